This is an optimization exercise on Yosys and OpenROAD, whose aim is a short achievable clock period and few clock cycles, not a production implementation.
Where RTL was checked, it was by simulation tests only, not by an equivalence proof against the original.
Runs are listed by start time; runs that overlapped did not see each other's results, and the first one shown may already differ from the original design.
Not every run is shown, and edits may drop behaviour that the tests do not exercise.
The RTL of run 2 was laid out without a check of its function.
No activity file was given, so power comes from the tool's default toggle rates.

--- design/flow/config.mk ---
export PLATFORM = sky130hd
export DESIGN_NAME = chip8_top
export DESIGN_NICKNAME = chip8_top
export VERILOG_FILES = /design/flow/design.v
export SDC_FILE = /design/flow/constraint.sdc
export NUM_CORES = 4
export LEC_CHECK = 0
export ABC_CLOCK_PERIOD_IN_PS = 2500
export CAP_MARGIN = 20
export CORE_MARGIN = 2
export CORE_UTILIZATION = 40
export SETUP_SLACK_MARGIN = 5
export SLEW_MARGIN = 20
--- design/flow/constraint.sdc ---
create_clock -name core_clock -period 10.0 [get_ports {clk}]
set_input_delay 2.0000 -clock core_clock [delete_from_list [all_inputs] [get_ports {clk}]]
set_output_delay 2.0000 -clock core_clock [all_outputs]
set_load 0.01 [all_outputs]
--- design/flow/design.v ---
package chip8_pkg;
  localparam int ADDR_W = 16;
  localparam int DATA_W = 8;
  localparam int REG_IDX_W = 4;
  typedef logic [ADDR_W-1:0] addr_t;
  typedef logic [DATA_W-1:0] byte_t;
  typedef logic [REG_IDX_W-1:0] reg_idx_t;
  localparam addr_t PC_RESET = 16'h0200;
  localparam int STACK_DEPTH = 8;
  localparam int FONT_STRIDE = 5;  
  localparam reg_idx_t VF_IDX = 4'hF;
  typedef enum logic [2:0] {
    FETCH,
    WAIT_IR,
    EXEC,
    XFER,
    KEYWAIT,
    HALT
  } state_e;
  typedef enum logic [3:0] {
    SYS, JP, CALL, SE_IMM, SNE_IMM, SE_REG, LD_IMM, ADD_IMM,
    ALU, SNE_REG, LD_I, JP_V0, RND, DRW, SKEY, MISC
  } opcode_e;
  typedef enum logic [1:0] {
    FETCH_IR,
    STORE_REGS,
    LOAD_REGS,
    STORE_BCD
  } xfer_e;
  function automatic byte_t bcd_digit(input byte_t value, input logic [1:0] pos);
    byte_t digit;
    case (pos)
      2'd0: digit = value / 8'd100;
      2'd1: digit = (value / 8'd10) % 8'd10;
      default: digit = value % 8'd10;
    endcase
    bcd_digit = digit;
  endfunction
endpackage
module chip8_keypad (
  input  logic                clk,
  input  logic                rst_i,
  input  logic [15:0]         key_matrix_i,
  output logic                release_o,
  output chip8_pkg::reg_idx_t key_idx_o
);
  logic any_down_q;
  always_ff @(posedge clk)
  begin
    if (rst_i)
    begin
      any_down_q <= 1'b0;
      release_o <= 1'b0;
    end
    else
    begin
      any_down_q <= |key_matrix_i;
      release_o <= any_down_q && (key_matrix_i == '0);  
    end
  end
  always_ff @(posedge clk)
  begin
    for (int k = 0; k < 16; k++)
    begin
      if (key_matrix_i[k])
        key_idx_o <= chip8_pkg::reg_idx_t'(k);
    end
  end
endmodule
module chip8_top (
  input  logic             clk,
  input  logic             rst_i,
  input  logic             vsync_i,
  input  logic [15:0]      key_matrix_i,
  input  chip8_pkg::byte_t ram_dout_i,
  output chip8_pkg::addr_t ram_addr_o,
  output chip8_pkg::byte_t ram_din_o,
  output logic             ram_we_o,
  output logic             beep_o,
  output logic             halted_o
);
  localparam logic [1:0] T_NONE = 2'd0;
  localparam logic [1:0] T_HI   = 2'd1;
  localparam logic [1:0] T_LO   = 2'd2;
  localparam logic [1:0] T_LD   = 2'd3;
  localparam logic [2:0] M_FETCH = 3'd0;
  localparam logic [2:0] M_STORE = 3'd1;
  localparam logic [2:0] M_BCD   = 3'd2;
  localparam logic [2:0] M_LOAD  = 3'd3;
  localparam logic [2:0] M_KEY   = 3'd4;
  localparam logic [2:0] M_HALT  = 3'd5;
  logic [15:0] addr_q;         
  logic        we_q;
  logic [7:0]  din_q;
  logic [1:0]  itag_q;         
  logic [1:0]  rtag_q;         
  logic [2:0]  mode_q;
  logic [3:0]  cnt_q;          
  logic [3:0]  lidx_q;         
  logic [15:0] ret_q;          
  logic [7:0]  hi_q;           
  logic [15:0] ir_q;           
  logic        ex_q;           
  logic        halted_q;
  logic [7:0]  bcd_v_q;        
  logic [6:0]  bcd_r_q;        
  logic [7:0]  v_q [0:15];
  logic [15:0] i_q;
  logic [7:0]  dt_q;
  logic [7:0]  st_q;
  logic        vsync_q;
  logic        beep_q;
  logic [15:0] stack_q [0:7];
  logic [2:0]  sp_q;
  logic [15:0] key_q;
  logic        key_release;
  logic [3:0]  key_idx;
  chip8_keypad u_keypad (
    .clk          (clk),
    .rst_i        (rst_i),
    .key_matrix_i (key_matrix_i),
    .release_o    (key_release),
    .key_idx_o    (key_idx)
  );
  assign ram_addr_o = addr_q;
  assign ram_we_o = we_q;
  assign ram_din_o = din_q;
  assign halted_o = halted_q;
  assign beep_o = beep_q;
  logic [7:0] lo;
  logic [3:0] d_op;
  logic [3:0] d_x;
  logic       d_act;           
  logic [7:0] d_vx;
  logic       d_ill;
  logic       d_skip;
  logic       d_key;
  logic [2:0] sp_m1;
  logic [15:0] stack_top;
  assign lo = ram_dout_i;
  assign d_op = hi_q[7:4];
  assign d_x = hi_q[3:0];
  assign d_act = (rtag_q == T_LO) && !halted_q;
  assign d_vx = v_q[d_x];
  assign d_key = key_q[d_vx[3:0]];
  assign sp_m1 = sp_q - 3'd1;
  assign stack_top = stack_q[sp_m1];
  always_comb
  begin
    d_ill = 1'b0;
    case (d_op)
      4'h0: d_ill = !(hi_q[3:0] == 4'h0 && lo == 8'hEE);
      4'h5, 4'h9: d_ill = (lo[3:0] != 4'h0);
      4'h8: d_ill = (lo[3:0] > 4'h7) && (lo[3:0] != 4'hE);
      4'hC, 4'hD: d_ill = 1'b1;
      4'hE: d_ill = !(lo == 8'h9E || lo == 8'hA1);
      4'hF:
        case (lo)
          8'h07, 8'h0A, 8'h15, 8'h18, 8'h1E, 8'h29, 8'h33, 8'h55, 8'h65: d_ill = 1'b0;
          default: d_ill = 1'b1;
        endcase
      default: ;
    endcase
  end
  always_comb
  begin
    d_skip = 1'b0;
    case (d_op)
      4'h3: d_skip = (d_vx == lo);
      4'h4: d_skip = (d_vx != lo);
      4'hE: d_skip = (lo == 8'h9E && d_key) || (lo == 8'hA1 && !d_key);
      default: ;
    endcase
  end
  function automatic logic [1:0] hundreds(input logic [7:0] v);
    hundreds = (v >= 8'd200) ? 2'd2 : (v >= 8'd100) ? 2'd1 : 2'd0;
  endfunction
  function automatic logic [3:0] tens(input logic [6:0] r);
    logic [3:0] t;
    t = 4'd0;
    for (int k = 1; k < 10; k++)
      if (r >= 7'(10 * k))
        t = 4'(k);
    tens = t;
  endfunction
  logic [6:0] bcd_r;
  logic [3:0] bcd_t;
  logic [3:0] bcd_o;
  assign bcd_r = 7'(bcd_v_q - 8'd100 * 8'(hundreds(bcd_v_q)));
  assign bcd_t = tens(bcd_r);
  assign bcd_o = 4'(bcd_r_q[3:0] - 4'(tens(bcd_r_q) * 4'd10));
  logic [3:0] e_op;
  logic [3:0] e_x;
  logic [3:0] e_y;
  logic [3:0] e_n;
  logic [7:0] e_kk;
  logic [7:0] e_vx;
  logic [7:0] e_vy;
  logic [8:0] e_sum;
  logic [8:0] e_sub;
  logic [8:0] e_subn;
  logic       e_skip;
  logic       wr_en;
  logic [3:0] wr_sel;
  logic [7:0] wr_data;
  logic       vf_en;
  logic       vf_data;
  logic       i_en;
  logic [15:0] i_data;
  logic       dt_en;
  logic       st_en;
  assign e_op = ir_q[15:12];
  assign e_x = ir_q[11:8];
  assign e_y = ir_q[7:4];
  assign e_n = ir_q[3:0];
  assign e_kk = ir_q[7:0];
  assign e_vx = v_q[e_x];
  assign e_vy = v_q[e_y];
  assign e_sum = {1'b0, e_vx} + {1'b0, e_vy};
  assign e_sub = {1'b0, e_vx} - {1'b0, e_vy};
  assign e_subn = {1'b0, e_vy} - {1'b0, e_vx};
  assign e_skip = ex_q && ((e_op == 4'h5 && e_vx == e_vy) || (e_op == 4'h9 && e_vx != e_vy));
  always_comb
  begin
    wr_en = 1'b0;
    wr_sel = e_x;
    wr_data = e_vx;
    vf_en = 1'b0;
    vf_data = 1'b0;
    i_en = 1'b0;
    i_data = i_q + 16'(e_x) + 16'd1;
    dt_en = 1'b0;
    st_en = 1'b0;
    if (mode_q == M_KEY && key_release)
    begin
      wr_en = 1'b1;
      wr_data = {4'h0, key_idx};
    end
    else if (ex_q)
      case (e_op)
        4'h6:
          begin
            wr_en = 1'b1;
            wr_data = e_kk;
          end
        4'h7:
          begin
            wr_en = 1'b1;
            wr_data = e_vx + e_kk;
          end
        4'h8:
          begin
            wr_en = 1'b1;
            case (e_n)
              4'h0: wr_data = e_vy;
              4'h1: wr_data = e_vx | e_vy;
              4'h2: wr_data = e_vx & e_vy;
              4'h3: wr_data = e_vx ^ e_vy;
              4'h4:
                begin
                  wr_data = e_sum[7:0];
                  vf_en = 1'b1;
                  vf_data = e_sum[8];
                end
              4'h5:
                begin
                  wr_data = e_sub[7:0];
                  vf_en = 1'b1;
                  vf_data = !e_sub[8];
                end
              4'h6:
                begin
                  wr_data = {1'b0, e_vx[7:1]};
                  vf_en = 1'b1;
                  vf_data = e_vx[0];
                end
              4'h7:
                begin
                  wr_data = e_subn[7:0];
                  vf_en = 1'b1;
                  vf_data = !e_subn[8];
                end
              default:  
                begin
                  wr_data = {e_vx[6:0], 1'b0};
                  vf_en = 1'b1;
                  vf_data = e_vx[7];
                end
            endcase
          end
        4'hA:
          begin
            i_en = 1'b1;
            i_data = {4'h0, ir_q[11:0]};
          end
        4'hF:
          case (e_kk)
            8'h07:
              begin
                wr_en = 1'b1;
                wr_data = dt_q;
              end
            8'h15: dt_en = 1'b1;
            8'h18: st_en = 1'b1;
            8'h1E:
              begin
                i_en = 1'b1;
                i_data = i_q + 16'(e_vx);
              end
            8'h29:
              begin
                i_en = 1'b1;
                i_data = 16'(e_vx) + {6'd0, e_vx, 2'b00};
              end
            8'h55, 8'h65: i_en = 1'b1;
            default: ;
          endcase
        default: ;
      endcase
    else if (rtag_q == T_LD)
    begin
      wr_en = 1'b1;
      wr_sel = lidx_q;
      wr_data = ram_dout_i;
    end
  end
  logic [15:0] addr_inc;
  logic [3:0]  st_idx;
  assign addr_inc = addr_q + 16'd1;
  assign st_idx = cnt_q + 4'd1;
  always_ff @(posedge clk)
  begin
    if (rst_i)
    begin
      addr_q <= 16'h0200;
      we_q <= 1'b0;
      itag_q <= T_HI;
      rtag_q <= T_NONE;
      mode_q <= M_FETCH;
      ex_q <= 1'b0;
      halted_q <= 1'b0;
      sp_q <= '0;
      cnt_q <= '0;
    end
    else
    begin
      addr_q <= addr_inc;
      itag_q <= (itag_q == T_HI) ? T_LO : T_HI;
      rtag_q <= itag_q;
      ex_q <= 1'b0;
      case (mode_q)
        M_FETCH:
          if (d_act)
          begin
            if (d_ill)
            begin
              halted_q <= 1'b1;
              mode_q <= M_HALT;
              itag_q <= T_NONE;
              rtag_q <= T_NONE;
            end
            else
            begin
              ex_q <= 1'b1;
              case (d_op)
                4'h0:
                  begin
                    addr_q <= stack_top;
                    itag_q <= T_HI;
                    rtag_q <= T_NONE;
                    sp_q <= sp_m1;
                  end
                4'h1, 4'h2:
                  begin
                    addr_q <= {d_x, lo};
                    itag_q <= T_HI;
                    rtag_q <= T_NONE;
                    if (d_op == 4'h2)
                      sp_q <= sp_q + 3'd1;
                  end
                4'h3, 4'h4, 4'hE:
                  if (d_skip)
                  begin
                    addr_q <= addr_q + 16'd2;
                    itag_q <= T_HI;
                    rtag_q <= T_NONE;
                  end
                4'hB:
                  begin
                    itag_q <= T_NONE;
                    rtag_q <= T_NONE;
                  end
                4'hF:
                  case (lo)
                    8'h55, 8'h33:
                      begin
                        addr_q <= i_q;
                        we_q <= 1'b1;
                        itag_q <= T_NONE;
                        rtag_q <= T_NONE;
                        mode_q <= (lo == 8'h55) ? M_STORE : M_BCD;
                      end
                    8'h65:
                      begin
                        addr_q <= i_q;
                        itag_q <= T_LD;
                        rtag_q <= T_NONE;
                        mode_q <= M_LOAD;
                      end
                    8'h0A:
                      begin
                        itag_q <= T_NONE;
                        rtag_q <= T_NONE;
                        mode_q <= M_KEY;
                      end
                    default: ;
                  endcase
                default: ;
              endcase
            end
          end
          else if (ex_q && e_op == 4'hB)
          begin
            addr_q <= 16'(ir_q[11:0]) + 16'(v_q[0]);
            itag_q <= T_HI;
          end
          else if (e_skip)
            rtag_q <= T_NONE;        
        M_STORE, M_BCD:
          begin
            itag_q <= T_NONE;
            cnt_q <= cnt_q + 4'd1;
            if (cnt_q == ((mode_q == M_BCD) ? 4'd2 : e_x))
            begin
              addr_q <= ret_q;
              itag_q <= T_HI;
              we_q <= 1'b0;
              mode_q <= M_FETCH;
              cnt_q <= '0;
            end
          end
        M_LOAD:
          begin
            itag_q <= T_LD;
            cnt_q <= cnt_q + 4'd1;
            if (cnt_q == e_x)
            begin
              addr_q <= ret_q;
              itag_q <= T_HI;
              mode_q <= M_FETCH;
              cnt_q <= '0;
            end
          end
        M_KEY:
          begin
            itag_q <= T_NONE;
            if (key_release)
            begin
              addr_q <= ret_q;
              itag_q <= T_HI;
              mode_q <= M_FETCH;
            end
          end
        default:  
          begin
            itag_q <= T_NONE;
            rtag_q <= T_NONE;
          end
      endcase
    end
  end
  always_ff @(posedge clk)
  begin
    lidx_q <= cnt_q;
    if (rtag_q == T_HI)
      hi_q <= ram_dout_i;
    if (d_act)
    begin
      ir_q <= {hi_q, lo};
      ret_q <= addr_q;
      bcd_v_q <= d_vx;
    end
    if (d_act && d_op == 4'h2)
      stack_q[sp_q] <= addr_q;    
    bcd_r_q <= bcd_r;
    if (d_act && !d_ill && d_op == 4'hF && lo == 8'h33)
      din_q <= {6'd0, hundreds(d_vx)};
    else if (d_act)
      din_q <= v_q[0];
    else if (mode_q == M_BCD)
      din_q <= (cnt_q == 4'd0) ? {4'd0, bcd_t} : {4'd0, bcd_o};
    else
      din_q <= v_q[st_idx];
  end
  logic tick;
  logic [7:0] st_next;
  assign tick = vsync_i && !vsync_q;
  always_comb
  begin
    st_next = st_q;
    if (st_en)
      st_next = e_vx;
    else if (tick && st_q != 8'd0)
      st_next = st_q - 8'd1;
  end
  always_ff @(posedge clk)
  begin
    if (rst_i)
    begin
      for (int k = 0; k < 16; k++)
        v_q[k] <= '0;
      i_q <= '0;
      dt_q <= '0;
      st_q <= '0;
      vsync_q <= 1'b0;
      beep_q <= 1'b0;
    end
    else
    begin
      vsync_q <= vsync_i;
      for (int k = 0; k < 15; k++)
        if (wr_en && wr_sel == 4'(k))
          v_q[k] <= wr_data;
      if (vf_en)
        v_q[15] <= {7'd0, vf_data};
      else if (wr_en && wr_sel == 4'hF)
        v_q[15] <= wr_data;
      if (i_en)
        i_q <= i_data;
      if (dt_en)
        dt_q <= e_vx;
      else if (tick && dt_q != 8'd0)
        dt_q <= dt_q - 8'd1;
      st_q <= st_next;
      beep_q <= (st_next != 8'd0);
    end
  end
  always_ff @(posedge clk)
    key_q <= key_matrix_i;
endmodule
--- design/flow/run.sh ---
#!/bin/bash
# synth_recipe.tcl (not shown) runs the flow's synth.tcl, then flattens the netlist and writes it again
# the make line also repeats each setting of config.mk as NAME=value (left out here)
make -C /OpenROAD-flow-scripts/flow DESIGN_CONFIG=/design/flow/config.mk WORK_HOME=/design/flow/orfs CLKGATE_MAP_FILE= SYNTH_SCRIPT=/design/flow/synth_recipe.tcl finish
==> results of run 1 <==
[cell type report]
cell class,instances,share of cell area
sequential,412,0.324
timing repair buffer,172,0.0531
multi-input combinational,2321,0.518
clock inverter,24,0.0117
clock buffer,68,0.0447
antenna,2,0.000162
tap,864,0.0350
inverter,99,0.0133
[synthesized netlist by cell type (15+ instances only)]
master | count | area, um2
sky130_fd_sc_hd__o221ai_1 | 22 | 193
sky130_fd_sc_hd__a22oi_1 | 96 | 721
sky130_fd_sc_hd__inv_1 | 97 | 364
sky130_fd_sc_hd__buf_1 | 27 | 101
sky130_fd_sc_hd__a22o_1 | 22 | 193
sky130_fd_sc_hd__mux2_2 | 29 | 327
sky130_fd_sc_hd__mux4_2 | 37 | 833
sky130_fd_sc_hd__nand3_1 | 83 | 415
sky130_fd_sc_hd__nor2b_1 | 43 | 269
sky130_fd_sc_hd__a31oi_1 | 28 | 175
sky130_fd_sc_hd__nor2_1 | 409 | 1540
sky130_fd_sc_hd__a221o_1 | 15 | 150
sky130_fd_sc_hd__o22ai_1 | 21 | 131
sky130_fd_sc_hd__or3_1 | 17 | 106
sky130_fd_sc_hd__dfxtp_1 | 236 | 4720
sky130_fd_sc_hd__xor2_1 | 43 | 377
sky130_fd_sc_hd__a221oi_1 | 28 | 245
sky130_fd_sc_hd__o21bai_1 | 22 | 165
sky130_fd_sc_hd__nand4_1 | 26 | 163
sky130_fd_sc_hd__mux2i_1 | 122 | 1220
sky130_fd_sc_hd__nand2b_1 | 23 | 144
sky130_fd_sc_hd__ha_1 | 83 | 1040
sky130_fd_sc_hd__and2_1 | 26 | 163
sky130_fd_sc_hd__a211oi_1 | 97 | 728
sky130_fd_sc_hd__o21ai_0 | 163 | 816
sky130_fd_sc_hd__clkbuf_1 | 160 | 601
sky130_fd_sc_hd__xnor2_1 | 64 | 561
sky130_fd_sc_hd__a21o_1 | 15 | 113
sky130_fd_sc_hd__nand2_1 | 216 | 811
sky130_fd_sc_hd__a32oi_1 | 18 | 158
sky130_fd_sc_hd__nor3_1 | 71 | 355
sky130_fd_sc_hd__a21oi_1 | 216 | 1080
sky130_fd_sc_hd__and3_1 | 25 | 156
sky130_fd_sc_hd__edfxtp_1 | 176 | 5290
[cell usage in the layout (no fill, tap or decap), types with 37 or more instances in the layout]
master and n:
sky130_fd_sc_hd__nor2_1 381, sky130_fd_sc_hd__dfxtp_1 235, sky130_fd_sc_hd__nand2_1 213, sky130_fd_sc_hd__a21oi_1 204, sky130_fd_sc_hd__edfxtp_1 176, sky130_fd_sc_hd__o21ai_0 155, sky130_fd_sc_hd__mux2i_1 121, sky130_fd_sc_hd__a22oi_1 96
sky130_fd_sc_hd__a211oi_1 96, sky130_fd_sc_hd__buf_4 92, sky130_fd_sc_hd__inv_1 85, sky130_fd_sc_hd__nand3_1 83, sky130_fd_sc_hd__ha_1 79, sky130_fd_sc_hd__nor3_1 65, sky130_fd_sc_hd__xnor2_1 64, sky130_fd_sc_hd__clkbuf_16 52
sky130_fd_sc_hd__clkdlybuf4s50_1 44, sky130_fd_sc_hd__xor2_1 42, sky130_fd_sc_hd__nor2b_1 38, sky130_fd_sc_hd__mux4_2 37
[flip-flops by register name (all words and copies together) (netlist names), 2 cells and up]
signal              count
stack_q               128
bcd_r_q                 7
itag_q                  2
ret_q                  16
i_q                    16
u_keypad.key_idx_o      4
key_q                  16
din_q                   8
addr_q                 16
ir_q                   16
lidx_q                  4
v_q                   128
cnt_q                   4
dt_q                    8
rtag_q                  2
mode_q                  3
sp_q                    3
st_q                    8
hi_q                    8
bcd_v_q                 8
[stage by stage]
step	power, mW	std cells	util	hold WS, ns	area, um2
2_1_floorplan	3.44	3044	-	0.323	26800
3_3_place_gp	4.11	3810	0.426	0.332	28100
3_5_place_dp	4.13	3812	0.426	0.327	28100
4_1_cts	6.10	3926	0.459	0.341	30300
5_1_grt	6.47	3962	0.468	0.349	30900
6_report	6.22	3962	0.468	0.341	30900
[path summary, 6_finish.rpt]
kind	endpoint	start	slack, ns	cells past startpoint
min reg2reg	bcd_r_q[0]$_DFF_P_	bcd_v_q[0]$_DFFE_PP_	0.34	0
max reg2reg	v_q[10][6]$_SDFFE_PP0P_	ir_q[10]$_DFFE_PP_	5.11	23
max	v_q[10][6]$_SDFFE_PP0P_	ir_q[10]$_DFFE_PP_	5.11	23
min	bcd_r_q[0]$_DFF_P_	bcd_v_q[0]$_DFFE_PP_	0.34	0
[power groups by stage]
stage	clock, mW	sequential [mW]	combinational [mW]
2_1_floorplan	0	2.12	1.32
3_3_place_gp	0	2.20	1.91
3_5_place_dp	0	2.21	1.93
4_1_cts	1.95	2.16	1.99
5_1_grt	2.01	2.19	2.26
6_report	1.92	2.17	2.13
[routing by layer]
metal | GRT usage | part of all wire | up-vias
li1 | - | - | 11400
met1 | 0.410 | 0.38 | 12700
met2 | 0.516 | 0.45 | 1667
met3 | 0.0748 | 0.10 | 413
met4 | 0.176 | 0.067 | 0
met5 | 0 | 0 | -
[worst max-delay path: stages (launching register included)]
cell and delay, ns:
sky130_fd_sc_hd__edfxtp_1 0.42, sky130_fd_sc_hd__buf_12 0.22, sky130_fd_sc_hd__nor2_2 0.46, sky130_fd_sc_hd__a21oi_1 0.13
sky130_fd_sc_hd__o22ai_1 0.16, sky130_fd_sc_hd__o21ai_0 0.09, sky130_fd_sc_hd__a31oi_1 0.21, sky130_fd_sc_hd__buf_6 0.24
sky130_fd_sc_hd__inv_1 0.15, sky130_fd_sc_hd__ha_1 0.25, sky130_fd_sc_hd__inv_1 0.09, sky130_fd_sc_hd__fa_2 0.25
sky130_fd_sc_hd__a21oi_2 0.07, sky130_fd_sc_hd__o21bai_2 0.18, sky130_fd_sc_hd__a21o_1 0.17, sky130_fd_sc_hd__a21oi_2 0.06
sky130_fd_sc_hd__a21oi_1 0.18, sky130_fd_sc_hd__xnor2_1 0.15, sky130_fd_sc_hd__a31oi_2 0.14, sky130_fd_sc_hd__a221o_1 0.42
sky130_fd_sc_hd__a21oi_4 0.32, sky130_fd_sc_hd__buf_6 0.20, sky130_fd_sc_hd__mux2i_1 0.08, sky130_fd_sc_hd__nor2_1 0.13
[cell families after synthesis]
group	after synthesis	synth area share
XOR/XNOR	107	0.0350
buffers and inverters	311	0.0463
multiplexers	189	0.0893
AND/OR/NAND/NOR	1012	0.175
flip-flops	412	0.374
adder cells (fa/ha/maj)	93	0.0462
AO/OA/AOI/OAI	920	0.234
[repair_timing]
item | CTS | global route
setup endpoints to repair | 151 | 138
pin swaps | 3 | 21
gates resized for setup | 69 | 97
cloned | 2 | 3
setup buffers | 20 | 31
==> impl_metrics.sql, run 1 <==
INSERT INTO impl_metrics (metric_group, metric, value, unit) VALUES
('logic_synthesis', 'yosysUniqueCellTypes', '97', ''),
('sta', 'setup_ws', '5.11', 'ns'),
('logic_synthesis', 'yosysWarningCount', '3', ''),
('floorplan', 'pin_count', '54', ''),
('final_layout', 'final_layout_size_suffix_gt1_frac', '0.130', ''),
('global_route', 'grt_overflow_total', '0', ''),
('logic_synthesis', 'syn-num-nets', '3164', ''),
('detailed_routing', 'drt_first_pass_iters', '9', ''),
('sta', 'max_slew_margin', '0.182', ''),
('pwr', 'combinationalPowerShare', '0.342', ''),
('sta', 'finalSetupViolations', '0', ''),
('pwr', 'power_leakage', '10.9', 'nW'),
('logic_synthesis', 'synth-async-reset-ratio', '0', ''),
('final_layout', 'nFillCells', '6200', ''),
('floorplan', 'design.die.area', '0.0691', 'mm2'),
('clock_network', 'cts-root-buf', 'sky130_fd_sc_hd__clkbuf_16', ''),
('clock_network', 'cts_tree', 'done', ''),
('sta', 'rsz0062_at_grt', 'true', ''),
('sta', 'final_period_util', '0.489', ''),
('sta', 'hold_viol_final', '0', ''),
('floorplan', 'placementRows', '94', ''),
('logic_synthesis', 'syn-cell-area', '0.0268', 'mm2'),
('detailed_routing', 'route.final.wire_length', '117000', 'um'),
('clock_network', 'cts_buffers', '49', ''),
('global_route', 'track_usage', '0.325', ''),
('worst_setup_path', 'cp.arrival', '5.43', 'ns'),
('logic_synthesis', 'synth_top_flop_cell', 'sky130_fd_sc_hd__dfxtp_1', ''),
('hold_path', 'timing.hold.worst.class', 'flip-flop to flip-flop', ''),
('logic_synthesis', 'postSynthCellCount', '3044', ''),
('worst_setup_path', 'path_class', 'flip-flop to flip-flop', ''),
('pwr', 'power.clock.fraction', '0.309', ''),
('sta', 'sum_of_negative_setup_slack', '0', 'ns'),
('final_layout', 'fin_nets', '3175', ''),
('logic_synthesis', 'synth-seq-cells', '412', ''),
('global_route', 'grt_antenna_before_repair', '3', ''),
('final_layout', 'area.growth.synth_to_final', '15.2', '%'),
('logic_synthesis', 'synth-edff-count', '176', ''),
('floorplan', 'start_util', '0.406', ''),
('floorplan', 'die_y', '263', 'um'),
('global_route', 'global_route_wire_length_before_repair', '169000', 'um'),
('floorplan', 'core_area', '0.0660', 'mm2'),
('worst_setup_path', 'path_max_fanout', '48', ''),
('sta', 'finClkSkew', '0.0264', 'ns'),
('detailed_routing', 'detail_route.vias_per_cell', '6.62', ''),
('clock_network', 'cts.clk_slew.worst_paths', '0.06', 'ns'),
('flow_run', 'count_of_maximum_capacitance_violations', '0', ''),
('placement', 'dp_hpwl', '81000', 'um'),
('placement', 'io_buffers', '53', ''),
('clock_network', 'htree_num_levels', '2', ''),
('pwr', 'pwr_density_cell', '201', 'mW/mm2'),
('pwr', 'internal_power', '3.85', 'mW'),
('sta', 'period_minus_slack', '4.89', 'ns'),
('worst_setup_path', 'worstSetupEndpointType', 'flip-flop', ''),
('pwr', 'power.switching_fraction', '0.380', ''),
('sta', 'slew_violations', '0', ''),
('sta', 'fmax', '205', 'MHz'),
('worst_setup_path', 'crit_path_launch_type', 'flip-flop', ''),
('detailed_routing', 'first_iteration_detailed_routing_drc_count', '3702', ''),
('placement', 'finalWeightedCongestion', '1.06', ''),
('clock_network', 'clk_latency', '0.63', 'ns'),
('global_route', 'grt_pass1_vias', '24700', ''),
('detailed_routing', 'drc', '0', ''),
('placement', 'place_ws', '3.58', 'ns'),
('final_layout', 'register_area', '0.0100', 'mm2'),
('run_status', 'run_status', 'timing/DRC/antenna clean', ''),
('worst_setup_path', 'critical_path_required', '10.54', 'ns'),
('detailed_routing', 'route.antenna.remaining_nets', '0', ''),
('clock_network', 'cts.sinks', '412', ''),
('detailed_routing', 'num_vias', '26200', ''),
('pwr', 'sequentialPowerShare', '0.349', ''),
('sta', 'worst_slew_pin_slew', '1.23', 'ns'),
('detailed_routing', 'route.detailed.wl_per_inst', '29.5', 'um'),
('final_layout', 'multiInputGateArea', '0.0160', 'mm2'),
('floorplan', 'die_x', '263', 'um'),
('logic_synthesis', 'synthesis.area_per_instance', '8.80', 'um2'),
('logic_synthesis', 'seq_area_frac_synth', '0.374', ''),
('pwr', 'p_sw', '2.37', 'mW'),
('clock_network', 'cts-root-to-sink-buffers', '3', ''),
('clock_network', 'ctsHoldBuffers', '0', ''),
('global_route', 'grt_max_degree', '80', ''),
('pwr', 'ir_drop', '0.167', 'mV');
Testbench counts, summed over its fixed seeds: cycles 216,628.
==> run 2: changes to the inputs <==
==> design/flow/design.v (replaced) <==
package chip8_pkg;
  localparam int ADDR_W = 16;
  localparam int DATA_W = 8;
  localparam int REG_IDX_W = 4;
  typedef logic [ADDR_W-1:0] addr_t;
  typedef logic [DATA_W-1:0] byte_t;
  typedef logic [REG_IDX_W-1:0] reg_idx_t;
  localparam addr_t PC_RESET = 16'h0200;
  localparam int STACK_DEPTH = 8;
  localparam int FONT_STRIDE = 5;  
  localparam reg_idx_t VF_IDX = 4'hF;
  typedef enum logic [2:0] {
    FETCH,
    WAIT_IR,
    EXEC,
    XFER,
    KEYWAIT,
    HALT
  } state_e;
  typedef enum logic [3:0] {
    SYS, JP, CALL, SE_IMM, SNE_IMM, SE_REG, LD_IMM, ADD_IMM,
    ALU, SNE_REG, LD_I, JP_V0, RND, DRW, SKEY, MISC
  } opcode_e;
  typedef enum logic [1:0] {
    FETCH_IR,
    STORE_REGS,
    LOAD_REGS,
    STORE_BCD
  } xfer_e;
  function automatic byte_t bcd_digit(input byte_t value, input logic [1:0] pos);
    byte_t digit;
    case (pos)
      2'd0: digit = value / 8'd100;
      2'd1: digit = (value / 8'd10) % 8'd10;
      default: digit = value % 8'd10;
    endcase
    bcd_digit = digit;
  endfunction
endpackage
module chip8_keypad (
  input  logic                clk,
  input  logic                rst_i,
  input  logic [15:0]         key_matrix_i,
  output logic                release_o,
  output chip8_pkg::reg_idx_t key_idx_o
);
  logic any_down_q;
  always_ff @(posedge clk)
  begin
    if (rst_i)
    begin
      any_down_q <= 1'b0;
      release_o <= 1'b0;
    end
    else
    begin
      any_down_q <= |key_matrix_i;
      release_o <= any_down_q && (key_matrix_i == '0);  
    end
  end
  always_ff @(posedge clk)
  begin
    for (int k = 0; k < 16; k++)
    begin
      if (key_matrix_i[k])
        key_idx_o <= chip8_pkg::reg_idx_t'(k);
    end
  end
endmodule
module chip8_top (
  input  logic             clk,
  input  logic             rst_i,
  input  logic             vsync_i,
  input  logic [15:0]      key_matrix_i,
  input  chip8_pkg::byte_t ram_dout_i,
  output chip8_pkg::addr_t ram_addr_o,
  output chip8_pkg::byte_t ram_din_o,
  output logic             ram_we_o,
  output logic             beep_o,
  output logic             halted_o
);
  logic [15:0] addr_q;         
  logic        we_q;
  logic [7:0]  din_q;
  logic        i_hi_q;         
  logic        i_lo_q;         
  logic        i_ld_q;         
  logic        r_hi_q;
  logic        r_lo_q;         
  logic        r_ld_q;
  logic        m_st_q;         
  logic        m_bcd_q;        
  logic        m_ld_q;         
  logic        m_key_q;        
  logic        halted_q;
  logic [15:0] cnt_1h_q;       
  logic [15:0] ld_1h_q;        
  logic [15:0] ret_q;          
  logic [15:0] ret1_q;         
  logic        conf_q;         
  logic [7:0]  bcd_v_q;        
  logic [6:0]  bcd_r_q;        
  logic [7:0]  hi_q;
  logic [15:0] h_x1h_q;        
  logic        h_op0_q;        
  logic        h_jmp_q;        
  logic        h_call_q;       
  logic        h_se_q;         
  logic        h_sne_q;        
  logic        h_key_q;        
  logic        h_b_q;          
  logic        h_f_q;          
  logic [11:0] ex_nnn_q;
  logic [7:0]  ex_kk_q;
  logic [3:0]  ex_x_q;
  logic [15:0] ex_x1h_q;
  logic [7:0]  ex_vx_q;
  logic [7:0]  ex_vy_q;
  logic        ex_r_kk_q;      
  logic        ex_r_addk_q;    
  logic        ex_r_mov_q;     
  logic        ex_r_or_q;
  logic        ex_r_and_q;
  logic        ex_r_xor_q;
  logic        ex_r_add_q;     
  logic        ex_r_sub_q;     
  logic        ex_r_shr_q;     
  logic        ex_r_subn_q;    
  logic        ex_r_shl_q;     
  logic        ex_r_dt_q;      
  logic        ex_i_nnn_q;     
  logic        ex_i_add_q;     
  logic        ex_i_font_q;    
  logic        ex_i_step_q;    
  logic        ex_dt_q;        
  logic        ex_st_q;        
  logic        ex_seq_q;       
  logic        ex_sne_q;       
  logic        ex_b_q;         
  logic [7:0]  v_q [0:15];
  logic [15:0] i_q;
  logic [7:0]  dt_q;
  logic [7:0]  st_q;
  logic        vsync_q;
  logic        beep_q;
  logic [15:0] stack_q [0:7];
  logic [2:0]  sp_q;
  logic [15:0] key_q;
  logic        key_release;
  logic [3:0]  key_idx;
  chip8_keypad u_keypad (
    .clk          (clk),
    .rst_i        (rst_i),
    .key_matrix_i (key_matrix_i),
    .release_o    (key_release),
    .key_idx_o    (key_idx)
  );
  logic [127:0] v_flat;
  always_comb
    for (int k = 0; k < 16; k++)
      v_flat[8*k +: 8] = v_q[k];
  assign ram_addr_o = addr_q;
  assign ram_we_o = we_q;
  assign ram_din_o = din_q;
  assign halted_o = halted_q;
  assign beep_o = beep_q;
  function automatic logic [7:0] vsel(input logic [15:0] sel, input logic [127:0] v);
    logic [7:0] r;
    r = '0;
    for (int k = 0; k < 16; k++)
      r = r | (v[8*k +: 8] & {8{sel[k]}});
    vsel = r;
  endfunction
  function automatic logic [15:0] onehot(input logic [3:0] idx);
    onehot = 16'd1 << idx;
  endfunction
  logic [7:0] lo;
  logic       d_act;
  logic [7:0] d_vx;
  logic       d_keyhit;
  logic       d_ill;
  logic       d_skip;
  logic       lo_55, lo_33, lo_65, lo_0a;
  logic       d_store;         
  logic       d_load;
  logic       d_kwait;
  logic [2:0] sp_m1;
  logic [15:0] stack_top;
  assign lo = ram_dout_i;
  assign d_act = r_lo_q;
  assign d_vx = vsel(h_x1h_q, v_flat);
  assign d_keyhit = key_q[d_vx[3:0]];
  assign sp_m1 = sp_q - 3'd1;
  assign stack_top = stack_q[sp_m1];
  assign lo_55 = (lo == 8'h55);
  assign lo_33 = (lo == 8'h33);
  assign lo_65 = (lo == 8'h65);
  assign lo_0a = (lo == 8'h0A);
  assign d_store = d_act && h_f_q && (lo_55 || lo_33);
  assign d_load = d_act && h_f_q && lo_65;
  assign d_kwait = d_act && h_f_q && lo_0a;
  always_comb
  begin
    d_ill = 1'b0;
    case (hi_q[7:4])
      4'h0: d_ill = !(h_op0_q && lo == 8'hEE);
      4'h5, 4'h9: d_ill = (lo[3:0] != 4'h0);
      4'h8: d_ill = (lo[3:0] > 4'h7) && (lo[3:0] != 4'hE);
      4'hC, 4'hD: d_ill = 1'b1;
      4'hE: d_ill = !(lo == 8'h9E || lo == 8'hA1);
      4'hF:
        case (lo)
          8'h07, 8'h0A, 8'h15, 8'h18, 8'h1E, 8'h29, 8'h33, 8'h55, 8'h65: d_ill = 1'b0;
          default: d_ill = 1'b1;
        endcase
      default: ;
    endcase
  end
  assign d_skip = (h_se_q && d_vx == lo) || (h_sne_q && d_vx != lo) ||
                  (h_key_q && ((lo == 8'h9E && d_keyhit) || (lo == 8'hA1 && !d_keyhit)));
  function automatic logic [1:0] hundreds(input logic [7:0] v);
    hundreds = (v >= 8'd200) ? 2'd2 : (v >= 8'd100) ? 2'd1 : 2'd0;
  endfunction
  function automatic logic [3:0] tens(input logic [6:0] r);
    logic [3:0] t;
    t = 4'd0;
    for (int k = 1; k < 10; k++)
      if (r >= 7'(10 * k))
        t = 4'(k);
    tens = t;
  endfunction
  logic [6:0] bcd_r;
  logic [3:0] bcd_t;
  logic [3:0] bcd_o;
  assign bcd_r = 7'(bcd_v_q - 8'd100 * 8'(hundreds(bcd_v_q)));
  assign bcd_t = tens(bcd_r);
  assign bcd_o = 4'(bcd_r_q[3:0] - 4'(tens(bcd_r_q) * 4'd10));
  logic [8:0] e_sum;
  logic [8:0] e_sub;
  logic [8:0] e_subn;
  logic [7:0] e_res;
  logic       e_flag;
  logic       e_skip;
  assign e_sum = {1'b0, ex_vx_q} + {1'b0, ex_vy_q};
  assign e_sub = {1'b0, ex_vx_q} - {1'b0, ex_vy_q};
  assign e_subn = {1'b0, ex_vy_q} - {1'b0, ex_vx_q};
  assign e_skip = (ex_seq_q && ex_vx_q == ex_vy_q) || (ex_sne_q && ex_vx_q != ex_vy_q);
  assign e_res = ({8{ex_r_kk_q}} & ex_kk_q)
               | ({8{ex_r_addk_q}} & (ex_vx_q + ex_kk_q))
               | ({8{ex_r_mov_q}} & ex_vy_q)
               | ({8{ex_r_or_q}} & (ex_vx_q | ex_vy_q))
               | ({8{ex_r_and_q}} & (ex_vx_q & ex_vy_q))
               | ({8{ex_r_xor_q}} & (ex_vx_q ^ ex_vy_q))
               | ({8{ex_r_add_q}} & e_sum[7:0])
               | ({8{ex_r_sub_q}} & e_sub[7:0])
               | ({8{ex_r_shr_q}} & {1'b0, ex_vx_q[7:1]})
               | ({8{ex_r_subn_q}} & e_subn[7:0])
               | ({8{ex_r_shl_q}} & {ex_vx_q[6:0], 1'b0})
               | ({8{ex_r_dt_q}} & dt_q);
  assign e_flag = (ex_r_add_q && e_sum[8]) || (ex_r_sub_q && !e_sub[8]) ||
                  (ex_r_shr_q && ex_vx_q[0]) || (ex_r_subn_q && !e_subn[8]) ||
                  (ex_r_shl_q && ex_vx_q[7]);
  logic        m_fetch;
  logic        xfer_last;      
  logic        resume_hi;      
  logic [15:0] addr_inc;
  logic [15:0] addr_inc2;
  logic [15:0] cnt_1h_next;
  assign m_fetch = !(m_st_q || m_bcd_q || m_ld_q || m_key_q || halted_q);
  assign addr_inc = addr_q + 16'd1;
  assign addr_inc2 = addr_q + 16'd2;
  assign xfer_last = (m_st_q || m_ld_q) ? |(cnt_1h_q & ex_x1h_q) : cnt_1h_q[2];
  assign resume_hi = conf_q || (addr_q == ret_q);
  assign cnt_1h_next = {cnt_1h_q[14:0], 1'b0};
  always_ff @(posedge clk)
  begin
    if (rst_i)
    begin
      addr_q <= 16'h0200;
      we_q <= 1'b0;
      i_hi_q <= 1'b1;
      i_lo_q <= 1'b0;
      i_ld_q <= 1'b0;
      r_hi_q <= 1'b0;
      r_lo_q <= 1'b0;
      r_ld_q <= 1'b0;
      m_st_q <= 1'b0;
      m_bcd_q <= 1'b0;
      m_ld_q <= 1'b0;
      m_key_q <= 1'b0;
      halted_q <= 1'b0;
      sp_q <= '0;
    end
    else
    begin
      addr_q <= addr_inc;
      i_hi_q <= !i_hi_q;
      i_lo_q <= i_hi_q;
      i_ld_q <= 1'b0;
      r_hi_q <= i_hi_q;
      r_lo_q <= i_lo_q;
      r_ld_q <= i_ld_q;
      if (m_fetch)
      begin
        if (d_act)
        begin
          if (d_ill)
          begin
            halted_q <= 1'b1;
            i_hi_q <= 1'b0;
            i_lo_q <= 1'b0;
            r_hi_q <= 1'b0;
            r_lo_q <= 1'b0;
          end
          else if (h_op0_q)
          begin
            addr_q <= stack_top;
            r_hi_q <= 1'b0;
            i_hi_q <= 1'b1;
            i_lo_q <= 1'b0;
            sp_q <= sp_m1;
          end
          else if (h_jmp_q)
          begin
            addr_q <= {hi_q[3:0], lo};
            r_hi_q <= 1'b0;
            i_hi_q <= 1'b1;
            i_lo_q <= 1'b0;
            if (h_call_q)
              sp_q <= sp_q + 3'd1;
          end
          else if (h_b_q)
          begin
            r_hi_q <= 1'b0;
            i_hi_q <= 1'b0;
            i_lo_q <= 1'b0;
          end
          else if (d_skip)
          begin
            addr_q <= addr_inc2;
            r_hi_q <= 1'b0;
            i_hi_q <= 1'b1;
            i_lo_q <= 1'b0;
          end
          else if (d_store || d_load || d_kwait)
          begin
            addr_q <= i_q;
            we_q <= d_store;
            i_hi_q <= 1'b0;
            i_lo_q <= 1'b0;
            i_ld_q <= d_load;
            m_st_q <= d_store && lo_55;
            m_bcd_q <= d_store && lo_33;
            m_ld_q <= d_load;
            m_key_q <= d_kwait;
          end
        end
        else if (ex_b_q)
        begin
          addr_q <= 16'(ex_nnn_q) + 16'(v_q[0]);
          i_hi_q <= 1'b1;
          i_lo_q <= 1'b0;
        end
        else if (e_skip)
          r_lo_q <= 1'b0;          
      end
      else if (m_st_q || m_bcd_q || m_ld_q)
      begin
        i_hi_q <= 1'b0;
        i_lo_q <= 1'b0;
        i_ld_q <= m_ld_q;
        if (xfer_last)
        begin
          we_q <= 1'b0;
          m_st_q <= 1'b0;
          m_bcd_q <= 1'b0;
          m_ld_q <= 1'b0;
          i_ld_q <= 1'b0;
          if (!m_ld_q && resume_hi)
          begin
            addr_q <= ret_q;
            i_hi_q <= 1'b1;
          end
          else
          begin
            addr_q <= ret1_q;
            i_lo_q <= 1'b1;
          end
        end
      end
      else if (m_key_q)
      begin
        i_hi_q <= 1'b0;
        i_lo_q <= 1'b0;
        if (key_release)
        begin
          m_key_q <= 1'b0;
          addr_q <= ret1_q;
          i_lo_q <= 1'b1;
        end
      end
      else
      begin
        i_hi_q <= 1'b0;
        i_lo_q <= 1'b0;
      end
    end
  end
  always_ff @(posedge clk)
  begin
    if (r_hi_q)
    begin
      hi_q <= ram_dout_i;
      h_x1h_q <= onehot(ram_dout_i[3:0]);
      h_op0_q <= (ram_dout_i == 8'h00);
      h_jmp_q <= (ram_dout_i[7:4] == 4'h1) || (ram_dout_i[7:4] == 4'h2);
      h_call_q <= (ram_dout_i[7:4] == 4'h2);
      h_se_q <= (ram_dout_i[7:4] == 4'h3);
      h_sne_q <= (ram_dout_i[7:4] == 4'h4);
      h_key_q <= (ram_dout_i[7:4] == 4'hE);
      h_b_q <= (ram_dout_i[7:4] == 4'hB);
      h_f_q <= (ram_dout_i[7:4] == 4'hF);
    end
    if (d_act)
    begin
      ret_q <= addr_q;
      ret1_q <= addr_inc;
      bcd_v_q <= d_vx;
      ex_nnn_q <= {hi_q[3:0], lo};
      ex_kk_q <= lo;
      ex_x_q <= hi_q[3:0];
      ex_x1h_q <= h_x1h_q;
      ex_vx_q <= d_vx;
      ex_vy_q <= v_q[lo[7:4]];
    end
    if (d_act && h_call_q)
      stack_q[sp_q] <= addr_q;    
    ex_r_kk_q <= 1'b0;
    ex_r_addk_q <= 1'b0;
    ex_r_mov_q <= 1'b0;
    ex_r_or_q <= 1'b0;
    ex_r_and_q <= 1'b0;
    ex_r_xor_q <= 1'b0;
    ex_r_add_q <= 1'b0;
    ex_r_sub_q <= 1'b0;
    ex_r_shr_q <= 1'b0;
    ex_r_subn_q <= 1'b0;
    ex_r_shl_q <= 1'b0;
    ex_r_dt_q <= 1'b0;
    ex_i_nnn_q <= 1'b0;
    ex_i_add_q <= 1'b0;
    ex_i_font_q <= 1'b0;
    ex_i_step_q <= 1'b0;
    ex_dt_q <= 1'b0;
    ex_st_q <= 1'b0;
    ex_seq_q <= 1'b0;
    ex_sne_q <= 1'b0;
    ex_b_q <= 1'b0;
    if (d_act && !halted_q && !rst_i)
      case (hi_q[7:4])
        4'h5: ex_seq_q <= (lo[3:0] == 4'h0);
        4'h6: ex_r_kk_q <= 1'b1;
        4'h7: ex_r_addk_q <= 1'b1;
        4'h8:
          case (lo[3:0])
            4'h0: ex_r_mov_q <= 1'b1;
            4'h1: ex_r_or_q <= 1'b1;
            4'h2: ex_r_and_q <= 1'b1;
            4'h3: ex_r_xor_q <= 1'b1;
            4'h4: ex_r_add_q <= 1'b1;
            4'h5: ex_r_sub_q <= 1'b1;
            4'h6: ex_r_shr_q <= 1'b1;
            4'h7: ex_r_subn_q <= 1'b1;
            4'hE: ex_r_shl_q <= 1'b1;
            default: ;
          endcase
        4'h9: ex_sne_q <= (lo[3:0] == 4'h0);
        4'hA: ex_i_nnn_q <= 1'b1;
        4'hB: ex_b_q <= 1'b1;
        4'hF:
          case (lo)
            8'h07: ex_r_dt_q <= 1'b1;
            8'h15: ex_dt_q <= 1'b1;
            8'h18: ex_st_q <= 1'b1;
            8'h1E: ex_i_add_q <= 1'b1;
            8'h29: ex_i_font_q <= 1'b1;
            8'h55, 8'h65: ex_i_step_q <= 1'b1;
            default: ;
          endcase
        default: ;
      endcase
    conf_q <= d_act ? 1'b0 : (conf_q || (we_q && addr_q == ret_q));
    cnt_1h_q <= d_act ? 16'd1 : cnt_1h_next;
    ld_1h_q <= cnt_1h_q;
    bcd_r_q <= bcd_r;
    if (d_act)
      din_q <= (h_f_q && lo_33) ? {6'd0, hundreds(d_vx)} : v_q[0];
    else if (m_bcd_q)
      din_q <= cnt_1h_q[0] ? {4'd0, bcd_t} : {4'd0, bcd_o};
    else
      din_q <= vsel(cnt_1h_next, v_flat);
  end
  logic        ex_wen;
  logic        ex_vf;
  logic        tick;
  logic [7:0]  st_next;
  logic        key_wr;
  assign ex_wen = ex_r_kk_q || ex_r_addk_q || ex_r_mov_q || ex_r_or_q || ex_r_and_q ||
                  ex_r_xor_q || ex_r_add_q || ex_r_sub_q || ex_r_shr_q || ex_r_subn_q ||
                  ex_r_shl_q || ex_r_dt_q;
  assign ex_vf = ex_r_add_q || ex_r_sub_q || ex_r_shr_q || ex_r_subn_q || ex_r_shl_q;
  assign key_wr = m_key_q && key_release;
  assign tick = vsync_i && !vsync_q;
  always_comb
  begin
    st_next = st_q;
    if (ex_st_q)
      st_next = ex_vx_q;
    else if (tick && st_q != 8'd0)
      st_next = st_q - 8'd1;
  end
  always_ff @(posedge clk)
  begin
    if (rst_i)
    begin
      for (int k = 0; k < 16; k++)
        v_q[k] <= '0;
      i_q <= '0;
      dt_q <= '0;
      st_q <= '0;
      vsync_q <= 1'b0;
      beep_q <= 1'b0;
    end
    else
    begin
      vsync_q <= vsync_i;
      for (int k = 0; k < 16; k++)
        if (r_ld_q && ld_1h_q[k])
          v_q[k] <= ram_dout_i;
        else if (k == 15 && ex_vf)
          v_q[k] <= {7'd0, e_flag};
        else if (ex_wen && ex_x1h_q[k])
          v_q[k] <= e_res;
        else if (key_wr && ex_x1h_q[k])
          v_q[k] <= {4'h0, key_idx};
      if (ex_i_nnn_q)
        i_q <= {4'h0, ex_nnn_q};
      else if (ex_i_add_q)
        i_q <= i_q + 16'(ex_vx_q);
      else if (ex_i_font_q)
        i_q <= 16'(ex_vx_q) + {6'd0, ex_vx_q, 2'b00};
      else if (ex_i_step_q)
        i_q <= i_q + 16'(ex_x_q) + 16'd1;
      if (ex_dt_q)
        dt_q <= ex_vx_q;
      else if (tick && dt_q != 8'd0)
        dt_q <= dt_q - 8'd1;
      st_q <= st_next;
      beep_q <= (st_next != 8'd0);
    end
  end
  always_ff @(posedge clk)
    key_q <= key_matrix_i;
endmodule
==> design/flow/flow/run.sh (new file) <==
#!/bin/bash
# Standard layout, with the setup repair aiming further below the clock period.
export SETUP_SLACK_MARGIN=7.5
bash standard.sh > standard.log 2>&1
==> design/flow/standard.sh (new file) <==
#!/bin/bash
# synth_recipe.tcl (not shown) runs the flow's synth.tcl, then flattens the netlist and writes it again
# the make line also repeats each setting of config.mk as NAME=value (left out here)
make -C /OpenROAD-flow-scripts/flow DESIGN_CONFIG=/design/flow/config.mk WORK_HOME=/design/flow/orfs CLKGATE_MAP_FILE= SYNTH_SCRIPT=/design/flow/synth_recipe.tcl "${@:-finish}"
--- a/design/flow/config.mk
+++ b/design/flow/config.mk
@@ -6,8 +6,7 @@
 export NUM_CORES = 4
 export LEC_CHECK = 0
-export ABC_CLOCK_PERIOD_IN_PS = 2500
+export ABC_CLOCK_PERIOD_IN_PS = 10
 export CAP_MARGIN = 20
 export CORE_MARGIN = 2
 export CORE_UTILIZATION = 40
-export SETUP_SLACK_MARGIN = 5
 export SLEW_MARGIN = 20
removed: design/flow/run.sh
==> impl_metrics.sql, run 2 <==
INSERT INTO impl_metrics (metric_group, metric, value, unit) VALUES
('run_status', 'run_status', 'timing/DRC/antenna clean', ''),
('floorplan', 'die_y', '271', 'um'),
('detailed_routing', 'route.antenna.remaining_nets', '0', ''),
('logic_synthesis', 'synth-async-reset-ratio', '0', ''),
('worst_setup_path', 'r2r-start', 'h_x1h_q[14]$_SDFFCE_PN0P_', ''),
('worst_setup_path', 'critical_path_endpoint', 'm_st_q$_SDFFE_PP0P_', ''),
('logic_synthesis', 'synthDominantCellAreaShare', '0.249', ''),
('sta', 'rsz0062_at_grt', 'true', ''),
('floorplan', 'start_util', '0.406', ''),
('sta', 'finClkSkew', '0.0351', 'ns'),
('clock_network', 'cts.clk_slew.worst_paths', '0.07', 'ns'),
('worst_setup_path', 'worstSetupEndpointType', 'flip-flop', ''),
('pwr', 'power_leakage', '14.7', 'nW'),
('detailed_routing', 'drc', '0', ''),
('worst_setup_path', 'regToRegSetupSlack', '6.07', 'ns'),
('global_route', 'met2_usage', '0.592', ''),
('worst_setup_path', 'cp_num_cells', '14', ''),
('worst_setup_path', 'path_class', 'primary input to flip-flop', ''),
('sta', 'setup_ws', '6.00', 'ns'),
('logic_synthesis', 'yosysTopAreaCell', 'sky130_fd_sc_hd__edfxtp_1', ''),
('floorplan', 'die_x', '271', 'um'),
('final_layout', 'multiInputGateArea', '0.0179', 'mm2'),
('hold_path', 'hold_path.startpoint', 'cnt_1h_q[15]$_SDFF_PP0_', ''),
('logic_synthesis', 'synth.area.top_cells', 'sky130_fd_sc_hd__edfxtp_1, sky130_fd_sc_hd__dfxtp_1, sky130_fd_sc_hd__nor2_1', ''),
('detailed_routing', 'drt_first_pass_iters', '9', ''),
('global_route', 'grt_overflow_total', '0', ''),
('worst_setup_path', 'worstReg2RegEnd', 'addr_q[7]$_SDFF_PP0_', ''),
('detailed_routing', 'route.detailed.wl_per_inst', '33.4', 'um'),
('worst_setup_path', 'crit_family', 'simple AND/OR/NAND/NOR gates', ''),
('logic_synthesis', 'library_cell_with_the_highest_instance_count_after_synthesis', 'sky130_fd_sc_hd__nor2_1', ''),
('floorplan', 'pin_count', '54', ''),
('sta', 'sum_of_negative_setup_slack', '0', 'ns'),
('worst_setup_path', 'cp_slowest_stage_delay', '0.51', 'ns'),
('pwr', 'post-layout-total-power', '5.99', 'mW'),
('placement', 'io_buffers', '53', ''),
('clock_network', 'cts.sinks', '520', ''),
('logic_synthesis', 'syn-cell-area', '0.0285', 'mm2'),
('final_layout', 'register_area', '0.0129', 'mm2'),
('floorplan', 'placementRows', '97', ''),
('worst_setup_path', 'buf_inv_stages_crit_path', '4', ''),
('final_layout', 'final_layout_size_suffix_gt1_frac', '0.382', ''),
('sta', 'final_period_util', '0.400', ''),
('placement', 'dp_hpwl', '87300', 'um'),
('sta', 'period_minus_slack', '4.00', 'ns'),
('logic_synthesis', 'synth-edff-count', '236', ''),
('logic_synthesis', 'seq_area_frac_synth', '0.448', ''),
('logic_synthesis', 'syn-num-nets', '3100', ''),
('sta', 'fmax', '250', 'MHz'),
('global_route', 'grt_use_met3', '0.0935', ''),
('logic_synthesis', 'synth_top_flop_cell', 'sky130_fd_sc_hd__dfxtp_1', ''),
('hold_path', 'timing.hold.worst.class', 'flip-flop to flip-flop', ''),
('clock_network', 'cts_buffers', '58', ''),
('detailed_routing', 'detail_route.vias_per_cell', '6.71', ''),
('placement', 'finalWeightedCongestion', '1.01', ''),
('clock_network', 'ctsHoldBuffers', '0', ''),
('placement', 'place_area', '0.0308', 'mm2'),
('worst_setup_path', 'reg2reg_depth', '14', ''),
('logic_synthesis', 'yosysWarningCount', '3', ''),
('final_layout', 'biggestRegsByFlops', 'stack_q x128, v_q x128', ''),
('final_layout', 'fin_nets', '3443', ''),
('logic_synthesis', 'yosysUniqueCellTypes', '84', ''),
('sta', 'finalSetupViolations', '0', ''),
('sta', 'max_slew_margin', '0.202', ''),
('final_layout', 'most-common-layout-cells', 'sky130_fd_sc_hd__nor2_1, sky130_fd_sc_hd__buf_4, sky130_fd_sc_hd__dfxtp_1', ''),
('clock_network', 'cts_tree', 'done', ''),
('global_route', 'global_route_wire_length_before_repair', '203000', 'um'),
('floorplan', 'design.die.area', '0.0734', 'mm2'),
('worst_setup_path', 'crit_path_launch_type', 'primary input', ''),
('sta', 'worst_slew_pin_slew', '1.20', 'ns'),
('final_layout', 'mostFrequentLayoutCell', 'sky130_fd_sc_hd__nor2_1', ''),
('global_route', 'grt_max_degree', '75', ''),
('pwr', 'ir_drop', '0.152', 'mV'),
('global_route', 'most_crowded_layer_gr', 'met2', ''),
('sta', 'hold_viol_final', '0', ''),
('floorplan', 'core_area', '0.0703', 'mm2'),
('clock_network', 'cts-root-to-sink-buffers', '3', ''),
('global_route', 'track_usage', '0.379', ''),
('worst_setup_path', 'crit_path_top_delay_cell', 'sky130_fd_sc_hd__or4_4', ''),
('worst_setup_path', 'path_max_fanout', '7', ''),
('logic_synthesis', 'synthesis.area_per_instance', '9.54', 'um2'),
('clock_network', 'clk_latency', '0.68', 'ns'),
('worst_setup_path', 'critical_path_required', '10.62', 'ns'),
('pwr', 'pwr_density_cell', '149', 'mW/mm2'),
('flow_run', 'count_of_maximum_capacitance_violations', '0', ''),
('clock_network', 'htree_num_levels', '2', ''),
('placement', 'place_ws', '4.23', 'ns'),
('detailed_routing', 'route.final.wire_length', '144000', 'um'),
('logic_synthesis', 'postSynthCellCount', '2986', ''),
('logic_synthesis', 'synth-seq-cells', '520', ''),
('worst_setup_path', 'cp.arrival', '4.62', 'ns'),
('detailed_routing', 'num_vias', '29000', ''),
('global_route', 'grt_use_met1', '0.457', ''),
('detailed_routing', 'first_iteration_detailed_routing_drc_count', '4379', ''),
('final_layout', 'final_cell_area', '0.0403', 'mm2'),
('worst_setup_path', 'path_cells', 'buf_12, buf_12, or4_4, or3_4, nand3_4, a211oi_4, nor4_4, buf_6, and2b_2, nand3_4, inv_4, a41oi_4, or3_1, a21oi_1', ''),
('logic_synthesis', 'synthTopCellsByCount', 'sky130_fd_sc_hd__nor2_1, sky130_fd_sc_hd__dfxtp_1, sky130_fd_sc_hd__edfxtp_1', ''),
('global_route', 'grt_antenna_before_repair', '2', ''),
('final_layout', 'area.growth.synth_to_final', '41.4', '%'),
('worst_setup_path', 'worst_setup_path_startpoint', 'ram_dout_i[7]', ''),
('final_layout', 'nFillCells', '5813', ''),
('global_route', 'grt_pass1_vias', '28000', ''),
('sta', 'slew_violations', '0', ''),
('clock_network', 'cts-root-buf', 'sky130_fd_sc_hd__clkbuf_16', '');
## run 2: cell types whose count changed after synthesis, moves of 20 or more
cell,previous run,this run
sky130_fd_sc_hd__edfxtp_1,176,236
sky130_fd_sc_hd__xnor2_1,64,89
sky130_fd_sc_hd__a21oi_1,216,185
sky130_fd_sc_hd__nor3_1,71,50
sky130_fd_sc_hd__o21ai_0,163,106
sky130_fd_sc_hd__dfxtp_1,236,284
sky130_fd_sc_hd__a22o_1,22,43
sky130_fd_sc_hd__nor2_1,409,346
sky130_fd_sc_hd__a22oi_1,96,134
sky130_fd_sc_hd__clkbuf_1,160,201
sky130_fd_sc_hd__mux2i_1,122,50
sky130_fd_sc_hd__nand3_1,83,63
sky130_fd_sc_hd__a221oi_1,28,114
## run 2: stage by stage
step	utilization	hold WS [ns]	cells
final	0.573	0.433	4320
after global routing	0.573	0.425	4319
after CTS	0.550	0.420	4240
after detailed placement	0.439	0.400	3813
after global placement	0.439	0.398	3813
after floorplan	-	0.329	2986
## run 2: timing repair
item,in CTS,in global routing
gates cloned,28,2
hold endpoints to repair,0,0
setup buffers,289,77
pin swaps,283,199
resized for setup,778,245
endpoints found under the setup margin,412,318
## run 2: cell type report
cell class,count,area share
Antenna cell,1,0.0000621
Clock buffer,68,0.0374
Clock inverter,42,0.0124
Inverter,109,0.0116
Multi-Input combinational cell,2116,0.443
Sequential cell,520,0.319
Tap cell,940,0.0292
Timing Repair Buffer,524,0.147
## run 2: worst min-delay path by stage
stage,endpoint,slack (ns),depth (start not counted)
6_report,ld_1h_q[15]$_DFF_P_,0.43,0
5_1_grt,ld_1h_q[15]$_DFF_P_,0.42,0
4_1_cts,ld_1h_q[15]$_DFF_P_,0.42,0
3_5_place_dp,r_lo_q$_SDFF_PP0_,0.40,2
3_3_place_gp,ld_1h_q[15]$_DFF_P_,0.40,0
2_1_floorplan,ld_1h_q[0]$_DFF_P_,0.33,0
## run 2: per-layer routing
metal | up-vias | part of all wire | wire [um]
met1 | 14300 | 0.36 | 52100
met3 | 705 | 0.11 | 15600
met5 | - | 0.00012 | 17
met2 | 2053 | 0.44 | 64000
li1 | 12000 | - | -
met4 | 2 | 0.088 | 12700
## run 2: report_power, final
group / leakage (nW) / switching (mW) / internal [mW]
clock: 0.968 / 0.999 / 1.28
sequential: 4.52 / 0.125 / 2.32
combinational: 9.26 / 0.718 / 0.550
## run 2: cell families (layout without fill, tap and decap cells)
group | Yosys count | in the layout | share of synthesized area
AO/OA/AOI/OAI | 923 | 923 | 0.231
XOR/XNOR | 114 | 114 | 0.0350
adder cells (fa/ha/maj) | 89 | 89 | 0.0415
buffers and inverters | 350 | 743 | 0.0493
flip-flops | 520 | 520 | 0.448
multiplexers | 96 | 96 | 0.0493
other | 0 | 1 | 0
AND/OR/NAND/NOR | 894 | 894 | 0.146
## run 2: worst reg2reg max path: cells and delay by family, from the launching register on
| family | cells | cell delay, ns |
|---|---|---|
| AOI/OAI and AO/OA | 5 | 1.00 |
| xor gates and xnor gates | 1 | 0.10 |
| buffers and inverters | 3 | 0.59 |
| DFF | 1 | 0.57 |
| muxes | 1 | 0.34 |
| and+or+nand+nor | 4 | 1.23 |
==> run 3: changes to the inputs <==
--- a/design/flow/design.v
+++ b/design/flow/design.v
@@ -68,4 +68,41 @@
   end
 endmodule
+module chip8_dsel (
+  input  logic [7:0]  lo,          
+  input  logic [3:0]  hi_x,        
+  input  logic        d_act,       
+  input  logic        h_se,
+  input  logic        h_sne,
+  input  logic        h_key,
+  input  logic        h_f,
+  input  logic        h_jmp,
+  input  logic [7:0]  d_vx,
+  input  logic        d_keyhit,
+  input  logic        pred_en,     
+  input  logic [15:0] a_early,     
+  input  logic [15:0] i_val,
+  input  logic [15:0] addr_inc2,
+  input  logic [15:0] stack_top,
+  output logic [15:0] addr_next,
+  output logic        skip,
+  output logic        xfer,
+  output logic        pred
+);
+  logic lo_cond;
+  assign skip = d_act && ((h_se && d_vx == lo) || (h_sne && d_vx != lo) ||
+                          (h_key && ((lo == 8'h9E && d_keyhit) || (lo == 8'hA1 && !d_keyhit))));
+  assign xfer = d_act && h_f && (lo == 8'h55 || lo == 8'h33 || lo == 8'h65 || lo == 8'h0A);
+  assign pred = pred_en && (lo == 8'h00);
+  assign lo_cond = skip || xfer;    
+  always_comb
+    if (lo_cond)
+      addr_next = h_f ? i_val : addr_inc2;
+    else if (pred)
+      addr_next = stack_top;
+    else if (d_act && h_jmp)
+      addr_next = {hi_x, lo};
+    else
+      addr_next = a_early;
+endmodule
 module chip8_top (
   input  logic             clk,
@@ -104,4 +141,5 @@
   logic [15:0] h_x1h_q;        
   logic        h_op0_q;        
+  logic        h_pred_q;       
   logic        h_jmp_q;        
   logic        h_call_q;       
@@ -262,15 +300,72 @@
                   (ex_r_shl_q && ex_vx_q[7]);
   logic        m_fetch;
+  logic        m_xfer;         
   logic        xfer_last;      
   logic        resume_hi;      
+  logic        key_go;         
   logic [15:0] addr_inc;
   logic [15:0] addr_inc2;
   logic [15:0] cnt_1h_next;
-  assign m_fetch = !(m_st_q || m_bcd_q || m_ld_q || m_key_q || halted_q);
+  logic [15:0] b_target;
+  logic        s_halt;         
+  logic        s_ret;          
+  logic        s_jmp;          
+  logic        s_b;            
+  logic        s_skip;         
+  logic        s_xfer;         
+  logic        s_pred;          
+  logic        s_bt;           
+  logic        s_redir;        
+  logic        s_seq;          
+  assign m_xfer = m_st_q || m_bcd_q || m_ld_q;
+  assign m_fetch = !(m_xfer || m_key_q || halted_q);
   assign addr_inc = addr_q + 16'd1;
   assign addr_inc2 = addr_q + 16'd2;
   assign xfer_last = (m_st_q || m_ld_q) ? |(cnt_1h_q & ex_x1h_q) : cnt_1h_q[2];
-  assign resume_hi = conf_q || (addr_q == ret_q);
+  assign resume_hi = !m_ld_q && (conf_q || (addr_q == ret_q));
   assign cnt_1h_next = {cnt_1h_q[14:0], 1'b0};
+  assign b_target = 16'(ex_nnn_q) + 16'(v_q[0]);
+  assign key_go = m_key_q && key_release;
+  assign s_halt = d_act && d_ill;
+  assign s_ret = d_act && h_op0_q && !h_pred_q;
+  assign s_jmp = d_act && h_jmp_q;
+  assign s_b = d_act && h_b_q;
+  assign s_bt = ex_b_q;
+  assign s_redir = s_ret || s_jmp || s_skip || s_bt;
+  logic [15:0] a_early;
+  logic [15:0] addr_next;
+  always_comb
+    if (m_xfer)
+      a_early = !xfer_last ? addr_inc : resume_hi ? ret_q : ret1_q;
+    else if (m_key_q)
+      a_early = ret1_q;
+    else if (s_ret)
+      a_early = stack_top;
+    else if (s_bt)
+      a_early = b_target;
+    else
+      a_early = addr_inc;
+  chip8_dsel u_dsel (
+    .lo        (lo),
+    .hi_x      (hi_q[3:0]),
+    .d_act     (d_act),
+    .h_se      (h_se_q),
+    .h_sne     (h_sne_q),
+    .h_key     (h_key_q),
+    .h_f       (h_f_q),
+    .h_jmp     (h_jmp_q),
+    .d_vx      (d_vx),
+    .d_keyhit  (d_keyhit),
+    .pred_en   (r_hi_q && m_fetch && !e_skip),
+    .a_early   (a_early),
+    .i_val     (i_q),
+    .addr_inc2 (addr_inc2),
+    .stack_top (stack_top),
+    .addr_next (addr_next),
+    .skip      (s_skip),
+    .xfer      (s_xfer),
+    .pred      (s_pred)
+  );
+  assign s_seq = !(s_redir || s_b || s_xfer);
   always_ff @(posedge clk)
   begin
@@ -292,118 +387,60 @@
       sp_q <= '0;
     end
-    else
+    else if (m_fetch)
     begin
-      addr_q <= addr_inc;
-      i_hi_q <= !i_hi_q;
-      i_lo_q <= i_hi_q;
-      i_ld_q <= 1'b0;
-      r_hi_q <= i_hi_q;
-      r_lo_q <= i_lo_q;
+      addr_q <= addr_next;
+      i_hi_q <= s_redir || (s_seq && !i_hi_q);
+      i_lo_q <= s_seq && i_hi_q;
+      i_ld_q <= s_xfer && lo_65;
+      r_hi_q <= i_hi_q && !(s_redir || s_b);
+      r_lo_q <= i_lo_q && !e_skip;    
+      r_ld_q <= 1'b0;
+      we_q <= s_xfer && (lo_55 || lo_33);
+      m_st_q <= s_xfer && lo_55;
+      m_bcd_q <= s_xfer && lo_33;
+      m_ld_q <= s_xfer && lo_65;
+      m_key_q <= s_xfer && lo_0a;
+      halted_q <= s_halt;
+      if (s_ret || (d_act && h_op0_q))
+        sp_q <= sp_m1;
+      else if (s_jmp && h_call_q)
+        sp_q <= sp_q + 3'd1;
+    end
+    else if (m_xfer)
+    begin
+      addr_q <= addr_next;
+      i_hi_q <= xfer_last && resume_hi;
+      i_lo_q <= xfer_last && !resume_hi;
+      i_ld_q <= m_ld_q && !xfer_last;
+      r_hi_q <= 1'b0;
+      r_lo_q <= 1'b0;
       r_ld_q <= i_ld_q;
-      if (m_fetch)
-      begin
-        if (d_act)
-        begin
-          if (d_ill)
-          begin
-            halted_q <= 1'b1;
-            i_hi_q <= 1'b0;
-            i_lo_q <= 1'b0;
-            r_hi_q <= 1'b0;
-            r_lo_q <= 1'b0;
-          end
-          else if (h_op0_q)
-          begin
-            addr_q <= stack_top;
-            r_hi_q <= 1'b0;
-            i_hi_q <= 1'b1;
-            i_lo_q <= 1'b0;
-            sp_q <= sp_m1;
-          end
-          else if (h_jmp_q)
-          begin
-            addr_q <= {hi_q[3:0], lo};
-            r_hi_q <= 1'b0;
-            i_hi_q <= 1'b1;
-            i_lo_q <= 1'b0;
-            if (h_call_q)
-              sp_q <= sp_q + 3'd1;
-          end
-          else if (h_b_q)
-          begin
-            r_hi_q <= 1'b0;
-            i_hi_q <= 1'b0;
-            i_lo_q <= 1'b0;
-          end
-          else if (d_skip)
-          begin
-            addr_q <= addr_inc2;
-            r_hi_q <= 1'b0;
-            i_hi_q <= 1'b1;
-            i_lo_q <= 1'b0;
-          end
-          else if (d_store || d_load || d_kwait)
-          begin
-            addr_q <= i_q;
-            we_q <= d_store;
-            i_hi_q <= 1'b0;
-            i_lo_q <= 1'b0;
-            i_ld_q <= d_load;
-            m_st_q <= d_store && lo_55;
-            m_bcd_q <= d_store && lo_33;
-            m_ld_q <= d_load;
-            m_key_q <= d_kwait;
-          end
-        end
-        else if (ex_b_q)
-        begin
-          addr_q <= 16'(ex_nnn_q) + 16'(v_q[0]);
-          i_hi_q <= 1'b1;
-          i_lo_q <= 1'b0;
-        end
-        else if (e_skip)
-          r_lo_q <= 1'b0;          
-      end
-      else if (m_st_q || m_bcd_q || m_ld_q)
+      if (xfer_last)
       begin
-        i_hi_q <= 1'b0;
-        i_lo_q <= 1'b0;
-        i_ld_q <= m_ld_q;
-        if (xfer_last)
-        begin
-          we_q <= 1'b0;
-          m_st_q <= 1'b0;
-          m_bcd_q <= 1'b0;
-          m_ld_q <= 1'b0;
-          i_ld_q <= 1'b0;
-          if (!m_ld_q && resume_hi)
-          begin
-            addr_q <= ret_q;
-            i_hi_q <= 1'b1;
-          end
-          else
-          begin
-            addr_q <= ret1_q;
-            i_lo_q <= 1'b1;
-          end
-        end
-      end
-      else if (m_key_q)
-      begin
-        i_hi_q <= 1'b0;
-        i_lo_q <= 1'b0;
-        if (key_release)
-        begin
-          m_key_q <= 1'b0;
-          addr_q <= ret1_q;
-          i_lo_q <= 1'b1;
-        end
-      end
-      else
-      begin
-        i_hi_q <= 1'b0;
-        i_lo_q <= 1'b0;
+        we_q <= 1'b0;
+        m_st_q <= 1'b0;
+        m_bcd_q <= 1'b0;
+        m_ld_q <= 1'b0;
       end
     end
+    else if (m_key_q)
+    begin
+      addr_q <= addr_next;
+      i_hi_q <= 1'b0;
+      i_lo_q <= key_go;
+      r_hi_q <= 1'b0;
+      r_lo_q <= 1'b0;
+      r_ld_q <= 1'b0;
+      if (key_go)
+        m_key_q <= 1'b0;
+    end
+    else
+    begin
+      i_hi_q <= 1'b0;
+      i_lo_q <= 1'b0;
+      r_hi_q <= 1'b0;
+      r_lo_q <= 1'b0;
+      r_ld_q <= 1'b0;
+    end
   end
   always_ff @(posedge clk)
@@ -414,4 +451,5 @@
       h_x1h_q <= onehot(ram_dout_i[3:0]);
       h_op0_q <= (ram_dout_i == 8'h00);
+      h_pred_q <= s_pred;
       h_jmp_q <= (ram_dout_i[7:4] == 4'h1) || (ram_dout_i[7:4] == 4'h2);
       h_call_q <= (ram_dout_i[7:4] == 4'h2);
@@ -557,5 +595,5 @@
         dt_q <= dt_q - 8'd1;
       st_q <= st_next;
-      beep_q <= (st_next != 8'd0);
+      beep_q <= ex_st_q ? (ex_vx_q != 8'd0) : tick ? (st_q > 8'd1) : (st_q != 8'd0);
     end
   end
--- a/design/flow/config.mk
+++ b/design/flow/config.mk
@@ -9,4 +9,4 @@
 export CAP_MARGIN = 20
 export CORE_MARGIN = 2
-export CORE_UTILIZATION = 40
+export CORE_UTILIZATION = 30
 export SLEW_MARGIN = 20
==> impl_metrics.sql, run 3 <==
INSERT INTO impl_metrics (metric_group, metric, value, unit) VALUES
('run_status', 'run_status', 'timing/DRC/antenna clean', ''),
('logic_synthesis', 'seq_area_frac_synth', '0.446', ''),
('logic_synthesis', 'synth-edff-count', '237', ''),
('logic_synthesis', 'synth-async-reset-ratio', '0', ''),
('pwr', 'p_sw', '1.80', 'mW'),
('floorplan', 'design.die.area', '0.0982', 'mm2'),
('pwr', 'sequentialPowerShare', '0.413', ''),
('worst_setup_path', 'crit_path_launch_type', 'primary input', ''),
('logic_synthesis', 'synth-seq-cells', '521', ''),
('sta', 'whs', '0.451', 'ns'),
('placement', 'place_ws', '4.43', 'ns'),
('detailed_routing', 'route.antenna.remaining_nets', '0', ''),
('placement', 'io_buffers', '53', ''),
('global_route', 'global_route_wire_length_before_repair', '184000', 'um'),
('final_layout', 'final_cell_area', '0.0402', 'mm2'),
('pwr', 'internal_power', '4.25', 'mW'),
('final_layout', 'biggestRegsByFlops', 'stack_q x128, v_q x128', ''),
('pwr', 'pwr_density_cell', '150', 'mW/mm2'),
('detailed_routing', 'first_iteration_detailed_routing_drc_count', '4274', ''),
('final_layout', 'nFillCells', '8687', ''),
('final_layout', 'non_filler_instance_count_after_layout', '4664', ''),
('logic_synthesis', 'library_cell_with_the_highest_instance_count_after_synthesis', 'sky130_fd_sc_hd__nor2_1', ''),
('logic_synthesis', 'synthTopCellsByCount', 'sky130_fd_sc_hd__nor2_1, sky130_fd_sc_hd__dfxtp_1, sky130_fd_sc_hd__edfxtp_1', ''),
('detailed_routing', 'drt_first_pass_iters', '13', ''),
('final_layout', 'mostFrequentLayoutCell', 'sky130_fd_sc_hd__nor2_1', ''),
('placement', 'finalWeightedCongestion', '1.02', ''),
('pwr', 'power.clock.fraction', '0.379', ''),
('logic_synthesis', 'synth.area.top_cells', 'sky130_fd_sc_hd__edfxtp_1, sky130_fd_sc_hd__dfxtp_1, sky130_fd_sc_hd__nor2_1', ''),
('global_route', 'grt_max_degree', '78', ''),
('logic_synthesis', 'yosysTopAreaCell', 'sky130_fd_sc_hd__edfxtp_1', ''),
('floorplan', 'start_util', '0.303', ''),
('detailed_routing', 'route.final.wire_length', '130000', 'um'),
('detailed_routing', 'detail_route.vias_per_cell', '6.15', ''),
('worst_setup_path', 'critical_path_required', '10.54', 'ns'),
('logic_synthesis', 'yosysUniqueCellTypes', '85', ''),
('worst_setup_path', 'path_class', 'primary input to flip-flop', ''),
('final_layout', 'final_layout_size_suffix_gt1_frac', '0.363', ''),
('sta', 'setup_ws', '6.19', 'ns'),
('floorplan', 'pin_count', '54', ''),
('detailed_routing', 'route.detailed.wl_per_inst', '27.9', 'um'),
('final_layout', 'fin_nets', '3461', ''),
('clock_network', 'htree_num_levels', '2', ''),
('global_route', 'grt_pass1_vias', '26800', ''),
('final_layout', 'area.growth.synth_to_final', '40.2', '%'),
('worst_setup_path', 'path_max_fanout', '7', ''),
('worst_setup_path', 'cp.arrival', '4.34', 'ns'),
('pwr', 'power_leakage', '14.6', 'nW'),
('logic_synthesis', 'syn-num-nets', '3129', ''),
('logic_synthesis', 'syn-cell-area', '0.0287', 'mm2'),
('sta', 'hold_viol_final', '0', ''),
('floorplan', 'placementRows', '113', ''),
('clock_network', 'cts-root-buf', 'sky130_fd_sc_hd__clkbuf_16', ''),
('sta', 'worst_slew_pin_slew', '1.22', 'ns'),
('sta', 'finClkSkew', '0.0295', 'ns'),
('floorplan', 'core_area', '0.0949', 'mm2'),
('clock_network', 'ctsHoldBuffers', '0', ''),
('sta', 'slew_violations', '0', ''),
('sta', 'fmax', '263', 'MHz'),
('clock_network', 'clk_latency', '0.66', 'ns'),
('detailed_routing', 'num_vias', '28700', ''),
('logic_synthesis', 'synthDominantCellAreaShare', '0.248', ''),
('logic_synthesis', 'synth_top_flop_cell', 'sky130_fd_sc_hd__dfxtp_1', ''),
('clock_network', 'cts.clk_slew.worst_paths', '0.06', 'ns'),
('placement', 'place_area', '0.0314', 'mm2'),
('clock_network', 'cts_tree', 'done', ''),
('placement', 'post_placement_cell_count', '4141', ''),
('clock_network', 'cts.sinks', '521', ''),
('clock_network', 'cts_buffers', '59', ''),
('hold_path', 'timing.hold.worst.class', 'flip-flop to flip-flop', ''),
('worst_setup_path', 'regToRegSetupSlack', '6.21', 'ns'),
('sta', 'rsz0062_at_grt', 'true', ''),
('sta', 'period_minus_slack', '3.81', 'ns'),
('final_layout', 'most-common-layout-cells', 'sky130_fd_sc_hd__nor2_1, sky130_fd_sc_hd__buf_4, sky130_fd_sc_hd__dfxtp_1', ''),
('floorplan', 'die_x', '313', 'um'),
('floorplan', 'die_y', '313', 'um'),
('worst_setup_path', 'worstSetupEndpointType', 'flip-flop', ''),
('logic_synthesis', 'synthesis.area_per_instance', '9.52', 'um2'),
('global_route', 'grt_overflow_total', '0', ''),
('pwr', 'power.switching_fraction', '0.297', ''),
('sta', 'finalSetupViolations', '0', ''),
('flow_run', 'count_of_maximum_capacitance_violations', '0', ''),
('logic_synthesis', 'postSynthCellCount', '3014', ''),
('sta', 'sum_of_negative_setup_slack', '0', 'ns'),
('global_route', 'grt_antenna_before_repair', '6', ''),
('pwr', 'ir_drop', '0.119', 'mV'),
('global_route', 'track_usage', '0.251', ''),
('sta', 'final_period_util', '0.381', ''),
('clock_network', 'cts-root-to-sink-buffers', '3', ''),
('detailed_routing', 'drc', '0', ''),
('logic_synthesis', 'yosysWarningCount', '4', ''),
('pwr', 'combinationalPowerShare', '0.208', ''),
('sta', 'max_slew_margin', '0.185', ''),
('placement', 'dp_hpwl', '77200', 'um');
run 3: changes by cell type after synthesis, moves of 17 or more:
cell	before	now
sky130_fd_sc_hd__a211oi_1	93	112
sky130_fd_sc_hd__a22oi_1	134	113
sky130_fd_sc_hd__nor2_1	346	372
sky130_fd_sc_hd__nand2_1	206	189
run 3: per-stage QoR:
stage | power [mW] | util
6_report | 6.05 | 0.424
5_1_grt | 6.22 | 0.424
4_1_cts | 5.94 | 0.406
3_5_place_dp | 3.38 | 0.331
3_3_place_gp | 3.37 | 0.331
2_1_floorplan | 3.11 | -
run 3: power by group through the flow:
| stage | Clock, mW | Combinational [mW] | Sequential, mW |
|---|---|---|---|
| final | 2.29 | 1.26 | 2.49 |
| after global routing | 2.40 | 1.32 | 2.50 |
| after CTS | 2.31 | 1.14 | 2.48 |
| after detailed placement | 0 | 0.807 | 2.57 |
| after global placement | 0 | 0.801 | 2.57 |
| after floorplan | 0 | 0.631 | 2.48 |
run 3: layout make-up:
cell class / count / area [um2] / area share
inverters: 102 / 428 / 0.0106
repair buffers: 509 / 5450 / 0.135
multi-input cells: 2151 / 17800 / 0.444
clock buffers: 78 / 1650 / 0.0410
clock inverters: 32 / 365 / 0.00908
repair inverters: 2 / 20.0 / 0.000498
diodes: 4 / 10.0 / 0.000249
well taps: 1265 / 1580 / 0.0393
flip-flops and latches: 521 / 12900 / 0.320
run 3: logic make-up after synthesis:
family                   Yosys count  synth area share
AO/OA/AOI/OAI                    932             0.231
AND/OR/NAND/NOR                  908             0.147
flip-flops                       521             0.446
buffers and inverters            348            0.0486
XOR/XNOR                         114            0.0348
multiplexers                     102            0.0516
adder cells (fa/ha/maj)           89            0.0413
run 3: worst max-delay path, cell delays in order:
cell	delay, ns
sky130_fd_sc_hd__buf_8	0.08
sky130_fd_sc_hd__buf_12	0.11
sky130_fd_sc_hd__clkinvlp_4	0.13
sky130_fd_sc_hd__buf_4	0.16
sky130_fd_sc_hd__xnor2_1	0.13
sky130_fd_sc_hd__nand4_1	0.11
sky130_fd_sc_hd__nor2_2	0.14
sky130_fd_sc_hd__mux2i_2	0.29
sky130_fd_sc_hd__nand4_4	0.19
sky130_fd_sc_hd__buf_6	0.18
sky130_fd_sc_hd__o21ai_4	0.29
sky130_fd_sc_hd__buf_4	0.19
sky130_fd_sc_hd__a2111oi_4	0.03
sky130_fd_sc_hd__nor4_1	0.29
run 3: final timing paths:
| path | startpoint | end | cells after the start |
|---|---|---|---|
| min | cnt_1h_q[15]$_SDFF_PP0_ | ld_1h_q[15]$_DFF_P_ | 0 |
| min reg2reg | cnt_1h_q[15]$_SDFF_PP0_ | ld_1h_q[15]$_DFF_P_ | 0 |
| max reg2reg | h_x1h_q[10]$_SDFFCE_PN0P_ | addr_q[3]$_SDFFE_PP0P_ | 13 |
| max | ram_dout_i[7] | addr_q[3]$_SDFFE_PP0P_ | 14 |
run 3: timing repair:
action	4_1_cts	5_1_grt
gates cloned	22	3
pin swaps	234	128
endpoints found under the setup margin	415	249
setup buffers	286	98
gates resized for setup	697	211
endpoints found under the hold margin	0	0
run 3: routing by layer:
| metal | part of all wire | global-route usage | vias up |
|---|---|---|---|
| li1 | - | - | 12000 |
| met3 | 0.13 | 0.0884 | 646 |
| met2 | 0.42 | 0.365 | 2171 |
| met5 | 0.0012 | 0 | - |
| met1 | 0.38 | 0.320 | 13800 |
| met4 | 0.075 | 0.151 | 10 |
Testbench counts for the RTL of run 3, summed over its fixed seeds: cycles 207,694.
==> run 4: changes to the inputs <==
--- a/design/flow/design.v
+++ b/design/flow/design.v
@@ -76,5 +76,5 @@
   input  logic        h_key,
   input  logic        h_f,
-  input  logic        h_jmp,
+  input  logic        jmp,         
   input  logic [7:0]  d_vx,
   input  logic        d_keyhit,
@@ -100,5 +100,5 @@
     else if (pred)
       addr_next = stack_top;
-    else if (d_act && h_jmp)
+    else if (jmp)
       addr_next = {hi_x, lo};
     else
@@ -136,6 +136,19 @@
   logic [15:0] ret1_q;         
   logic        conf_q;         
-  logic [7:0]  bcd_v_q;        
   logic [6:0]  bcd_r_q;        
+  logic [3:0]  bcd_o_q;        
+  logic [15:0] hi_addr_q;      
+  logic [15:0] lo_addr_q;      
+  logic [15:0] seq2_q;         
+  logic [1:0]  btb_v_q;
+  logic [15:0] btb_tag_q [0:1];
+  logic [11:0] btb_tgt_q [0:1];
+  logic        btb_ptr_q;
+  logic        bp_q;           
+  logic [11:0] bpt_q;          
+  logic        ex_bp_q;        
+  logic        fix_q;
+  logic [15:0] fix_tgt_q;
+  logic [11:0] ex_bpt_q;
   logic [7:0]  hi_q;
   logic [15:0] h_x1h_q;        
@@ -210,4 +223,42 @@
     vsel = r;
   endfunction
+  function automatic logic [8:0] add8(input logic [7:0] a, input logic [7:0] b, input logic cin);
+    logic [7:0] p;
+    logic [7:0] gg;
+    logic [7:0] pp;
+    logic [8:0] c;
+    p = a ^ b;
+    gg = a & b;
+    gg[0] = gg[0] | (p[0] & cin);
+    pp = p;
+    pp[0] = 1'b0;
+    for (int d = 1; d < 8; d = d * 2)
+      for (int i = 7; i >= d; i--)
+      begin
+        gg[i] = gg[i] | (pp[i] & gg[i-d]);
+        pp[i] = pp[i] & pp[i-d];
+      end
+    c = {gg, cin};
+    add8 = {c[8], p ^ c[7:0]};
+  endfunction
+  function automatic logic [15:0] add16(input logic [15:0] a, input logic [15:0] b, input logic cin);
+    logic [15:0] p;
+    logic [15:0] gg;
+    logic [15:0] pp;
+    logic [16:0] c;
+    p = a ^ b;
+    gg = a & b;
+    gg[0] = gg[0] | (p[0] & cin);
+    pp = p;
+    pp[0] = 1'b0;
+    for (int d = 1; d < 16; d = d * 2)
+      for (int i = 15; i >= d; i--)
+      begin
+        gg[i] = gg[i] | (pp[i] & gg[i-d]);
+        pp[i] = pp[i] & pp[i-d];
+      end
+    c = {gg, cin};
+    add16 = p ^ c[15:0];
+  endfunction
   function automatic logic [15:0] onehot(input logic [3:0] idx);
     onehot = 16'd1 << idx;
@@ -215,4 +266,5 @@
   logic [7:0] lo;
   logic       d_act;
+  logic       d_replay;
   logic [7:0] d_vx;
   logic       d_keyhit;
@@ -226,5 +278,6 @@
   logic [15:0] stack_top;
   assign lo = ram_dout_i;
-  assign d_act = r_lo_q;
+  assign d_act = r_lo_q && (!bp_q || h_jmp_q);
+  assign d_replay = r_lo_q && bp_q && !h_jmp_q;
   assign d_vx = vsel(h_x1h_q, v_flat);
   assign d_keyhit = key_q[d_vx[3:0]];
@@ -268,22 +321,22 @@
     tens = t;
   endfunction
-  logic [6:0] bcd_r;
   logic [3:0] bcd_t;
   logic [3:0] bcd_o;
-  assign bcd_r = 7'(bcd_v_q - 8'd100 * 8'(hundreds(bcd_v_q)));
-  assign bcd_t = tens(bcd_r);
-  assign bcd_o = 4'(bcd_r_q[3:0] - 4'(tens(bcd_r_q) * 4'd10));
+  assign bcd_t = tens(bcd_r_q);
+  assign bcd_o = 4'(bcd_r_q[3:0] - 4'(bcd_t * 4'd10));
   logic [8:0] e_sum;
   logic [8:0] e_sub;
   logic [8:0] e_subn;
+  logic [8:0] e_addk;
   logic [7:0] e_res;
   logic       e_flag;
   logic       e_skip;
-  assign e_sum = {1'b0, ex_vx_q} + {1'b0, ex_vy_q};
-  assign e_sub = {1'b0, ex_vx_q} - {1'b0, ex_vy_q};
-  assign e_subn = {1'b0, ex_vy_q} - {1'b0, ex_vx_q};
+  assign e_sum = add8(ex_vx_q, ex_vy_q, 1'b0);
+  assign e_sub = add8(ex_vx_q, ~ex_vy_q, 1'b1);
+  assign e_subn = add8(ex_vy_q, ~ex_vx_q, 1'b1);
+  assign e_addk = add8(ex_vx_q, ex_kk_q, 1'b0);
   assign e_skip = (ex_seq_q && ex_vx_q == ex_vy_q) || (ex_sne_q && ex_vx_q != ex_vy_q);
   assign e_res = ({8{ex_r_kk_q}} & ex_kk_q)
-               | ({8{ex_r_addk_q}} & (ex_vx_q + ex_kk_q))
+               | ({8{ex_r_addk_q}} & e_addk[7:0])
                | ({8{ex_r_mov_q}} & ex_vy_q)
                | ({8{ex_r_or_q}} & (ex_vx_q | ex_vy_q))
@@ -296,6 +349,6 @@
                | ({8{ex_r_shl_q}} & {ex_vx_q[6:0], 1'b0})
                | ({8{ex_r_dt_q}} & dt_q);
-  assign e_flag = (ex_r_add_q && e_sum[8]) || (ex_r_sub_q && !e_sub[8]) ||
-                  (ex_r_shr_q && ex_vx_q[0]) || (ex_r_subn_q && !e_subn[8]) ||
+  assign e_flag = (ex_r_add_q && e_sum[8]) || (ex_r_sub_q && e_sub[8]) ||
+                  (ex_r_shr_q && ex_vx_q[0]) || (ex_r_subn_q && e_subn[8]) ||
                   (ex_r_shl_q && ex_vx_q[7]);
   logic        m_fetch;
@@ -320,17 +373,25 @@
   assign m_xfer = m_st_q || m_bcd_q || m_ld_q;
   assign m_fetch = !(m_xfer || m_key_q || halted_q);
-  assign addr_inc = addr_q + 16'd1;
-  assign addr_inc2 = addr_q + 16'd2;
+  assign addr_inc = add16(addr_q, 16'd0, 1'b1);
+  assign addr_inc2 = add16(addr_q, 16'd1, 1'b1);
   assign xfer_last = (m_st_q || m_ld_q) ? |(cnt_1h_q & ex_x1h_q) : cnt_1h_q[2];
   assign resume_hi = !m_ld_q && (conf_q || (addr_q == ret_q));
   assign cnt_1h_next = {cnt_1h_q[14:0], 1'b0};
-  assign b_target = 16'(ex_nnn_q) + 16'(v_q[0]);
+  assign b_target = add16(16'(ex_nnn_q), 16'(v_q[0]), 1'b0);
   assign key_go = m_key_q && key_release;
   assign s_halt = d_act && d_ill;
   assign s_ret = d_act && h_op0_q && !h_pred_q;
-  assign s_jmp = d_act && h_jmp_q;
+  assign s_jmp = d_act && h_jmp_q && !bp_q;
   assign s_b = d_act && h_b_q;
   assign s_bt = ex_b_q;
-  assign s_redir = s_ret || s_jmp || s_skip || s_bt;
+  assign s_redir = s_ret || s_jmp || s_skip || s_bt || d_replay || e_mis || fix_q;
+  logic        btb_hit0;
+  logic        btb_hit1;
+  logic        s_bp;
+  logic        e_mis;
+  assign btb_hit0 = btb_v_q[0] && (addr_q == btb_tag_q[0]);
+  assign btb_hit1 = btb_v_q[1] && (addr_q == btb_tag_q[1]);
+  assign s_bp = i_lo_q && (btb_hit0 || btb_hit1);
+  assign e_mis = ex_bp_q && (ex_nnn_q != ex_bpt_q);
   logic [15:0] a_early;
   logic [15:0] addr_next;
@@ -344,4 +405,12 @@
     else if (s_bt)
       a_early = b_target;
+    else if (d_replay)
+      a_early = hi_addr_q;
+    else if (fix_q)
+      a_early = fix_tgt_q;
+    else if (e_mis)
+      a_early = {4'h0, ex_nnn_q};
+    else if (s_bp)
+      a_early = {4'h0, btb_hit0 ? btb_tgt_q[0] : btb_tgt_q[1]};
     else
       a_early = addr_inc;
@@ -354,8 +423,8 @@
     .h_key     (h_key_q),
     .h_f       (h_f_q),
-    .h_jmp     (h_jmp_q),
+    .jmp       (s_jmp),
     .d_vx      (d_vx),
     .d_keyhit  (d_keyhit),
-    .pred_en   (r_hi_q && m_fetch && !e_skip),
+    .pred_en   (r_hi_q && m_fetch),
     .a_early   (a_early),
     .i_val     (i_q),
@@ -386,4 +455,5 @@
       halted_q <= 1'b0;
       sp_q <= '0;
+      fix_q <= 1'b0;
     end
     else if (m_fetch)
@@ -394,5 +464,5 @@
       i_ld_q <= s_xfer && lo_65;
       r_hi_q <= i_hi_q && !(s_redir || s_b);
-      r_lo_q <= i_lo_q && !e_skip;    
+      r_lo_q <= i_lo_q && !e_skip && !e_mis;    
       r_ld_q <= 1'b0;
       we_q <= s_xfer && (lo_55 || lo_33);
@@ -402,7 +472,8 @@
       m_key_q <= s_xfer && lo_0a;
       halted_q <= s_halt;
+      fix_q <= (e_skip || e_mis) && (s_pred || s_bp);
       if (s_ret || (d_act && h_op0_q))
         sp_q <= sp_m1;
-      else if (s_jmp && h_call_q)
+      else if (d_act && h_call_q)
         sp_q <= sp_q + 3'd1;
     end
@@ -437,4 +508,5 @@
     else
     begin
+      addr_q <= addr_next;
       i_hi_q <= 1'b0;
       i_lo_q <= 1'b0;
@@ -446,4 +518,22 @@
   always_ff @(posedge clk)
   begin
+    if (rst_i || d_replay || e_mis)
+    begin
+      btb_v_q <= 2'b00;
+      btb_ptr_q <= 1'b0;
+    end
+    else if (s_jmp)
+    begin
+      btb_v_q[btb_ptr_q] <= 1'b1;
+      btb_ptr_q <= !btb_ptr_q;
+    end
+    if (s_jmp)
+    begin
+      btb_tag_q[btb_ptr_q] <= lo_addr_q;
+      btb_tgt_q[btb_ptr_q] <= {hi_q[3:0], lo};
+    end
+  end
+  always_ff @(posedge clk)
+  begin
     if (r_hi_q)
     begin
@@ -464,5 +554,5 @@
       ret_q <= addr_q;
       ret1_q <= addr_inc;
-      bcd_v_q <= d_vx;
+      bcd_r_q <= 7'(d_vx - 8'd100 * 8'(hundreds(d_vx)));
       ex_nnn_q <= {hi_q[3:0], lo};
       ex_kk_q <= lo;
@@ -473,5 +563,5 @@
     end
     if (d_act && h_call_q)
-      stack_q[sp_q] <= addr_q;    
+      stack_q[sp_q] <= seq2_q;    
     ex_r_kk_q <= 1'b0;
     ex_r_addk_q <= 1'b0;
@@ -495,4 +585,16 @@
     ex_sne_q <= 1'b0;
     ex_b_q <= 1'b0;
+    ex_bp_q <= 1'b0;
+    ex_bpt_q <= bpt_q;
+    bp_q <= m_fetch && s_bp && !s_pred;
+    fix_tgt_q <= e_mis ? {4'h0, ex_nnn_q} : addr_inc;
+    bpt_q <= btb_hit0 ? btb_tgt_q[0] : btb_tgt_q[1];
+    if (i_hi_q)
+      hi_addr_q <= addr_q;
+    if (i_lo_q)
+    begin
+      lo_addr_q <= addr_q;
+      seq2_q <= addr_inc;
+    end
     if (d_act && !halted_q && !rst_i)
       case (hi_q[7:4])
@@ -515,4 +617,5 @@
         4'h9: ex_sne_q <= (lo[3:0] == 4'h0);
         4'hA: ex_i_nnn_q <= 1'b1;
+        4'h1, 4'h2: ex_bp_q <= bp_q;
         4'hB: ex_b_q <= 1'b1;
         4'hF:
@@ -531,9 +634,9 @@
     cnt_1h_q <= d_act ? 16'd1 : cnt_1h_next;
     ld_1h_q <= cnt_1h_q;
-    bcd_r_q <= bcd_r;
+    bcd_o_q <= bcd_o;
     if (d_act)
       din_q <= (h_f_q && lo_33) ? {6'd0, hundreds(d_vx)} : v_q[0];
     else if (m_bcd_q)
-      din_q <= cnt_1h_q[0] ? {4'd0, bcd_t} : {4'd0, bcd_o};
+      din_q <= cnt_1h_q[0] ? {4'd0, bcd_t} : {4'd0, bcd_o_q};
     else
       din_q <= vsel(cnt_1h_next, v_flat);
@@ -585,9 +688,9 @@
         i_q <= {4'h0, ex_nnn_q};
       else if (ex_i_add_q)
-        i_q <= i_q + 16'(ex_vx_q);
+        i_q <= add16(i_q, 16'(ex_vx_q), 1'b0);
       else if (ex_i_font_q)
-        i_q <= 16'(ex_vx_q) + {6'd0, ex_vx_q, 2'b00};
+        i_q <= add16(16'(ex_vx_q), {6'd0, ex_vx_q, 2'b00}, 1'b0);
       else if (ex_i_step_q)
-        i_q <= i_q + 16'(ex_x_q) + 16'd1;
+        i_q <= add16(i_q, 16'(ex_x_q), 1'b1);
       if (ex_dt_q)
         dt_q <= ex_vx_q;
--- a/design/flow/config.mk
+++ b/design/flow/config.mk
@@ -6,7 +6,9 @@
 export NUM_CORES = 4
 export LEC_CHECK = 0
+export ABC_AREA = 1
 export ABC_CLOCK_PERIOD_IN_PS = 10
 export CAP_MARGIN = 20
 export CORE_MARGIN = 2
 export CORE_UTILIZATION = 30
+export PLACE_DENSITY = 0.4
 export SLEW_MARGIN = 20
==> impl_metrics.sql, run 4 <==
INSERT INTO impl_metrics (metric_group, metric, value, unit) VALUES
('global_route', 'global_route_wire_length_before_repair', '245000', 'um'),
('final_layout', 'final_layout_size_suffix_gt1_frac', '0.293', ''),
('sta', 'fmax', '307', 'MHz'),
('global_route', 'grt_antenna_before_repair', '3', ''),
('sta', 'whs', '0.324', 'ns'),
('logic_synthesis', 'synth.area.top_cells', 'sky130_fd_sc_hd__edfxtp_1, sky130_fd_sc_hd__dfxtp_1, sky130_fd_sc_hd__nand2_1', ''),
('worst_setup_path', 'path_max_fanout', '2', ''),
('clock_network', 'ctsHoldBuffers', '0', ''),
('pwr', 'pwr_density_cell', '167', 'mW/mm2'),
('final_layout', 'mostFrequentLayoutCell', 'sky130_fd_sc_hd__nand2_1', ''),
('floorplan', 'core_area', '0.116', 'mm2'),
('clock_network', 'cts.clk_slew.worst_paths', '0.06', 'ns'),
('sta', 'finalSetupViolations', '0', ''),
('worst_setup_path', 'worstSetupEndpointType', 'primary output', ''),
('logic_synthesis', 'yosysWarningCount', '4', ''),
('sta', 'period_minus_slack', '3.25', 'ns'),
('global_route', 'track_usage', '0.281', ''),
('worst_setup_path', 'crit_path_top_delay_cell', 'sky130_fd_sc_hd__dfxtp_2', ''),
('logic_synthesis', 'synth-async-reset-ratio', '0', ''),
('logic_synthesis', 'synth_top_flop_cell', 'sky130_fd_sc_hd__edfxtp_1', ''),
('worst_setup_path', 'critical_path_required', '8.00', 'ns'),
('final_layout', 'nFillCells', '11600', ''),
('clock_network', 'cts-root-to-sink-buffers', '3', ''),
('worst_setup_path', 'crit_family', 'flip-flops', ''),
('logic_synthesis', 'synthDominantCellAreaShare', '0.295', ''),
('sta', 'final_period_util', '0.325', ''),
('sta', 'slew_violations', '0', ''),
('floorplan', 'pin_count', '54', ''),
('detailed_routing', 'route.final.wire_length', '176000', 'um'),
('logic_synthesis', 'yosysUniqueCellTypes', '71', ''),
('sta', 'setup_ws', '6.75', 'ns'),
('logic_synthesis', 'postSynthCellCount', '4405', ''),
('floorplan', 'design.die.area', '0.120', 'mm2'),
('detailed_routing', 'detail_route.vias_per_cell', '5.31', ''),
('floorplan', 'placementRows', '125', ''),
('clock_network', 'cts-root-buf', 'sky130_fd_sc_hd__clkbuf_16', ''),
('logic_synthesis', 'synthTopCellsByCount', 'sky130_fd_sc_hd__nand2_1, sky130_fd_sc_hd__inv_1, sky130_fd_sc_hd__nor2_1', ''),
('detailed_routing', 'drt_first_pass_iters', '6', ''),
('worst_setup_path', 'cp.arrival', '1.25', 'ns'),
('final_layout', 'area.growth.synth_to_final', '40.2', '%'),
('sta', 'finClkSkew', '0.0283', 'ns'),
('final_layout', 'fin_nets', '5031', ''),
('logic_synthesis', 'synth-seq-cells', '673', ''),
('pwr', 'ir_drop', '0.126', 'mV'),
('global_route', 'grt_overflow_total', '0', ''),
('global_route', 'grt_max_degree', '67', ''),
('clock_network', 'cts_tree', 'done', ''),
('placement', 'io_buffers', '53', ''),
('final_layout', 'most-common-layout-cells', 'sky130_fd_sc_hd__nand2_1, sky130_fd_sc_hd__edfxtp_1, sky130_fd_sc_hd__inv_1', ''),
('detailed_routing', 'first_iteration_detailed_routing_drc_count', '2873', ''),
('clock_network', 'clk_latency', '0.68', 'ns'),
('detailed_routing', 'num_vias', '34600', ''),
('sta', 'worst_slew_pin_slew', '1.15', 'ns'),
('logic_synthesis', 'seq_area_frac_synth', '0.482', ''),
('pwr', 'power_leakage', '19.4', 'nW'),
('detailed_routing', 'route.antenna.remaining_nets', '0', ''),
('final_layout', 'biggestRegsByFlops', 'stack_q x128, v_q x128, btb_tag_q x32', ''),
('pwr', 'post-layout-total-power', '8.25', 'mW'),
('clock_network', 'htree_num_levels', '3', ''),
('sta', 'rsz0062_at_grt', 'true', ''),
('floorplan', 'die_x', '346', 'um'),
('worst_setup_path', 'path_class', 'flip-flop to primary output', ''),
('sta', 'max_slew_margin', '0.233', ''),
('global_route', 'grt_pass1_vias', '33500', ''),
('clock_network', 'cts_buffers', '84', ''),
('detailed_routing', 'drc', '0', ''),
('sta', 'sum_of_negative_setup_slack', '0', 'ns'),
('run_status', 'run_status', 'timing/DRC/antenna clean', ''),
('clock_network', 'cts.sinks', '673', ''),
('worst_setup_path', 'cp_slowest_stage_delay', '0.33', 'ns'),
('detailed_routing', 'route.detailed.wl_per_inst', '27.0', 'um'),
('logic_synthesis', 'yosysTopAreaCell', 'sky130_fd_sc_hd__edfxtp_1', ''),
('logic_synthesis', 'library_cell_with_the_highest_instance_count_after_synthesis', 'sky130_fd_sc_hd__nand2_1', ''),
('placement', 'dp_hpwl', '112000', 'um'),
('floorplan', 'die_y', '346', 'um'),
('worst_setup_path', 'buf_inv_stages_crit_path', '2', ''),
('logic_synthesis', 'synth-edff-count', '346', ''),
('sta', 'hold_viol_final', '0', ''),
('placement', 'finalWeightedCongestion', '0.979', ''),
('hold_path', 'timing.hold.worst.class', 'flip-flop to flip-flop', ''),
('worst_setup_path', 'path_cells', 'buf_12, buf_6', ''),
('placement', 'place_ws', '5.46', 'ns'),
('logic_synthesis', 'syn-cell-area', '0.0352', 'mm2'),
('logic_synthesis', 'synthesis.area_per_instance', '7.98', 'um2'),
('floorplan', 'start_util', '0.303', ''),
('flow_run', 'count_of_maximum_capacitance_violations', '0', ''),
('worst_setup_path', 'crit_path_launch_type', 'flip-flop', ''),
('logic_synthesis', 'syn-num-nets', '4520', '');
run 4: report_power, final:
group / switching (mW) / leakage (nW) / internal (mW)
Sequential: 0.191 / 5.90 / 3.13
Combinational: 1.09 / 12.1 / 0.660
Clock: 1.31 / 1.40 / 1.87
run 4: timing repair:
action | in CTS | in global routing
resized for setup | 825 | 503
gates cloned | 23 | 5
setup buffers | 333 | 102
setup endpoints to repair | 437 | 276
pin swaps | 182 | 231
run 4: cells by family (layout without fill, tap and decap cells):
family	after synthesis	in the layout	share of synthesized area
and+or+nand+nor	2054	2060	0.237
other	0	2	0
DFF	673	673	0.482
muxes	4	4	0.00128
xor gates and xnor gates	91	91	0.0227
AOI/OAI and AO/OA	860	860	0.152
adders and majority gates	88	88	0.0334
buffers and inverters	635	1212	0.0720
run 4: layout make-up:
class                   instances  area (um2)  area share
diodes                          2        5.00    0.000102
clock buffers                 110        2330      0.0473
clock inverters                48         529      0.0107
inverters                     482        2140      0.0434
multi-input cells            3103       19200       0.390
flip-flops and latches        673       17000       0.346
well taps                    1524        1910      0.0387
repair buffers                568        6100       0.124
repair inverters                4        51.3     0.00104
run 4: metrics by stage:
| step | std cells | instance area [um2] | util |
|---|---|---|---|
| 2_1_floorplan | 4405 | 36100 | - |
| 3_3_place_gp | 5891 | 37900 | 0.326 |
| 3_5_place_dp | 5891 | 37900 | 0.326 |
| 4_1_cts | 6405 | 46400 | 0.399 |
| 5_1_grt | 6512 | 49300 | 0.424 |
| 6_report | 6514 | 49300 | 0.424 |
run 4: worst reg2reg max path, delay by kind of cell (launching register included):
kind / cells / cell delay (ns)
simple gates: 8 / 1.12
fa+ha+maj: 2 / 0.54
flops: 1 / 0.50
buf+inv: 5 / 0.44
xor+xnor: 1 / 0.15
compound gates: 2 / 0.11
run 4: worst paths after layout:
kind	startpoint	endpoint	slack [ns]	cells after the start
min reg2reg	bpt_q[9]$_DFF_P_	ex_bpt_q[9]$_DFF_P_	0.32	0
min	bpt_q[9]$_DFF_P_	ex_bpt_q[9]$_DFF_P_	0.32	0
max reg2reg	h_x1h_q[3]$_SDFFCE_PP0P_	bcd_r_q[6]$_DFFE_PP_	6.87	18
max	addr_q[0]$_SDFFE_PP0P_	ram_addr_o[0]	6.75	2
run 4: routing by layer:
metal  up-vias  part of all wire  track usage
met2      1360              0.47        0.467
li1      16000                 -            -
met3       475             0.060       0.0412
met4         2             0.071        0.164
met5         -          0.000074            0
met1     16800              0.40        0.345
Testbench counts for the RTL of run 4, summed over its fixed seeds: cycles 204,337.
==> run 5: changes to the inputs <==
--- a/design/flow/design.v
+++ b/design/flow/design.v
@@ -118,4 +118,7 @@
 );
   logic [15:0] addr_q;         
+  logic [15:0] addr_o_q;
+  logic [15:0] addr_n_q;
+  logic        run_q;
   logic        we_q;
   logic [7:0]  din_q;
@@ -211,5 +214,6 @@
     for (int k = 0; k < 16; k++)
       v_flat[8*k +: 8] = v_q[k];
-  assign ram_addr_o = addr_q;
+  assign addr_q = ~addr_n_q;
+  assign ram_addr_o = addr_o_q;
   assign ram_we_o = we_q;
   assign ram_din_o = din_q;
@@ -372,5 +376,5 @@
   logic        s_seq;          
   assign m_xfer = m_st_q || m_bcd_q || m_ld_q;
-  assign m_fetch = !(m_xfer || m_key_q || halted_q);
+  assign m_fetch = !(m_xfer || m_key_q || !run_q);
   assign addr_inc = add16(addr_q, 16'd0, 1'b1);
   assign addr_inc2 = add16(addr_q, 16'd1, 1'b1);
@@ -441,5 +445,4 @@
     if (rst_i)
     begin
-      addr_q <= 16'h0200;
       we_q <= 1'b0;
       i_hi_q <= 1'b1;
@@ -454,4 +457,5 @@
       m_key_q <= 1'b0;
       halted_q <= 1'b0;
+      run_q <= 1'b1;
       sp_q <= '0;
       fix_q <= 1'b0;
@@ -459,5 +463,4 @@
     else if (m_fetch)
     begin
-      addr_q <= addr_next;
       i_hi_q <= s_redir || (s_seq && !i_hi_q);
       i_lo_q <= s_seq && i_hi_q;
@@ -472,4 +475,5 @@
       m_key_q <= s_xfer && lo_0a;
       halted_q <= s_halt;
+      run_q <= !s_halt;
       fix_q <= (e_skip || e_mis) && (s_pred || s_bp);
       if (s_ret || (d_act && h_op0_q))
@@ -480,5 +484,4 @@
     else if (m_xfer)
     begin
-      addr_q <= addr_next;
       i_hi_q <= xfer_last && resume_hi;
       i_lo_q <= xfer_last && !resume_hi;
@@ -497,5 +500,4 @@
     else if (m_key_q)
     begin
-      addr_q <= addr_next;
       i_hi_q <= 1'b0;
       i_lo_q <= key_go;
@@ -508,5 +510,4 @@
     else
     begin
-      addr_q <= addr_next;
       i_hi_q <= 1'b0;
       i_lo_q <= 1'b0;
@@ -535,5 +536,17 @@
   end
   always_ff @(posedge clk)
+    if (rst_i)
+    begin
+      addr_o_q <= 16'h0200;
+      addr_n_q <= ~16'h0200;
+    end
+    else
+    begin
+      addr_o_q <= addr_next;
+      addr_n_q <= ~addr_next;
+    end
+  always_ff @(posedge clk)
   begin
+    ex_vy_q <= v_q[lo[7:4]];      
     if (r_hi_q)
     begin
@@ -560,5 +573,4 @@
       ex_x1h_q <= h_x1h_q;
       ex_vx_q <= d_vx;
-      ex_vy_q <= v_q[lo[7:4]];
     end
     if (d_act && h_call_q)
@@ -597,5 +609,5 @@
       seq2_q <= addr_inc;
     end
-    if (d_act && !halted_q && !rst_i)
+    if (d_act && run_q && !rst_i)
       case (hi_q[7:4])
         4'h5: ex_seq_q <= (lo[3:0] == 4'h0);
@@ -631,5 +643,5 @@
         default: ;
       endcase
-    conf_q <= d_act ? 1'b0 : (conf_q || (we_q && addr_q == ret_q));
+    conf_q <= d_act ? 1'b0 : (conf_q || ((m_st_q || m_bcd_q) && addr_q == ret_q));
     cnt_1h_q <= d_act ? 16'd1 : cnt_1h_next;
     ld_1h_q <= cnt_1h_q;
==> impl_metrics.sql, run 5 <==
INSERT INTO impl_metrics (metric_group, metric, value, unit) VALUES
('run_status', 'run_status', 'timing/DRC/antenna clean', ''),
('placement', 'dp_hpwl', '116000', 'um'),
('logic_synthesis', 'seq_area_frac_synth', '0.481', ''),
('logic_synthesis', 'yosysWarningCount', '4', ''),
('logic_synthesis', 'synth-async-reset-ratio', '0', ''),
('sta', 'max_slew_margin', '0.212', ''),
('floorplan', 'die_y', '349', 'um'),
('final_layout', 'biggestRegsByFlops', 'stack_q x128, v_q x128, btb_tag_q x32', ''),
('sta', 'fmax', '312', 'MHz'),
('sta', 'worst_slew_pin_slew', '1.18', 'ns'),
('detailed_routing', 'first_iteration_detailed_routing_drc_count', '3025', ''),
('sta', 'sum_of_negative_setup_slack', '0', 'ns'),
('logic_synthesis', 'synth-seq-cells', '690', ''),
('final_layout', 'nFillCells', '11700', ''),
('sta', 'finClkSkew', '0.0277', 'ns'),
('pwr', 'combinationalPowerShare', '0.194', ''),
('detailed_routing', 'num_vias', '34900', ''),
('logic_synthesis', 'synth.area.top_cells', 'sky130_fd_sc_hd__edfxtp_1, sky130_fd_sc_hd__dfxtp_1, sky130_fd_sc_hd__nand2_1', ''),
('global_route', 'global_route_wire_length_before_repair', '249000', 'um'),
('final_layout', 'fin_nets', '5088', ''),
('pwr', 'sequentialPowerShare', '0.420', ''),
('logic_synthesis', 'postSynthCellCount', '4482', ''),
('logic_synthesis', 'synthesis.area_per_instance', '7.98', 'um2'),
('floorplan', 'pin_count', '54', ''),
('final_layout', 'final_cell_area', '0.0494', 'mm2'),
('placement', 'finalWeightedCongestion', '0.957', ''),
('detailed_routing', 'route.antenna.remaining_nets', '0', ''),
('global_route', 'grt_pass1_vias', '33100', ''),
('logic_synthesis', 'synth-edff-count', '338', ''),
('logic_synthesis', 'synthDominantCellAreaShare', '0.284', ''),
('final_layout', 'antenna_cells', '0', ''),
('flow_run', 'count_of_maximum_capacitance_violations', '0', ''),
('floorplan', 'core_area', '0.118', 'mm2'),
('clock_network', 'cts_tree', 'done', ''),
('final_layout', 'final_layout_size_suffix_gt1_frac', '0.293', ''),
('logic_synthesis', 'synth_top_flop_cell', 'sky130_fd_sc_hd__dfxtp_1', ''),
('global_route', 'grt_overflow_total', '0', ''),
('floorplan', 'start_util', '0.303', ''),
('worst_setup_path', 'critical_path_required', '10.57', 'ns'),
('pwr', 'internal_power', '5.65', 'mW'),
('detailed_routing', 'drt_first_pass_iters', '6', ''),
('sta', 'slew_violations', '0', ''),
('floorplan', 'die_x', '349', 'um'),
('pwr', 'power.clock.fraction', '0.387', ''),
('final_layout', 'area.growth.synth_to_final', '38.2', '%'),
('clock_network', 'htree_num_levels', '3', ''),
('sta', 'final_period_util', '0.320', ''),
('global_route', 'grt_antenna_before_repair', '4', ''),
('global_route', 'track_usage', '0.283', ''),
('sta', 'period_minus_slack', '3.20', 'ns'),
('final_layout', 'mostFrequentLayoutCell', 'sky130_fd_sc_hd__nand2_1', ''),
('sta', 'rsz0062_at_grt', 'true', ''),
('pwr', 'pwr_density_cell', '167', 'mW/mm2'),
('detailed_routing', 'route.final.wire_length', '178000', 'um'),
('floorplan', 'placementRows', '126', ''),
('pwr', 'p_sw', '2.58', 'mW'),
('detailed_routing', 'drc', '0', ''),
('clock_network', 'clk_latency', '0.68', 'ns'),
('logic_synthesis', 'syn-cell-area', '0.0358', 'mm2'),
('detailed_routing', 'route.detailed.wl_per_inst', '27.0', 'um'),
('worst_setup_path', 'path_class', 'primary input to flip-flop', ''),
('logic_synthesis', 'synthTopCellsByCount', 'sky130_fd_sc_hd__nand2_1, sky130_fd_sc_hd__nor2_1, sky130_fd_sc_hd__inv_1', ''),
('worst_setup_path', 'crit_path_launch_type', 'primary input', ''),
('logic_synthesis', 'syn-num-nets', '4597', ''),
('pwr', 'power_leakage', '19.2', 'nW'),
('clock_network', 'cts-root-to-sink-buffers', '3', ''),
('final_layout', 'most-common-layout-cells', 'sky130_fd_sc_hd__nand2_1, sky130_fd_sc_hd__edfxtp_1, sky130_fd_sc_hd__buf_4', ''),
('clock_network', 'ctsHoldBuffers', '0', ''),
('detailed_routing', 'detail_route.vias_per_cell', '5.30', ''),
('clock_network', 'cts-root-buf', 'sky130_fd_sc_hd__clkbuf_16', ''),
('sta', 'finalSetupViolations', '0', ''),
('hold_path', 'timing.hold.worst.class', 'flip-flop to flip-flop', ''),
('placement', 'place_area', '0.0385', 'mm2'),
('placement', 'io_buffers', '53', ''),
('clock_network', 'cts.sinks', '690', ''),
('logic_synthesis', 'yosysTopAreaCell', 'sky130_fd_sc_hd__edfxtp_1', ''),
('clock_network', 'cts.clk_slew.worst_paths', '0.06', 'ns'),
('worst_setup_path', 'path_max_fanout', '7', ''),
('clock_network', 'cts_buffers', '84', ''),
('logic_synthesis', 'yosysUniqueCellTypes', '70', ''),
('pwr', 'power.switching_fraction', '0.313', ''),
('worst_setup_path', 'worstSetupEndpointType', 'flip-flop', ''),
('pwr', 'ir_drop', '0.116', 'mV'),
('logic_synthesis', 'library_cell_with_the_highest_instance_count_after_synthesis', 'sky130_fd_sc_hd__nand2_1', ''),
('floorplan', 'design.die.area', '0.122', 'mm2'),
('global_route', 'grt_max_degree', '78', ''),
('worst_setup_path', 'cp.arrival', '3.78', 'ns'),
('sta', 'hold_viol_final', '0', '');
[run 5: through the flow]
stage	std cells	hold slack (ns)	power, mW	utilization	setup WS [ns]
floorplan	4482	0.310	4.22	-	6.58
global placement	5965	0.311	4.75	0.326	5.11
detailed placement	5965	0.312	4.74	0.326	5.03
CTS	6473	0.326	8.20	0.400	6.79
global route	6580	0.332	8.55	0.419	6.73
finish	6580	0.325	8.23	0.419	6.80
[run 5: power by group through the flow]
stage	combinational, mW	clock [mW]	sequential, mW
floorplan	0.838	0	3.38
global placement	1.21	0	3.54
detailed placement	1.21	0	3.53
CTS	1.51	3.24	3.45
global route	1.74	3.34	3.47
finish	1.60	3.18	3.45
[run 5: final timing paths]
kind                                  from                       to  slack [ns]  cells past startpoint
setup reg to reg  h_x1h_q[6]$_SDFFCE_PP0P_     bcd_r_q[6]$_DFFE_PP_        6.86                     19
hold reg to reg           bpt_q[5]$_DFF_P_      ex_bpt_q[5]$_DFF_P_        0.33                      0
setup / recovery             ram_dout_i[4]  addr_o_q[12]$_SDFF_PP0_        6.80                     15
hold / removal            bpt_q[5]$_DFF_P_      ex_bpt_q[5]$_DFF_P_        0.33                      0
[run 5: final cells by class]
cell class | instances | area, um2 | share of cell area
inverters | 479 | 2160 | 0.0437
multi-input cells | 3158 | 19400 | 0.393
clock buffers | 123 | 2500 | 0.0505
repair buffers | 560 | 5780 | 0.117
well taps | 1536 | 1920 | 0.0389
clock inverters | 34 | 340 | 0.00689
flip-flops and latches | 690 | 17300 | 0.351
[run 5: critical path, cell delays in order]
cell and delay (ns):
sky130_fd_sc_hd__buf_12 0.10, sky130_fd_sc_hd__buf_12 0.14, sky130_fd_sc_hd__nor2_4 0.10, sky130_fd_sc_hd__inv_2 0.05, sky130_fd_sc_hd__nor2_4 0.16, sky130_fd_sc_hd__clkinv_4 0.09
sky130_fd_sc_hd__nor3_4 0.32, sky130_fd_sc_hd__nand3_4 0.18, sky130_fd_sc_hd__inv_8 0.12, sky130_fd_sc_hd__nor2_4 0.06, sky130_fd_sc_hd__a21boi_2 0.18, sky130_fd_sc_hd__nand2_1 0.09
sky130_fd_sc_hd__nand3_2 0.07, sky130_fd_sc_hd__nand3_2 0.07, sky130_fd_sc_hd__inv_2 0.03
[run 5: timing repair]
item                                    CTS  global route
gates cloned                             20             2
endpoints found under the setup margin  553           296
pin swaps                               228           205
gates resized for setup                 950           350
setup buffers                           331           105
[run 5: kinds of logic after synthesis]
| group | after synthesis | share of synthesized area |
|---|---|---|
| fa+ha+maj | 88 | 0.0329 |
| simple gates | 2107 | 0.241 |
| xor+xnor | 85 | 0.0208 |
| mux | 2 | 0.000560 |
| compound gates | 869 | 0.151 |
| buf+inv | 641 | 0.0723 |
| flops | 690 | 0.481 |
[run 5: layer usage]
metal  track usage  part of all wire  up-vias
met5             0          0.000084        -
met1         0.363              0.42    16900
li1              -                 -    16200
met4         0.148             0.063        2
met3        0.0387             0.054      413
met2         0.464              0.46     1326
Testbench counts for the RTL of run 5, summed over its fixed seeds: cycles 204,337.

afterwards: timing with drivers on the ports:
In the flow no input, the clock included, has a driving cell. The finished layouts below were timed again as built, in two steps.
Step 1 assumes that a clkbuf_16 drives the clock port and a buf_2 every other input.
Step 2 adds t to the input delays and takes it off the output delays; t is the mean of the earliest and latest rising clock arrival at the registers after step 1. Input paths then give back, and output paths get back, about the clock's delay inside the block.
Slacks: ideal / step 1 / step 2; pairs: ideal / step 1.
| run | t, ns | slack for setup (ns) | hold slack, ns | clock arrival spread, ns | slew at the worst register clock pin (ns) |
|---|---|---|---|---|---|
| run 1 | 0.683 | 5.111 / 5.111 / 4.519 | 0.341 / 0.341 / 0.341 | 0.026 / 0.027 | 0.07 / 0.07 |
| run 2 | 0.726 | 6.000 / 5.907 / 5.180 | 0.433 / 0.433 / 0.433 | 0.039 / 0.039 | 0.07 / 0.07 |
| run 3 | 0.708 | 6.192 / 6.050 / 5.342 | 0.451 / 0.451 / 0.451 | 0.030 / 0.031 | 0.07 / 0.07 |
| run 4 | 0.732 | 6.746 / 6.676 / 6.114 | 0.324 / 0.324 / 0.324 | 0.029 / 0.029 | 0.07 / 0.07 |
| run 5 | 0.738 | 6.796 / 6.754 / 6.077 | 0.325 / 0.325 / 0.325 | 0.028 / 0.027 | 0.06 / 0.06 |
After both steps setup and hold are still met in every run listed. For run 3, which loses most, drivers alone change the setup slack by -0.142 ns; drivers and shift together by -0.850 ns.
